Background: an optimization exercise with open tools, aiming at a short achievable clock period and few clock cycles. Do not read the settings as production practice.
The RTL was checked by simulation tests, not by an equivalence proof against the original design.
Runs are listed by start time; runs that overlapped did not see each other's results, and the first one shown may already differ from the original design.
Some runs may be left out. An edit can pass the tests and still lose a function that they never use.
Power figures rest on the tool's default switching activity, not on a simulated workload.

==> design.v <==
package attn_types_pkg;
  typedef logic [32-1:0] word_t;   
  typedef logic [16-1:0] dim_t;          
  typedef enum logic [2:0] {
    IDLE,
    READ_DIMS,      
    CAPTURE_DIMS,   
    RUN_JOB,        
    WAIT_JOB        
  } phase_t;
  typedef enum logic [1:0] {
    PROJECT,   
    SCORE,     
    COPY       
  } job_kind_t;
endpackage
package attn_mem_pkg;
  typedef logic [16-1:0] sram_addr_t;
  localparam sram_addr_t DIMS_ADDR = 16'd0;
  localparam sram_addr_t WEIGHT_BASE = 16'd1;
endpackage
`timescale 1ns/1ns
module attn_ctrl (
  input  logic clk,
  input  logic reset_n,
  input  logic dut_valid,
  output logic dut_ready,
  input  attn_types_pkg::word_t input_read_data,
  input  attn_types_pkg::word_t weight_read_data,
  output logic start,
  output attn_types_pkg::job_kind_t job_kind,
  output attn_mem_pkg::sram_addr_t job_a_base,     
  output attn_mem_pkg::sram_addr_t job_b_base,     
  output attn_mem_pkg::sram_addr_t job_dst_base,   
  output attn_types_pkg::dim_t job_n_rows,
  output attn_types_pkg::dim_t job_n_cols,
  output attn_types_pkg::dim_t job_n_inner,
  input  logic done                                
);
  localparam logic [2:0] JOB_Q = 3'd0;
  localparam logic [2:0] JOB_K = 3'd1;
  localparam logic [2:0] JOB_V = 3'd2;
  localparam logic [2:0] JOB_COPY = 3'd3;
  localparam logic [2:0] JOB_S = 3'd4;
  attn_types_pkg::phase_t phase;
  logic [2:0] job_idx;
  attn_types_pkg::dim_t n_dim;   
  attn_types_pkg::dim_t d_dim;   
  attn_types_pkg::dim_t e_dim;   
  attn_mem_pkg::sram_addr_t ne_size;
  attn_mem_pkg::sram_addr_t de_size;
  assign dut_ready = (phase == attn_types_pkg::IDLE);
  assign start = (phase == attn_types_pkg::RUN_JOB);
  assign ne_size = n_dim * e_dim;   
  assign de_size = d_dim * e_dim;   
  always_comb begin
    job_kind = attn_types_pkg::PROJECT;
    job_a_base = attn_mem_pkg::WEIGHT_BASE;   
    job_b_base = attn_mem_pkg::WEIGHT_BASE;
    job_dst_base = '0;
    job_n_rows = n_dim;
    job_n_cols = e_dim;
    job_n_inner = d_dim;
    case (job_idx)
      JOB_Q: job_dst_base = '0;
      JOB_K: begin
        job_b_base = attn_mem_pkg::WEIGHT_BASE + de_size;
        job_dst_base = ne_size;
      end
      JOB_V: begin
        job_b_base = attn_mem_pkg::WEIGHT_BASE + de_size + de_size;
        job_dst_base = ne_size + ne_size;
      end
      JOB_COPY: begin
        job_kind = attn_types_pkg::COPY;
        job_a_base = ne_size;   
        job_dst_base = '0;
      end
      JOB_S: begin
        job_kind = attn_types_pkg::SCORE;
        job_a_base = '0;
        job_b_base = '0;
        job_dst_base = ne_size + ne_size + ne_size;
        job_n_cols = n_dim;
        job_n_inner = e_dim;
      end
      default: job_dst_base = '0;
    endcase
  end
  always_ff @(posedge clk or negedge reset_n) begin
    if (!reset_n) begin
      phase <= attn_types_pkg::IDLE;
      job_idx <= JOB_Q;
      n_dim <= '0;
      d_dim <= '0;
      e_dim <= '0;
    end else begin
      case (phase)
        attn_types_pkg::IDLE: begin
          if (dut_valid) begin
            phase <= attn_types_pkg::READ_DIMS;
            job_idx <= JOB_Q;
          end
        end
        attn_types_pkg::READ_DIMS: phase <= attn_types_pkg::CAPTURE_DIMS;
        attn_types_pkg::CAPTURE_DIMS: begin
          n_dim <= input_read_data[32-1 -: 16];
          d_dim <= input_read_data[16-1:0];
          e_dim <= weight_read_data[16-1:0];   
          phase <= attn_types_pkg::RUN_JOB;
        end
        attn_types_pkg::RUN_JOB: phase <= attn_types_pkg::WAIT_JOB;
        attn_types_pkg::WAIT_JOB: begin
          if (done) begin
            if (job_idx == JOB_S) begin
              phase <= attn_types_pkg::IDLE;
            end else begin
              job_idx <= job_idx + 3'd1;
              phase <= attn_types_pkg::RUN_JOB;
            end
          end
        end
        default: phase <= attn_types_pkg::IDLE;
      endcase
    end
  end
endmodule
`timescale 1ns/1ns
module mac_engine (
  input  logic clk,
  input  logic reset_n,
  input  logic start,
  input  attn_types_pkg::job_kind_t job_kind,
  input  attn_mem_pkg::sram_addr_t job_a_base,
  input  attn_mem_pkg::sram_addr_t job_b_base,
  input  attn_mem_pkg::sram_addr_t job_dst_base,
  input  attn_types_pkg::dim_t job_n_rows,
  input  attn_types_pkg::dim_t job_n_cols,
  input  attn_types_pkg::dim_t job_n_inner,
  output logic done,
  output attn_mem_pkg::sram_addr_t input_read_address,
  input  attn_types_pkg::word_t    input_read_data,
  output attn_mem_pkg::sram_addr_t weight_read_address,
  input  attn_types_pkg::word_t    weight_read_data,
  output attn_mem_pkg::sram_addr_t result_read_address,
  input  attn_types_pkg::word_t    result_read_data,
  output logic                     result_write_enable,
  output attn_mem_pkg::sram_addr_t result_write_address,
  output attn_types_pkg::word_t    result_write_data,
  output attn_mem_pkg::sram_addr_t scratch_read_address,
  input  attn_types_pkg::word_t    scratch_read_data,
  output logic                     scratch_write_enable,
  output attn_mem_pkg::sram_addr_t scratch_write_address,
  output attn_types_pkg::word_t    scratch_write_data
);
  typedef enum logic [2:0] {
    E_IDLE,
    E_ADDR,      
    E_ACC,       
    E_WRITE,     
    E_COPY_RD,
    E_COPY_WR
  } engine_state_t;
  engine_state_t state;
  attn_types_pkg::dim_t row_cnt;
  attn_types_pkg::dim_t col_cnt;
  attn_types_pkg::dim_t k_cnt;
  attn_mem_pkg::sram_addr_t copy_idx;
  attn_types_pkg::word_t acc;
  attn_types_pkg::word_t product;
  logic done_r;
  logic is_project;
  attn_types_pkg::dim_t last_row;
  attn_types_pkg::dim_t last_col;
  attn_types_pkg::dim_t last_inner;
  attn_mem_pkg::sram_addr_t copy_last;
  attn_mem_pkg::sram_addr_t a_addr;
  attn_mem_pkg::sram_addr_t b_addr;
  attn_mem_pkg::sram_addr_t dst_addr;
  assign done = done_r;
  assign is_project = (job_kind == attn_types_pkg::PROJECT);
  assign last_row = job_n_rows - 16'd1;
  assign last_col = job_n_cols - 16'd1;
  assign last_inner = job_n_inner - 16'd1;
  assign copy_last = job_n_rows * job_n_cols - 16'd1;
  assign a_addr = job_a_base + row_cnt * job_n_inner + k_cnt;
  assign b_addr = job_b_base + col_cnt * job_n_inner + k_cnt;
  assign dst_addr = job_dst_base + row_cnt * job_n_cols + col_cnt;
  assign product = is_project ? input_read_data * weight_read_data
                              : result_read_data * scratch_read_data;
  always_comb begin
    input_read_address = attn_mem_pkg::DIMS_ADDR;
    weight_read_address = attn_mem_pkg::DIMS_ADDR;
    result_read_address = attn_mem_pkg::DIMS_ADDR;
    scratch_read_address = attn_mem_pkg::DIMS_ADDR;
    result_write_enable = 1'b0;
    result_write_address = '0;
    result_write_data = '0;
    scratch_write_enable = 1'b0;
    scratch_write_address = '0;
    scratch_write_data = '0;
    case (state)
      E_ADDR: begin
        if (is_project) begin
          input_read_address = a_addr;
          weight_read_address = b_addr;
        end else begin
          result_read_address = a_addr;   
          scratch_read_address = b_addr;  
        end
      end
      E_WRITE: begin
        result_write_enable = 1'b1;
        result_write_address = dst_addr;
        result_write_data = acc;
      end
      E_COPY_RD: result_read_address = job_a_base + copy_idx;
      E_COPY_WR: begin
        scratch_write_enable = 1'b1;
        scratch_write_address = job_dst_base + copy_idx;
        scratch_write_data = result_read_data;
      end
      default: ;
    endcase
  end
  always_ff @(posedge clk or negedge reset_n) begin
    if (!reset_n) begin
      state <= E_IDLE;
      row_cnt <= '0;
      col_cnt <= '0;
      k_cnt <= '0;
      copy_idx <= '0;
      done_r <= 1'b0;
    end else begin
      done_r <= 1'b0;
      case (state)
        E_IDLE: begin
          if (start) begin
            row_cnt <= '0;
            col_cnt <= '0;
            k_cnt <= '0;
            copy_idx <= '0;
            state <= (job_kind == attn_types_pkg::COPY) ? E_COPY_RD : E_ADDR;
          end
        end
        E_ADDR: state <= E_ACC;
        E_ACC: begin
          k_cnt <= k_cnt + 16'd1;
          state <= (k_cnt == last_inner) ? E_WRITE : E_ADDR;
        end
        E_WRITE: begin
          k_cnt <= '0;
          state <= E_ADDR;
          if (col_cnt == last_col) begin
            col_cnt <= '0;
            if (row_cnt == last_row) begin
              state <= E_IDLE;
              done_r <= 1'b1;
            end else begin
              row_cnt <= row_cnt + 16'd1;
            end
          end else begin
            col_cnt <= col_cnt + 16'd1;
          end
        end
        E_COPY_RD: state <= E_COPY_WR;
        E_COPY_WR: begin
          if (copy_idx == copy_last) begin
            state <= E_IDLE;
            done_r <= 1'b1;
          end else begin
            copy_idx <= copy_idx + 16'd1;
            state <= E_COPY_RD;
          end
        end
        default: state <= E_IDLE;
      endcase
    end
  end
  always_ff @(posedge clk) begin
    if (state == E_ACC) begin
      acc <= acc + product;
    end else if (state == E_WRITE || state == E_IDLE) begin
      acc <= '0;
    end
  end
endmodule
`timescale 1ns/1ns
module attn_top (
  input  logic clk,
  input  logic reset_n,
  input  logic dut_valid,
  output logic dut_ready,
  output logic [16-1:0] sram_input_read_address,
  input  logic [32-1:0] sram_input_read_data,
  output logic [16-1:0] sram_weight_read_address,
  input  logic [32-1:0] sram_weight_read_data,
  output logic [16-1:0] sram_result_read_address,
  input  logic [32-1:0] sram_result_read_data,
  output logic                    sram_result_write_enable,
  output logic [16-1:0] sram_result_write_address,
  output logic [32-1:0] sram_result_write_data,
  output logic [16-1:0] sram_scratchpad_read_address,
  input  logic [32-1:0] sram_scratchpad_read_data,
  output logic                    sram_scratchpad_write_enable,
  output logic [16-1:0] sram_scratchpad_write_address,
  output logic [32-1:0] sram_scratchpad_write_data
);
  logic start;
  attn_types_pkg::job_kind_t job_kind;
  attn_mem_pkg::sram_addr_t job_a_base;
  attn_mem_pkg::sram_addr_t job_b_base;
  attn_mem_pkg::sram_addr_t job_dst_base;
  attn_types_pkg::dim_t job_n_rows;
  attn_types_pkg::dim_t job_n_cols;
  attn_types_pkg::dim_t job_n_inner;
  logic done;
  attn_ctrl u_ctrl (
    .clk              (clk),
    .reset_n          (reset_n),
    .dut_valid        (dut_valid),
    .dut_ready        (dut_ready),
    .input_read_data  (sram_input_read_data),
    .weight_read_data (sram_weight_read_data),
    .start            (start),
    .job_kind         (job_kind),
    .job_a_base       (job_a_base),
    .job_b_base       (job_b_base),
    .job_dst_base     (job_dst_base),
    .job_n_rows       (job_n_rows),
    .job_n_cols       (job_n_cols),
    .job_n_inner      (job_n_inner),
    .done             (done)
  );
  mac_engine u_engine (
    .clk                   (clk),
    .reset_n               (reset_n),
    .start                 (start),
    .job_kind              (job_kind),
    .job_a_base            (job_a_base),
    .job_b_base            (job_b_base),
    .job_dst_base          (job_dst_base),
    .job_n_rows            (job_n_rows),
    .job_n_cols            (job_n_cols),
    .job_n_inner           (job_n_inner),
    .done                  (done),
    .input_read_address    (sram_input_read_address),
    .input_read_data       (sram_input_read_data),
    .weight_read_address   (sram_weight_read_address),
    .weight_read_data      (sram_weight_read_data),
    .result_read_address   (sram_result_read_address),
    .result_read_data      (sram_result_read_data),
    .result_write_enable   (sram_result_write_enable),
    .result_write_address  (sram_result_write_address),
    .result_write_data     (sram_result_write_data),
    .scratch_read_address  (sram_scratchpad_read_address),
    .scratch_read_data     (sram_scratchpad_read_data),
    .scratch_write_enable  (sram_scratchpad_write_enable),
    .scratch_write_address (sram_scratchpad_write_address),
    .scratch_write_data    (sram_scratchpad_write_data)
  );
endmodule
==> run.sh <==
#!/bin/bash
# synth_recipe.tcl (not shown) runs the flow's synth.tcl, then flattens the netlist and writes it again
# the make line also repeats each setting of config.mk as NAME=value (left out here)
make -C /OpenROAD-flow-scripts/flow DESIGN_CONFIG=/design/flow/config.mk WORK_HOME=/design/flow/orfs CLKGATE_MAP_FILE= SYNTH_SCRIPT=/design/flow/synth_recipe.tcl finish
==> config.mk <==
export PLATFORM = sky130hd
export DESIGN_NAME = attn_top
export DESIGN_NICKNAME = attn_top
export VERILOG_FILES = /design/flow/design.v
export SDC_FILE = /design/flow/constraint.sdc
export NUM_CORES = 4
export LEC_CHECK = 0
export CAP_MARGIN = 20
export CORE_MARGIN = 2
export CORE_UTILIZATION = 40
export SLEW_MARGIN = 20
==> constraint.sdc <==
create_clock -name core_clock -period 16.0 [get_ports {clk}]
set_input_delay 3.2000 -clock core_clock [delete_from_list [all_inputs] [get_ports {clk}]]
set_output_delay 3.2000 -clock core_clock [all_outputs]
set_load 0.01 [all_outputs]
==> summary.md, run 1 <==
| Metric | Value |
|---|---|
| Number of placement rows | `between 150 and 200` |
| Critical Path RT | `around 13 ns` |
| Top-area cell type share of the netlist area | `~39%` |
| Yosys cell types | `88` |
| H-tree depth | `4` |
| Final Hold Slack | `~0.57 ns` |
| Clock slew at reported path FFs | `around 0.07 ns` |
| Post-Place Cells | `approximately 11000` |
| Layout net count | `10931` |
| Worst EP arrival | `12.25 ns` |
| Final period util | `between 90% and 100%` |
| Chip width | `about 430 microns` |
| CTS tree | `done` |
| Largest net degree at the start of global routing | `70` |
| Final Hold Viols | `0` |
| CTS Sinks | `154` |
| HPWL after detailed placement | `195 mm` |
| RePlAce Congestion | `0.956` |
| Mapped Area | `just over 0.07 sq mm` |
| Initial antenna violation count | `7` |
| Die outline area | `about 0.18 sq mm` |
| Final non-filler cell total | `11152` |
| Final Max Slew Viols | `0` |
| Max incr delay on CP | `0.54 ns` |
| Cell taking the most area after synthesis | `fa_1` |
| Max clock buf depth | `2` |
| Asr flop ratio synth | `about four fifths` |
| Pre-Repair DR Iteration Count | `6` |
| DRT iter0 DRCs | `roughly 4400` |
| Core area | `between 0.15 and 0.2 sq mm` |
| Layout area overhead | `8.67%` |
| Relative slew margins | `about 20%` |
| Critical Path Most Common Cell | `fa_1` |
| EDFF count, synth | `32` |
| Most common cell after layout, fill and taps aside | `inv_1` |
| Number of max-cap violations | `0` |
| Clock Skews | `about 0.017 ns` |
| Synthesized area per cell | `between 8 and 9 sq um` |
| Yosys synthesis warning count | `2` |
| Via density | `approximately 5.3` |
| Tot GR Track Use | `between 20 and 30%` |
| Worst path slowest cell | `dfrtp_1` |
| I/O pin cnt | `between 200 and 300` |
| Tightest Hold Check Type | `reg2reg` |
| Crit Path Category | `reg2out` |
| ANT nets after route | `0` |
| Initial core utilization | `between 40 and 50%` |
| Status | `no timing/DRC/antenna violations` |
| Footprint of the multi-input gates | `0.0595 sq mm` |
| Fin crit period | `15.45 ns` |
| Worst Setup Start Kind | `register` |
| F_max | `64.7 MHz` |
| Crit Path Max Fanout | `12` |
| Sequential area share after synthesis | `roughly 5.6%` |
| Filler cells | `17938` |
| Reg with most FFs | `u_engine.acc` |
| Most frequent cells in the layout | `inv_1, nand2_1, fa_1` |
| Worst skew pair latency | `around 0.52 ns` |
| FF+latch count, synth | `154` |
| Final WL | `approximately 240 mm` |
| Drc violations | `0` |
| Root Buffer | `clkbuf_16` |
| Vias | `between 50000 and 60000` |
| RSZ-0062 raised after global routing | `yes` |
| Post-CTS Setup Bufs | `0` |
| Sequential cell area | `about 0.0040 sq mm` |
| Synth Instances | `~8700` |
| Vias in the first global route | `62501` |
| First-pass GRT wire length | `about 380 mm` |
| CTS Buf Count | `17` |
| Die height | `roughly 430 microns` |
| Port Buffer Count | `~290` |
| Grt ovf | `0` |
| DR WL/cell | `roughly 22 microns` |
| Leading cell types by total area after synthesis | `fa_1, ha_1, inv_1` |
| Max reg flops | `32` |
| Setup Viol. Count Final | `0` |
| Layout Utilization | `43.6%` |
| Worst Setup End Kind | `output pin` |
| Ys flop type | `dfrtp_1` |
| Share of layout cells above drive strength 1 | `between 3 and 4%` |
| Worst Tran Pin Value | `1.19 ns` |
==> what timing repair did <==
item | in CTS | in global routing
pin swaps | 0 | 1
hold buffers | 0 | 0
resized for setup | 3 | 10
setup endpoints to repair | 2 | 3
==> Yosys cell counts (20+ instances only) <==
library cell / number
xnor2_1: 431
nor3_1: 59
edfxtp_1: 32
ha_1: 639
nand2_1: 1492
nand4_1: 34
and2_1: 521
fa_1: 1397
xor2_1: 152
o21ai_0: 147
nand2b_1: 37
clkbuf_1: 426
nand3_1: 74
and3_1: 133
nor2b_1: 45
dfrtp_1: 122
a21o_1: 44
mux2i_1: 24
mux2_2: 56
a211oi_1: 20
nor4_1: 22
a21oi_1: 190
or2_2: 26
o21bai_1: 32
inv_1: 1921
o21a_1: 38
nor2_1: 337
==> per-stage QoR <==
stage                     cell area [sq um]  setup TNS (ns)  worst slack (ns)
after CTS                             78500               0            0.0897
after detailed placement              78000               0             0.343
final                                 78600               0             0.552
after global placement                78000               0             0.585
after floorplan                       72300               0              1.72
after global routing                  78600        -0.00796          -0.00796
==> final timing paths <==
path / from / to / slack [ns] / cells past startpoint
max: u_ctrl.d_dim[6] / sram_scratchpad_read_address[15] / 0.55 / 41
min: u_engine.done_r / u_ctrl.phase[2] / 0.57 / 2
max reg2reg: u_ctrl.job_idx[0] / u_engine.copy_idx[4] / 6.04 / 24
min reg2reg: u_engine.done_r / u_ctrl.phase[2] / 0.57 / 2
max in group asynchronous: reset_n / u_engine.state[0] / 11.92 / 2
min in group asynchronous: reset_n / u_ctrl.phase[1] / 2.63 / 1
==> per-layer routing <==
layer  wire length, microns  GRT usage (%)  vias up
met5                      0              0        -
met4                  14000           13.1        0
met3                  17900           4.30      496
met2                 116000           45.0     2279
met1                  97100           34.2    29811
li1                       -              -    26088
==> area by class of cell <==
| class | count | area share [%] |
|---|---|---|
| Clock inverter | 12 | 0.115 |
| Inverter | 1927 | 9.20 |
| Tap cell | 2370 | 3.77 |
| Clock buffer | 20 | 0.573 |
| Timing Repair Buffer | 481 | 5.51 |
| Sequential cell | 154 | 5.12 |
| Antenna cell | 5 | 0.0159 |
| Multi-Input combinational cell | 6183 | 75.7 |
==> worst max-delay path, delay by kind of cell, from the launching register on <==
kind            cells  cell delay [ns]
buf+inv             7             1.02
fa+ha+maj          13             5.64
compound gates      6             1.15
flops               1             0.54
simple gates        5             1.21
xor+xnor           10             2.15
==> cells by family (layout without fill, tap and decap cells) <==
group	count (synthesis)	in the layout	synth area share, %
compound gates	630	630	5.55
xor+xnor	596	596	7.47
fa+ha+maj	2036	2036	49.7
buf+inv	2373	2440	12.3
flops	154	154	5.55
mux	81	81	1.24
other cells	0	5	0
simple gates	2840	2840	18.1
Testbench counts, summed over its fixed seeds: cycles 551,984.
Power of run 1 is left out: the tool's default activity adds up to more than one toggle a clock period on the data nets, which glitch-free logic cannot reach.
==> inputs of run 2 (changes only) <==
==> design.v (replaced) <==
package attn_types_pkg;
  typedef logic [32-1:0] word_t;   
  typedef logic [16-1:0] dim_t;          
  typedef enum logic [2:0] {
    IDLE,
    READ_DIMS,      
    CAPTURE_DIMS,   
    RUN_JOB,        
    WAIT_JOB        
  } phase_t;
  typedef enum logic [1:0] {
    PROJECT,   
    SCORE,     
    COPY       
  } job_kind_t;
endpackage
package attn_mem_pkg;
  typedef logic [16-1:0] sram_addr_t;
  localparam sram_addr_t DIMS_ADDR = 16'd0;
  localparam sram_addr_t WEIGHT_BASE = 16'd1;
endpackage
`timescale 1ns/1ns
module attn_ctrl (
  input  logic clk,
  input  logic reset_n,
  input  logic dut_valid,
  output logic dut_ready,
  input  attn_types_pkg::word_t input_read_data,
  input  attn_types_pkg::word_t weight_read_data,
  output logic start,
  output attn_types_pkg::job_kind_t job_kind,
  output attn_mem_pkg::sram_addr_t job_a_base,     
  output attn_mem_pkg::sram_addr_t job_b_base,     
  output attn_mem_pkg::sram_addr_t job_dst_base,   
  output attn_types_pkg::dim_t job_n_rows,
  output attn_types_pkg::dim_t job_n_cols,
  output attn_types_pkg::dim_t job_n_inner,
  input  logic done                                
);
  localparam logic [2:0] JOB_Q = 3'd0;
  localparam logic [2:0] JOB_K = 3'd1;
  localparam logic [2:0] JOB_V = 3'd2;
  localparam logic [2:0] JOB_COPY = 3'd3;
  localparam logic [2:0] JOB_S = 3'd4;
  attn_types_pkg::phase_t phase;
  logic [2:0] job_idx;
  attn_types_pkg::dim_t n_dim;   
  attn_types_pkg::dim_t d_dim;   
  attn_types_pkg::dim_t e_dim;   
  attn_mem_pkg::sram_addr_t ne_size;
  attn_mem_pkg::sram_addr_t de_size;
  assign dut_ready = (phase == attn_types_pkg::IDLE);
  assign start = (phase == attn_types_pkg::RUN_JOB);
  assign ne_size = n_dim * e_dim;   
  assign de_size = d_dim * e_dim;   
  always_comb begin
    job_kind = attn_types_pkg::PROJECT;
    job_a_base = attn_mem_pkg::WEIGHT_BASE;   
    job_b_base = attn_mem_pkg::WEIGHT_BASE;
    job_dst_base = '0;
    job_n_rows = n_dim;
    job_n_cols = e_dim;
    job_n_inner = d_dim;
    case (job_idx)
      JOB_Q: job_dst_base = '0;
      JOB_K: begin
        job_b_base = attn_mem_pkg::WEIGHT_BASE + de_size;
        job_dst_base = ne_size;
      end
      JOB_V: begin
        job_b_base = attn_mem_pkg::WEIGHT_BASE + de_size + de_size;
        job_dst_base = ne_size + ne_size;
      end
      JOB_COPY: begin
        job_kind = attn_types_pkg::COPY;
        job_a_base = ne_size;   
        job_dst_base = '0;
      end
      JOB_S: begin
        job_kind = attn_types_pkg::SCORE;
        job_a_base = '0;
        job_b_base = '0;
        job_dst_base = ne_size + ne_size + ne_size;
        job_n_cols = n_dim;
        job_n_inner = e_dim;
      end
      default: job_dst_base = '0;
    endcase
  end
  always_ff @(posedge clk or negedge reset_n) begin
    if (!reset_n) begin
      phase <= attn_types_pkg::IDLE;
      job_idx <= JOB_Q;
      n_dim <= '0;
      d_dim <= '0;
      e_dim <= '0;
    end else begin
      case (phase)
        attn_types_pkg::IDLE: begin
          if (dut_valid) begin
            phase <= attn_types_pkg::READ_DIMS;
            job_idx <= JOB_Q;
          end
        end
        attn_types_pkg::READ_DIMS: phase <= attn_types_pkg::CAPTURE_DIMS;
        attn_types_pkg::CAPTURE_DIMS: begin
          n_dim <= input_read_data[32-1 -: 16];
          d_dim <= input_read_data[16-1:0];
          e_dim <= weight_read_data[16-1:0];   
          phase <= attn_types_pkg::RUN_JOB;
        end
        attn_types_pkg::RUN_JOB: phase <= attn_types_pkg::WAIT_JOB;
        attn_types_pkg::WAIT_JOB: begin
          if (done) begin
            if (job_idx == JOB_S) begin
              phase <= attn_types_pkg::IDLE;
            end else begin
              job_idx <= job_idx + 3'd1;
              phase <= attn_types_pkg::RUN_JOB;
            end
          end
        end
        default: phase <= attn_types_pkg::IDLE;
      endcase
    end
  end
endmodule
`timescale 1ns/1ns
module csa_level #(
  parameter int N = 3
) (
  input  logic [N*32-1:0] x,
  output logic [((N / 3) * 2 + N % 3)*32-1:0] y
);
  localparam int G = N / 3;
  for (genvar g = 0; g < G; g++) begin : g_csa
    logic [31:0] p, q, r, maj;
    assign p = x[(3 * g) * 32 +: 32];
    assign q = x[(3 * g + 1) * 32 +: 32];
    assign r = x[(3 * g + 2) * 32 +: 32];
    assign maj = (p & q) | (p & r) | (q & r);
    assign y[(2 * g) * 32 +: 32] = p ^ q ^ r;
    assign y[(2 * g + 1) * 32 +: 32] = {maj[30:0], 1'b0};
  end
  for (genvar g = 0; g < N % 3; g++) begin : g_pass
    assign y[(2 * G + g) * 32 +: 32] = x[(3 * G + g) * 32 +: 32];
  end
endmodule
module mac_lane (
  input  logic        clk,
  input  logic        en_d,        
  input  logic        xst_we,
  input  logic [3:0]  xst_wslot,
  input  logic [31:0] xst_wdata,
  input  logic        kst_we,
  input  logic [3:0]  kst_wslot,
  input  logic [3:0]  rd_slot_d,
  input  logic [1:0]  a_sel_d,     
  input  logic [31:0] a_ext,
  input  logic [31:0] b_in,
  input  logic        first_d,
  output logic [31:0] res
);
  logic en;
  logic [15:0][31:0] xst;
  logic [15:0][31:0] kst;
  logic [3:0] rd_slot;
  logic [1:0] a_sel;
  logic [31:0] a_reg;
  logic [31:0] b_reg;
  logic first;
  logic [7*32-1:0] rows_q;
  logic [31:0] acc_s;
  logic [31:0] acc_c;
  always_ff @(posedge clk) begin
    en <= en_d;
    for (int s = 0; s < 16; s++) begin
      if (xst_we && xst_wslot == 4'(s)) xst[s] <= xst_wdata;
      if (kst_we && kst_wslot == 4'(s)) kst[s] <= res;
    end
    if (en) begin
      rd_slot <= rd_slot_d;
      a_sel <= a_sel_d;
      case (a_sel)
        2'd0: a_reg <= xst[rd_slot];
        2'd1: a_reg <= kst[rd_slot];
        default: a_reg <= a_ext;
      endcase
      b_reg <= b_in;
      first <= first_d;
    end
  end
  logic [32*32-1:0] rows0;
  for (genvar r = 0; r < 32; r++) begin : g_row
    assign rows0[r * 32 +: 32] = b_reg[r] ? (a_reg << r) : 32'd0;
  end
  logic [22*32-1:0] rows1;
  logic [15*32-1:0] rows2;
  logic [10*32-1:0] rows3;
  logic [7*32-1:0] rows4;
  csa_level #(.N(32)) u_l1 (.x(rows0), .y(rows1));
  csa_level #(.N(22)) u_l2 (.x(rows1), .y(rows2));
  csa_level #(.N(15)) u_l3 (.x(rows2), .y(rows3));
  csa_level #(.N(10)) u_l4 (.x(rows3), .y(rows4));
  always_ff @(posedge clk) begin
    rows_q <= rows4;
  end
  logic [9*32-1:0] acc0;
  logic [6*32-1:0] acc1;
  logic [4*32-1:0] acc2;
  logic [3*32-1:0] acc3;
  logic [2*32-1:0] acc4;
  assign acc0 = {first ? 64'd0 : {acc_c, acc_s}, rows_q};
  csa_level #(.N(9)) u_a1 (.x(acc0), .y(acc1));
  csa_level #(.N(6)) u_a2 (.x(acc1), .y(acc2));
  csa_level #(.N(4)) u_a3 (.x(acc2), .y(acc3));
  csa_level #(.N(3)) u_a4 (.x(acc3), .y(acc4));
  always_ff @(posedge clk) begin
    acc_s <= acc4[31:0];
    acc_c <= acc4[63:32];
  end
  assign res = acc_s + acc_c;
endmodule
`timescale 1ns/1ns
module attn_top (
  input  logic clk,
  input  logic reset_n,
  input  logic dut_valid,
  output logic dut_ready,
  output logic [16-1:0] sram_input_read_address,
  input  logic [32-1:0] sram_input_read_data,
  output logic [16-1:0] sram_weight_read_address,
  input  logic [32-1:0] sram_weight_read_data,
  output logic [16-1:0] sram_result_read_address,
  input  logic [32-1:0] sram_result_read_data,
  output logic                    sram_result_write_enable,
  output logic [16-1:0] sram_result_write_address,
  output logic [32-1:0] sram_result_write_data,
  output logic [16-1:0] sram_scratchpad_read_address,
  input  logic [32-1:0] sram_scratchpad_read_data,
  output logic                    sram_scratchpad_write_enable,
  output logic [16-1:0] sram_scratchpad_write_address,
  output logic [32-1:0] sram_scratchpad_write_data
);
  localparam int NL = 1;    
  typedef enum logic [3:0] {
    R_IDLE,
    R_D1,      
    R_D2,      
    R_D3,      
    R_D4,      
    R_PWAIT,   
    R_PROJ,    
    R_S,       
    R_SPROJ,   
    R_SWAIT,   
    R_SS,      
    R_FIN      
  } rstate_t;
  localparam logic [1:0] A_X = 2'd0;     
  localparam logic [1:0] A_K = 2'd1;     
  localparam logic [1:0] A_IN = 2'd2;    
  localparam logic [1:0] A_SCR = 2'd3;   
  rstate_t rs, rs_n;
  logic ready_q, ready_n;
  logic [6:0] n_r, d_r, e_r;
  logic [6:0] n_n, d_n, e_n;
  logic [6:0] nm1_r, dm1_r, em1_r;   
  logic [6:0] nm1_n, dm1_n, em1_n;
  logic [12:0] ne_a, ne_b, thr_a, thr_b;   
  logic fast_r, fast_n;
  logic [15:0] ne_r;       
  logic [15:0] thr_r;      
  logic [6:0] pper_r;      
  logic [6:0] sper_r;      
  logic [7:0] e3_r;        
  logic [15:0] gpm_r;      
  logic [6:0] nout_r;      
  logic [6:0] sinc_r;      
  logic [15:0] ia, wa, ra, sa;
  logic [15:0] ia_n, wa_n, ra_n, sa_n;
  logic [31:0] in_q, w_q, r_q, s_q;
  logic [6:0] ik, ik_n;
  logic [7:0] ig, ig_n;
  logic [6:0] sk, sj, si, sk_n, sj_n, si_n;
  logic [1:0] sm, sm_n;
  logic [15:0] row_base, col_base, mat_base;
  logic [15:0] row_base_n, col_base_n, mat_base_n;
  logic [6:0] gap, gap_n;   
  logic [6:0] gap_eff;      
  logic v0, v1, v2, v3, v4, v5, v0_n;
  logic f0, f1, f2, f3, f0_n;
  logic l0, l1, l2, l3, l4, l5, l0_n;
  logic [3:0] k0, k1, k0_n;
  logic [1:0] as0, as1, as2, as0_n;
  logic bs0, bs1, bs2, bs0_n;   
  logic xw_act, xw_act_n;
  logic [3:0] xl, xs, xl_n, xs_n;
  logic [1:0] dm, dm_n;
  logic [15:0] dj, dj_n;
  logic [15:0] mb, mb_n;
  logic we_q, swe_q, we_n, swe_n;
  logic [6:0] cnt, cnt_n;
  logic [15:0] waddr, saddr, waddr_n, saddr_n;
  logic [6:0] stride, stride_n;
  logic [31:0] obuf [NL];
  logic [31:0] sdat;           
  logic [NL-1:0] ob_ld;        
  logic [NL-1:0] ob_sh;        
  logic [NL-1:0] kwe;          
  logic [31:0] res [NL];
  logic group_done;
  logic fast_c;
  logic pipe_busy;
  assign dut_ready = ready_q;
  assign sram_input_read_address = ia;
  assign sram_weight_read_address = wa;
  assign sram_result_read_address = ra;
  assign sram_scratchpad_read_address = sa;
  assign sram_result_write_enable = we_q;
  assign sram_result_write_address = waddr;
  assign sram_result_write_data = obuf[0];
  assign sram_scratchpad_write_enable = swe_q;
  assign sram_scratchpad_write_address = saddr;
  assign sram_scratchpad_write_data = sdat;
  assign group_done = v5 & l5;
  assign fast_c = 1'b0;   
  assign pipe_busy = v0 | v1 | v2 | v3 | v4 | v5;
  assign gap_eff = (v0 && l0) ? nout_r : gap;
  always_ff @(posedge clk) begin
    in_q <= sram_input_read_data;
    w_q <= sram_weight_read_data;
    r_q <= sram_result_read_data;
    s_q <= sram_scratchpad_read_data;
  end
  always_ff @(posedge clk) begin
    ne_a <= 13'(n_r) * 13'(e_r[3:0]);
    ne_b <= 13'(n_r) * 13'(e_r[6:4]);
    thr_a <= 13'(nm1_r) * 13'(d_r[3:0]);
    thr_b <= 13'(nm1_r) * 13'(d_r[6:4]);
    ne_r <= 16'(ne_a) + {2'b0, ne_b[9:0], 4'b0};
    thr_r <= 16'(thr_a) + {2'b0, thr_b[9:0], 4'b0};
    pper_r <= (dm1_r > nm1_r) ? dm1_r : nm1_r;
    sper_r <= (em1_r > nm1_r) ? em1_r : nm1_r;
    e3_r <= 8'(e_r) + 8'(e_r) + 8'(em1_r);
    gpm_r <= fast_r ? 16'(em1_r) : ne_r - 16'd1;
    nout_r <= fast_r ? n_r : 7'd1;
    sinc_r <= fast_r ? n_r : 7'd1;
  end
  always_comb begin
    rs_n = rs;
    ready_n = ready_q;
    n_n = n_r;
    d_n = d_r;
    e_n = e_r;
    nm1_n = nm1_r;
    dm1_n = dm1_r;
    em1_n = em1_r;
    fast_n = fast_r;
    ia_n = ia;
    wa_n = wa;
    ra_n = ra;
    sa_n = sa;
    ik_n = ik;
    ig_n = ig;
    sk_n = sk;
    sj_n = sj;
    si_n = si;
    sm_n = sm;
    row_base_n = row_base;
    col_base_n = col_base;
    mat_base_n = mat_base;
    xw_act_n = xw_act;
    xl_n = xl;
    xs_n = xs;
    dm_n = dm;
    dj_n = dj;
    mb_n = mb;
    we_n = we_q;
    swe_n = swe_q;
    cnt_n = cnt;
    waddr_n = waddr;
    saddr_n = saddr;
    stride_n = stride;
    v0_n = 1'b0;
    f0_n = 1'b0;
    l0_n = 1'b0;
    k0_n = k0;
    as0_n = as0;
    bs0_n = bs0;
    if (v0 && l0) gap_n = nout_r - 7'd1;
    else if (gap != 7'd0) gap_n = gap - 7'd1;
    else gap_n = gap;
    if (xw_act) begin
      if (xs == dm1_r[3:0]) begin
        xs_n = '0;
        if (xl == nm1_r[3:0]) xw_act_n = 1'b0;
        else xl_n = xl + 4'd1;
      end else begin
        xs_n = xs + 4'd1;
      end
    end
    case (rs)
      R_IDLE: begin
        if (dut_valid) begin
          ready_n = 1'b0;
          rs_n = R_D1;
          ia_n = 16'd1;
          dm_n = '0;
          dj_n = '0;
          mb_n = '0;
        end
      end
      R_D1: begin
        ia_n = ia + 16'd1;
        rs_n = R_D2;
      end
      R_D2: begin
        ia_n = ia + 16'd1;
        n_n = in_q[22:16];
        d_n = in_q[6:0];
        e_n = w_q[6:0];
        nm1_n = in_q[22:16] - 7'd1;
        dm1_n = in_q[6:0] - 7'd1;
        em1_n = w_q[6:0] - 7'd1;
        xw_act_n = 1'b1;
        xl_n = '0;
        xs_n = '0;
        rs_n = R_D3;
      end
      R_D3: begin
        fast_n = fast_c;
        ik_n = '0;
        ig_n = '0;
        if (fast_c) begin
          ia_n = ia + 16'd1;
          rs_n = R_D4;
        end else begin
          xw_act_n = 1'b0;
          sk_n = '0;
          sj_n = '0;
          si_n = '0;
          sm_n = '0;
          row_base_n = 16'd1;
          col_base_n = 16'd1;
          mat_base_n = 16'd1;
          rs_n = R_SPROJ;
        end
      end
      R_D4: begin
        ia_n = ia + 16'd1;
        rs_n = R_PWAIT;
      end
      R_PWAIT: begin
        ia_n = ia + 16'd1;
        if (ia >= thr_r) rs_n = R_PROJ;
      end
      R_PROJ: begin
        ia_n = ia + 16'd1;
        v0_n = (ik < d_r);
        f0_n = (ik == 7'd0);
        l0_n = (ik == dm1_r);
        k0_n = ik[3:0];
        as0_n = A_X;
        bs0_n = 1'b0;
        if (ik < d_r) wa_n = wa + 16'd1;
        if (ik == pper_r) begin
          ik_n = '0;
          if (ig == e3_r) begin
            ig_n = '0;
            rs_n = R_S;
          end else begin
            ig_n = ig + 8'd1;
          end
        end else begin
          ik_n = ik + 7'd1;
        end
      end
      R_S: begin
        if (!(ig == 8'd0 && ik == 7'd0 && (dm < 2'd2 || gap_eff >= 7'(e_r)))) begin
          v0_n = (ik < e_r);
          f0_n = (ik == 7'd0);
          l0_n = (ik == em1_r);
          k0_n = ik[3:0];
          as0_n = A_K;
          bs0_n = 1'b1;
          if (ik < e_r) ra_n = (ik == 7'd0 && ig == 8'd0) ? 16'd0 : ra + 16'd1;
          if (ik == sper_r) begin
            ik_n = '0;
            if (ig == 8'(nm1_r)) begin
              ig_n = '0;
              rs_n = R_FIN;
            end else begin
              ig_n = ig + 8'd1;
            end
          end else begin
            ik_n = ik + 7'd1;
          end
        end
      end
      R_SPROJ: begin
        v0_n = 1'b1;
        f0_n = (sk == 7'd0);
        l0_n = (sk == dm1_r);
        as0_n = A_IN;
        bs0_n = 1'b0;
        ia_n = (sk == 7'd0) ? row_base : ia + 16'd1;
        wa_n = (sk == 7'd0) ? col_base : wa + 16'd1;
        if (sk == dm1_r) begin
          sk_n = '0;
          if (sj == em1_r) begin
            sj_n = '0;
            if (si == nm1_r) begin
              si_n = '0;
              row_base_n = 16'd1;
              col_base_n = col_base + 16'(d_r);
              mat_base_n = col_base + 16'(d_r);
              if (sm == 2'd2) rs_n = R_SWAIT;
              else sm_n = sm + 2'd1;
            end else begin
              si_n = si + 7'd1;
              row_base_n = row_base + 16'(d_r);
              col_base_n = mat_base;
            end
          end else begin
            sj_n = sj + 7'd1;
            col_base_n = col_base + 16'(d_r);
          end
        end else begin
          sk_n = sk + 7'd1;
        end
      end
      R_SWAIT: begin
        sk_n = '0;
        sj_n = '0;
        si_n = '0;
        row_base_n = '0;   
        col_base_n = '0;   
        if (!pipe_busy && !we_q) rs_n = R_SS;
      end
      R_SS: begin
        v0_n = 1'b1;
        f0_n = (sk == 7'd0);
        l0_n = (sk == em1_r);
        as0_n = A_SCR;
        bs0_n = 1'b1;
        ra_n = (sk == 7'd0) ? row_base : ra + 16'd1;
        sa_n = (sk == 7'd0) ? col_base : sa + 16'd1;
        if (sk == em1_r) begin
          sk_n = '0;
          if (sj == nm1_r) begin
            sj_n = '0;
            col_base_n = '0;
            row_base_n = row_base + 16'(e_r);
            if (si == nm1_r) rs_n = R_FIN;
            else si_n = si + 7'd1;
          end else begin
            sj_n = sj + 7'd1;
            col_base_n = col_base + 16'(e_r);
          end
        end else begin
          sk_n = sk + 7'd1;
        end
      end
      R_FIN: begin
        if (!pipe_busy && (!we_q || cnt == 7'd0)) begin
          ready_n = 1'b1;
          rs_n = R_IDLE;
          ia_n = '0;
          wa_n = '0;
        end
      end
      default: rs_n = R_IDLE;
    endcase
    if (group_done) begin
      we_n = 1'b1;
      cnt_n = nout_r - 7'd1;
      if (dm != 2'd3) begin
        waddr_n = mb + dj;
        saddr_n = dj;
        swe_n = (dm == 2'd1);
        stride_n = fast_r ? e_r : 7'd1;
        if (dj == gpm_r) begin
          dj_n = '0;
          dm_n = dm + 2'd1;
          mb_n = mb + ne_r;
        end else begin
          dj_n = dj + 16'd1;
        end
      end else begin
        waddr_n = mb;
        mb_n = mb + 16'(sinc_r);
        swe_n = 1'b0;
        stride_n = 7'd1;
      end
    end else if (we_q) begin
      waddr_n = waddr + 16'(stride);
      saddr_n = saddr + 16'(stride);
      if (cnt == 7'd0) begin
        we_n = 1'b0;
        swe_n = 1'b0;
      end else begin
        cnt_n = cnt - 7'd1;
      end
    end
  end
  always_ff @(posedge clk or negedge reset_n) begin
    if (!reset_n) begin
      rs <= R_IDLE;
      ready_q <= 1'b1;
      ia <= '0;
      wa <= '0;
      v0 <= 1'b0;
      v1 <= 1'b0;
      v2 <= 1'b0;
      v3 <= 1'b0;
      v4 <= 1'b0;
      v5 <= 1'b0;
      xw_act <= 1'b0;
      we_q <= 1'b0;
      swe_q <= 1'b0;
      gap <= '0;
    end else begin
      rs <= rs_n;
      ready_q <= ready_n;
      ia <= ia_n;
      wa <= wa_n;
      v0 <= v0_n;
      v1 <= v0;
      v2 <= v1;
      v3 <= v2;
      v4 <= v3;
      v5 <= v4;
      xw_act <= xw_act_n;
      we_q <= we_n;
      swe_q <= swe_n;
      gap <= gap_n;
    end
  end
  always_ff @(posedge clk) begin
    n_r <= n_n;
    d_r <= d_n;
    e_r <= e_n;
    nm1_r <= nm1_n;
    dm1_r <= dm1_n;
    em1_r <= em1_n;
    fast_r <= fast_n;
    ra <= ra_n;
    sa <= sa_n;
    ik <= ik_n;
    ig <= ig_n;
    sk <= sk_n;
    sj <= sj_n;
    si <= si_n;
    sm <= sm_n;
    row_base <= row_base_n;
    col_base <= col_base_n;
    mat_base <= mat_base_n;
    xl <= xl_n;
    xs <= xs_n;
    dm <= dm_n;
    dj <= dj_n;
    mb <= mb_n;
    cnt <= cnt_n;
    waddr <= waddr_n;
    saddr <= saddr_n;
    stride <= stride_n;
    f0 <= f0_n;
    f1 <= f0;
    f2 <= f1;
    f3 <= f2;
    l0 <= l0_n;
    l1 <= l0;
    l2 <= l1;
    l3 <= l2;
    l4 <= l3;
    l5 <= l4;
    k0 <= k0_n;
    k1 <= k0;
    as0 <= as0_n;
    as1 <= as0;
    as2 <= as1;
    bs0 <= bs0_n;
    bs1 <= bs0;
    bs2 <= bs1;
  end
  always_ff @(posedge clk or negedge reset_n) begin
    if (!reset_n) begin
      ob_ld <= '0;
      ob_sh <= '0;
      kwe <= '0;
    end else begin
      for (int l = 0; l < NL; l++) begin
        ob_ld[l] <= v4 & l4 & (nout_r > 7'(l));
        ob_sh[l] <= we_n & (nout_r > 7'(l));
        kwe[l] <= v4 & l4 & fast_r & (dm_n == 2'd1) & (n_r > 7'(l));
      end
    end
  end
  always_ff @(posedge clk) begin
    for (int l = 0; l < NL; l++) begin
      if (ob_ld[l]) obuf[l] <= res[l];
      else if (ob_sh[l]) obuf[l] <= (l < NL - 1) ? obuf[(l + 1) % NL] : obuf[l];
    end
    if (group_done && dm == 2'd1) sdat <= res[0];
    else if (ob_sh[0]) sdat <= obuf[1];
  end
  for (genvar l = 0; l < NL; l++) begin : g_lane
    mac_lane u_lane (
      .clk       (clk),
      .en_d      (n_r > 7'(l)),
      .xst_we    (xw_act && xl == 4'(l)),
      .xst_wslot (xs),
      .xst_wdata (in_q),
      .kst_we    (kwe[l]),
      .kst_wslot (dj[3:0]),
      .rd_slot_d (k1),
      .a_sel_d   (as1),
      .a_ext     ((as2 == A_IN) ? in_q : s_q),
      .b_in      (bs2 ? r_q : w_q),
      .first_d   (f3),
      .res       (res[l])
    );
  end
endmodule
==> run 2 against run 1 <==
Effect of this change:
- still clean on timing, DRC and antenna
- via count down 21%
- sequential share of layout area up 37 points
- maximum frequency rose to 2.9 times the previous value
- die area up 3.3%
- utilization up 2.8 points
- non-clock buffer count down 117
- synthesized cell count down 31%
==> summary.md, run 2 <==
| Metric | Value |
|---|---|
| Crit Path Category | `reg2out (unchanged)` |
| Asr flop ratio synth | `3.89% (was 79.2%)` |
| Cts hold-fix bufs | `0 (unchanged)` |
| F_max | `189 MHz (was 64.7 MHz)` |
| Setup TNS Final | `0 ns (unchanged)` |
| I/O pin cnt | `294 (unchanged)` |
| Max reg flops | `512 (was 32)` |
| Setup Viol. Count Final | `0 (unchanged)` |
| Max clock buf depth | `3 (was 2)` |
| Pint | `around 7300 uW` |
| RePlAce Congestion | `0.861 (was 0.956)` |
| Largest net degree at the start of global routing | `129 (was 70)` |
| CP Buf/Inv Count | `1 (was 7)` |
| Fin area | `0.0860 sq mm (was 0.0786 sq mm)` |
| CTS Buf Count | `155 (was 17)` |
| Post-synth top cells | `edfxtp_1, inv_1, nand2_1, fa_1, dfxtp_1 (was inv_1, nand2_1, fa_1, ha_1, and2_1)` |
| Share of layout cells above drive strength 1 | `9.33% (was 3.98%)` |
| Worst Setup End Kind | `output pin (unchanged)` |
| Final period util | `33.0% (was 96.5%)` |
| Mapped Area | `0.0747 sq mm (was 0.0723 sq mm)` |
| CTS Sinks | `1387 (was 154)` |
| Die height | `436 microns (was 429 microns)` |
| Crit path depth | `1 (was 41)` |
| Core area | `0.185 sq mm (was 0.180 sq mm)` |
| Root Buffer | `clkbuf_16 (unchanged)` |
| Vias | `46064 (was 58674)` |
| Most frequent cells in the layout | `edfxtp_1, inv_1, nand2_1 (was inv_1, nand2_1, fa_1)` |
| Worst reg-to-reg setup slack | `11.32 ns (was 6.04 ns)` |
| Status | `no timing/DRC/antenna violations (unchanged)` |
| Hold Path Depth | `0 (was 2)` |
| Tot GR Track Use | `19.4% (was 27.0%)` |
| Leading cell types by total area after synthesis | `edfxtp_1, fa_1, dfxtp_1 (was fa_1, ha_1, inv_1)` |
| Leak | `~0.034 uW` |
| First-pass GRT wire length | `284 mm (was 380 mm)` |
| Clock power frac | `between 30% and 40%` |
| Sw frac | `between 20 and 30%` |
| Worst Setup Start Kind | `register (unchanged)` |
| Synthesized area per cell | `12.3 sq um (was 8.30 sq um)` |
| Max incr delay on CP | `0.64 ns (was 0.54 ns)` |
| Top-area cell type share of the netlist area | `34.3% (was 38.7%)` |
| Port Buffer Count | `293 (unchanged)` |
| Relative slew margins | `27.3% (was 20.2%)` |
| RR Endpoint | `si[3] (was u_engine.copy_idx[4])` |
| Final Max Slew Viols | `0 (unchanged)` |
| RSZ-0062 raised after global routing | `no (was yes)` |
| Placement Cell Area | `0.0804 sq mm (was 0.0780 sq mm)` |
| Worst r2r path cells | `8 (was 24)` |
| Crit Path Max Fanout | `5 (was 12)` |
| Chip width | `436 microns (was 429 microns)` |
| Largest regs | `g_lane.u_lane.xst: 512 flops, g_lane.u_lane.rows_q: 117 flops` |
| Critical path, cell by cell | `clkdlybuf4s50_1` |
| Layout area overhead | `15.1% (was 8.67%)` |
| DRT iter0 DRCs | `3058 (was 4403)` |
| Grt ovf | `0 (unchanged)` |
| Layout net count | `7311 (was 10931)` |
| ANT nets after route | `0 (unchanged)` |
| Yosys cell types | `87 (was 88)` |
| Layout Utilization | `46.4% (was 43.6%)` |
| Net Switching | `2870 uW` |
| Reg with most FFs | `g_lane.u_lane.xst (was u_engine.acc)` |
| Drc violations | `0 (unchanged)` |
| Ys flop type | `edfxtp_1 (was dfrtp_1)` |
| Vias in the first global route | `47621 (was 62501)` |
| Most common cell after layout, fill and taps aside | `edfxtp_1 (was inv_1)` |
| Count leader, synth | `edfxtp_1 (was inv_1)` |
| CP top delay family | `flip-flops (was adder cells)` |
| Sequential area share after synthesis | `49.0% (was 5.55%)` |
| Yosys synthesis warning count | `5 (was 2)` |
| Die outline area | `0.190 sq mm (was 0.184 sq mm)` |
| Number of max-cap violations | `0 (unchanged)` |
| Critical Path RT | `12.80 ns (about the same)` |
| Initial core utilization | `40.3% (was 40.1%)` |
| Clock slew at reported path FFs | `0.06 ns (was 0.07 ns)` |
| Clock Skews | `0.0478 ns (was 0.0169 ns)` |
| Pre-Repair DR Iteration Count | `7 (was 6)` |
| Final WL | `184 mm (was 245 mm)` |
| Worst Tran Pin Value | `1.09 ns (was 1.19 ns)` |
| P per Cell Area | `118 mW/mm^2` |
| Number of placement rows | `158 (was 156)` |
| Post_cts resized | `0 (was 3)` |
| Gate power share | `between 20% and 30%` |
| EDFF count, synth | `853 (was 32)` |
| Hold_sp | `l1 (was u_engine.done_r)` |
| DR WL/cell | `20.5 microns (was 22.0 microns)` |
| Tightest Hold Check Type | `reg2reg (unchanged)` |
| Via density | `5.15 (was 5.26)` |
| Worst path slowest cell | `dfrtp_1 (unchanged)` |
| Peak VDD IR | `between 0.09 and 0.1 mV` |
| R2r startpoint | `rs[3] (was u_ctrl.job_idx[0])` |
| Synth Instances | `6053 (was 8710)` |
| Worst skew pair latency | `0.83 ns (was 0.52 ns)` |
| H-tree depth | `4 (unchanged)` |
| HPWL after detailed placement | `124 mm (was 195 mm)` |
| Worst EP arrival | `2.08 ns (was 12.25 ns)` |
| Fin crit period | `5.28 ns (was 15.45 ns)` |
| Seq pwr share | `41.7%` |
| Post-CTS Setup Bufs | `0 (unchanged)` |
| CTS tree | `done (unchanged)` |
| Cell taking the most area after synthesis | `edfxtp_1 (was fa_1)` |
| FF+latch count, synth | `1387 (was 154)` |
| WHS Endpoint | `l2 (was u_ctrl.phase[2])` |
| Initial antenna violation count | `13 (was 7)` |
| Final Hold Viols | `0 (unchanged)` |
run 2: changes by cell type in the layout (fill, tap and decap cells not counted), moves of 64 or more:
cell       previous run  this run
edfxtp_1             32       853
nand2_1            1490       606
clkbuf_16            17       163
xnor2_1             427       264
mux4_2                0       160
and2_1              521       274
inv_1              1921       621
nor2_1              335       236
fa_1               1397       506
ha_1                639       350
dfrtp_1             116        52
and3_1              133        55
dfxtp_1               0       478
buf_4               186        68
run 2: worst max path at each step:
| stage | start | endpoint | slack [ns] |
|---|---|---|---|
| floorplan | rs[1] | d_r[0] | 11.34 |
| global placement | dut_valid | mb[15] | 10.43 |
| detailed placement | dut_valid | mb[15] | 10.43 |
| CTS | rs[3] | si[3] | 10.48 |
| global route | ob_sh | sram_result_write_enable | 10.66 |
| finish | ob_sh | sram_result_write_enable | 10.72 |
run 2: area by class of cell:
| class | instances | area, sq um |
|---|---|---|
| flip-flops and latches | 1387 | 36600 |
| inverters | 623 | 2340 |
| diodes | 14 | 35.0 |
| fillers | 16725 | 99400 |
| multi-input cells | 3793 | 35000 |
| clock buffers | 207 | 4450 |
| well taps | 2480 | 3100 |
| repair buffers | 364 | 3480 |
| clock inverters | 81 | 1050 |
run 2: routing by layer:
layer | up-vias | part of all wire, % | global-route usage (%)
met5 | - | 0 | 0
met4 | 0 | 2.9 | 6.53
met3 | 264 | 5.2 | 3.10
met2 | 1178 | 49 | 32.9
met1 | 23394 | 43 | 25.2
li1 | 21228 | - | -
run 2: power groups by stage:
| stage | clock, uW | sequential [uW] | combinational, uW |
|---|---|---|---|
| after floorplan | 0 | 4270 | 1670 |
| after global placement | 0 | 4320 | 2180 |
| after detailed placement | 0 | 4330 | 2270 |
| after CTS | 3850 | 4250 | 2270 |
| after global routing | 3980 | 4270 | 2660 |
| final | 3740 | 4250 | 2190 |
run 2: cell families (layout without fill, tap and decap cells):
family / Yosys count / after routing / synth area share (%)
AO/OA/AOI/OAI: 683 / 683 / 5.78
XOR/XNOR: 424 / 424 / 4.97
adder cells (fa/ha/maj): 856 / 856 / 19.4
buffers and inverters: 873 / 1275 / 4.46
flip-flops: 1387 / 1387 / 49.0
multiplexers: 244 / 244 / 6.07
other: 0 / 14 / 0
AND/OR/NAND/NOR: 1586 / 1586 / 10.3
run 2: per-stage QoR:
| step | total power, uW | setup WS, ns | instances | hold slack (ns) |
|---|---|---|---|---|
| 2_1_floorplan | 5930 | 11.34 | 6053 | 0.310 |
| 5_1_grt | 10900 | 10.66 | 8947 | 0.323 |
| 6_report | 10200 | 10.72 | 8949 | 0.316 |
| 3_5_place_dp | 6590 | 10.43 | 8646 | 0.312 |
| 4_1_cts | 10400 | 10.48 | 8934 | 0.315 |
| 3_3_place_gp | 6500 | 10.43 | 8645 | 0.312 |
Testbench counts for the RTL of run 2, summed over its fixed seeds: cycles 257,619.
==> inputs of run 3 (changes only) <==
--- a/design.v
+++ b/design.v
@@ -149,23 +149,20 @@
 module mac_lane (
   input  logic        clk,
   input  logic        en_d,        
-  input  logic        xst_we,
-  input  logic [3:0]  xst_wslot,
-  input  logic [31:0] xst_wdata,
-  input  logic        kst_we,
-  input  logic [3:0]  kst_wslot,
+  input  logic        st_we,
+  input  logic [3:0]  st_wslot,
+  input  logic [31:0] st_wdata,
   input  logic [3:0]  rd_slot_d,
-  input  logic [1:0]  a_sel_d,     
+  input  logic        use_store_d,
   input  logic [31:0] a_ext,
   input  logic [31:0] b_in,
   input  logic        first_d,
   output logic [31:0] res
 );
   logic en;
-  logic [15:0][31:0] xst;
-  logic [15:0][31:0] kst;
+  logic [15:0][31:0] store;
   logic [3:0] rd_slot;
-  logic [1:0] a_sel;
+  logic use_store;
   logic [31:0] a_reg;
   logic [31:0] b_reg;
   logic first;
@@ -175,17 +172,12 @@
   always_ff @(posedge clk) begin
     en <= en_d;
     for (int s = 0; s < 16; s++) begin
-      if (xst_we && xst_wslot == 4'(s)) xst[s] <= xst_wdata;
-      if (kst_we && kst_wslot == 4'(s)) kst[s] <= res;
+      if (st_we && st_wslot == 4'(s)) store[s] <= st_wdata;
     end
     if (en) begin
       rd_slot <= rd_slot_d;
-      a_sel <= a_sel_d;
-      case (a_sel)
-        2'd0: a_reg <= xst[rd_slot];
-        2'd1: a_reg <= kst[rd_slot];
-        default: a_reg <= a_ext;
-      endcase
+      use_store <= use_store_d;
+      a_reg <= use_store ? store[rd_slot] : a_ext;
       b_reg <= b_in;
       first <= first_d;
     end
@@ -242,76 +234,88 @@
   output logic [16-1:0] sram_scratchpad_write_address,
   output logic [32-1:0] sram_scratchpad_write_data
 );
-  localparam int NL = 1;    
+  localparam int NL = 8;        
+  localparam int LW = 3;        
   typedef enum logic [3:0] {
     R_IDLE,
     R_D1,      
     R_D2,      
     R_D3,      
     R_D4,      
-    R_PWAIT,   
+    R_XL,      
     R_PROJ,    
+    R_SQ,      
+    R_KL,      
     R_S,       
     R_SPROJ,   
     R_SWAIT,   
     R_SS,      
     R_FIN      
   } rstate_t;
-  localparam logic [1:0] A_X = 2'd0;     
-  localparam logic [1:0] A_K = 2'd1;     
+  localparam logic [1:0] A_ST = 2'd0;    
   localparam logic [1:0] A_IN = 2'd2;    
   localparam logic [1:0] A_SCR = 2'd3;   
   rstate_t rs, rs_n;
   logic ready_q, ready_n;
-  logic [6:0] n_r, d_r, e_r;
-  logic [6:0] n_n, d_n, e_n;
-  logic [6:0] nm1_r, dm1_r, em1_r;   
-  logic [6:0] nm1_n, dm1_n, em1_n;
-  logic [12:0] ne_a, ne_b, thr_a, thr_b;   
+  logic [6:0] n_r, d_r, e_r, n_n, d_n, e_n;
+  logic [6:0] nm1_r, dm1_r, em1_r, nm1_n, dm1_n, em1_n;
   logic fast_r, fast_n;
+  logic [12:0] ne_a, ne_b;
   logic [15:0] ne_r;       
-  logic [15:0] thr_r;      
-  logic [6:0] pper_r;      
-  logic [6:0] sper_r;      
+  logic [15:0] ne3_r;      
+  logic [15:0] nde_r;      
+  logic [15:0] nle_r;      
   logic [7:0] e3_r;        
-  logic [15:0] gpm_r;      
-  logic [6:0] nout_r;      
-  logic [6:0] sinc_r;      
-  logic [15:0] ia, wa, ra, sa;
-  logic [15:0] ia_n, wa_n, ra_n, sa_n;
+  logic [15:0] ia, wa, ra, sa, ia_n, wa_n, ra_n, sa_n;
   logic [31:0] in_q, w_q, r_q, s_q;
+  logic [6:0] t0, t0_n;
+  logic [6:0] tm1, tm1_n;
+  logic [15:0] tbase, tbase_n;     
+  logic [15:0] toff, toff_n;       
+  logic [6:0] per_r, per_n;        
   logic [6:0] ik, ik_n;
   logic [7:0] ig, ig_n;
   logic [6:0] sk, sj, si, sk_n, sj_n, si_n;
   logic [1:0] sm, sm_n;
   logic [15:0] row_base, col_base, mat_base;
   logic [15:0] row_base_n, col_base_n, mat_base_n;
-  logic [6:0] gap, gap_n;   
-  logic [6:0] gap_eff;      
+  logic [15:0] gb, gb_n;           
+  logic [1:0] gm, gm_n;            
+  logic [6:0] gap, gap_n;          
+  logic [6:0] gap_eff;
   logic v0, v1, v2, v3, v4, v5, v0_n;
   logic f0, f1, f2, f3, f0_n;
   logic l0, l1, l2, l3, l4, l5, l0_n;
   logic [3:0] k0, k1, k0_n;
   logic [1:0] as0, as1, as2, as0_n;
   logic bs0, bs1, bs2, bs0_n;   
+  logic [15:0] ob0, ob1, ob2, ob3, ob4, ob5, ob0_n;    
+  logic [6:0] on0, on1, on2, on3, on4, on5, on0_n;     
+  logic [6:0] ost0, ost1, ost2, ost3, ost4, ost5, ost0_n;   
+  logic ok0, ok1, ok2, ok3, ok4, ok5, ok0_n;           
+  logic xw_go0, xw_go1, xw_go0_n;    
+  logic xw_src, xw_src_n;            
   logic xw_act, xw_act_n;
-  logic [3:0] xl, xs, xl_n, xs_n;
-  logic [1:0] dm, dm_n;
-  logic [15:0] dj, dj_n;
-  logic [15:0] mb, mb_n;
+  logic [LW-1:0] xl, xl_n;
+  logic [3:0] xs, xs_n;
+  logic [6:0] xlen_m1, xlen_m1_n;    
+  logic [6:0] xrow_m1, xrow_m1_n;    
   logic we_q, swe_q, we_n, swe_n;
   logic [6:0] cnt, cnt_n;
   logic [15:0] waddr, saddr, waddr_n, saddr_n;
   logic [6:0] stride, stride_n;
   logic [31:0] obuf [NL];
-  logic [31:0] sdat;           
-  logic [NL-1:0] ob_ld;        
-  logic [NL-1:0] ob_sh;        
-  logic [NL-1:0] kwe;          
+  logic [31:0] sdat;
+  logic [NL-1:0] ob_ld;
+  logic [NL-1:0] ob_sh;
   logic [31:0] res [NL];
   logic group_done;
   logic fast_c;
   logic pipe_busy;
+  logic last_tile;
+  logic [6:0] tm1_first;    
+  logic [6:0] tm1_next;     
+  logic [6:0] rem_next;     
   assign dut_ready = ready_q;
   assign sram_input_read_address = ia;
   assign sram_weight_read_address = wa;
@@ -324,9 +328,13 @@
   assign sram_scratchpad_write_address = saddr;
   assign sram_scratchpad_write_data = sdat;
   assign group_done = v5 & l5;
-  assign fast_c = 1'b0;   
+  assign fast_c = (n_r <= 7'd16) && (d_r <= 7'd16) && (e_r <= 7'd16);
   assign pipe_busy = v0 | v1 | v2 | v3 | v4 | v5;
-  assign gap_eff = (v0 && l0) ? nout_r : gap;
+  assign gap_eff = (v0 && l0) ? on0 + 7'd1 : gap;
+  assign last_tile = (7'(t0) + 7'(NL) > nm1_r);
+  assign rem_next = nm1_r - t0 - 7'(NL);
+  assign tm1_first = (nm1_r > 7'(NL - 1)) ? 7'(NL - 1) : nm1_r;
+  assign tm1_next = (rem_next > 7'(NL - 1)) ? 7'(NL - 1) : rem_next;
   always_ff @(posedge clk) begin
     in_q <= sram_input_read_data;
     w_q <= sram_weight_read_data;
@@ -336,16 +344,11 @@
   always_ff @(posedge clk) begin
     ne_a <= 13'(n_r) * 13'(e_r[3:0]);
     ne_b <= 13'(n_r) * 13'(e_r[6:4]);
-    thr_a <= 13'(nm1_r) * 13'(d_r[3:0]);
-    thr_b <= 13'(nm1_r) * 13'(d_r[6:4]);
     ne_r <= 16'(ne_a) + {2'b0, ne_b[9:0], 4'b0};
-    thr_r <= 16'(thr_a) + {2'b0, thr_b[9:0], 4'b0};
-    pper_r <= (dm1_r > nm1_r) ? dm1_r : nm1_r;
-    sper_r <= (em1_r > nm1_r) ? em1_r : nm1_r;
+    ne3_r <= ne_r + ne_r + ne_r;
+    nde_r <= 16'(d_r) << LW;
+    nle_r <= 16'(e_r) << LW;
     e3_r <= 8'(e_r) + 8'(e_r) + 8'(em1_r);
-    gpm_r <= fast_r ? 16'(em1_r) : ne_r - 16'd1;
-    nout_r <= fast_r ? n_r : 7'd1;
-    sinc_r <= fast_r ? n_r : 7'd1;
   end
   always_comb begin
     rs_n = rs;
@@ -361,6 +364,11 @@
     wa_n = wa;
     ra_n = ra;
     sa_n = sa;
+    t0_n = t0;
+    tm1_n = tm1;
+    tbase_n = tbase;
+    toff_n = toff;
+    per_n = per_r;
     ik_n = ik;
     ig_n = ig;
     sk_n = sk;
@@ -370,12 +378,15 @@
     row_base_n = row_base;
     col_base_n = col_base;
     mat_base_n = mat_base;
+    gb_n = gb;
+    gm_n = gm;
+    xw_go0_n = 1'b0;
+    xw_src_n = xw_src;
     xw_act_n = xw_act;
     xl_n = xl;
     xs_n = xs;
-    dm_n = dm;
-    dj_n = dj;
-    mb_n = mb;
+    xlen_m1_n = xlen_m1;
+    xrow_m1_n = xrow_m1;
     we_n = we_q;
     swe_n = swe_q;
     cnt_n = cnt;
@@ -388,14 +399,22 @@
     k0_n = k0;
     as0_n = as0;
     bs0_n = bs0;
-    if (v0 && l0) gap_n = nout_r - 7'd1;
+    ob0_n = ob0;
+    on0_n = on0;
+    ost0_n = ost0;
+    ok0_n = ok0;
+    if (v0 && l0) gap_n = on0;
     else if (gap != 7'd0) gap_n = gap - 7'd1;
     else gap_n = gap;
-    if (xw_act) begin
-      if (xs == dm1_r[3:0]) begin
+    if (xw_go1) begin
+      xw_act_n = 1'b1;
+      xl_n = '0;
+      xs_n = '0;
+    end else if (xw_act) begin
+      if (7'(xs) == xlen_m1) begin
         xs_n = '0;
-        if (xl == nm1_r[3:0]) xw_act_n = 1'b0;
-        else xl_n = xl + 4'd1;
+        if (7'(xl) == xrow_m1) xw_act_n = 1'b0;
+        else xl_n = xl + LW'(1);
       end else begin
         xs_n = xs + 4'd1;
       end
@@ -405,42 +424,34 @@
         if (dut_valid) begin
           ready_n = 1'b0;
           rs_n = R_D1;
-          ia_n = 16'd1;
-          dm_n = '0;
-          dj_n = '0;
-          mb_n = '0;
         end
       end
-      R_D1: begin
-        ia_n = ia + 16'd1;
-        rs_n = R_D2;
-      end
+      R_D1: rs_n = R_D2;
       R_D2: begin
-        ia_n = ia + 16'd1;
         n_n = in_q[22:16];
         d_n = in_q[6:0];
         e_n = w_q[6:0];
         nm1_n = in_q[22:16] - 7'd1;
         dm1_n = in_q[6:0] - 7'd1;
         em1_n = w_q[6:0] - 7'd1;
-        xw_act_n = 1'b1;
-        xl_n = '0;
-        xs_n = '0;
         rs_n = R_D3;
       end
       R_D3: begin
         fast_n = fast_c;
         ik_n = '0;
         ig_n = '0;
+        sk_n = '0;
+        sj_n = '0;
+        si_n = '0;
+        sm_n = '0;
+        gb_n = '0;
+        gm_n = '0;
         if (fast_c) begin
-          ia_n = ia + 16'd1;
+          t0_n = '0;
+          tbase_n = 16'd1;
+          toff_n = '0;
           rs_n = R_D4;
         end else begin
-          xw_act_n = 1'b0;
-          sk_n = '0;
-          sj_n = '0;
-          si_n = '0;
-          sm_n = '0;
           row_base_n = 16'd1;
           col_base_n = 16'd1;
           mat_base_n = 16'd1;
@@ -448,48 +459,130 @@
         end
       end
       R_D4: begin
-        ia_n = ia + 16'd1;
-        rs_n = R_PWAIT;
+        tm1_n = tm1_first;
+        per_n = (dm1_r > tm1_first) ? dm1_r : tm1_first;
+        ia_n = tbase;
+        xw_go0_n = 1'b1;
+        xw_src_n = 1'b0;
+        xlen_m1_n = dm1_r;
+        xrow_m1_n = tm1_first;
+        rs_n = R_XL;
       end
-      R_PWAIT: begin
+      R_XL: begin
         ia_n = ia + 16'd1;
-        if (ia >= thr_r) rs_n = R_PROJ;
+        wa_n = '0;
+        if (xw_act && 7'(xl) == tm1 && !xw_go1 && !xw_go0) begin
+          ik_n = '0;
+          ig_n = '0;
+          gm_n = '0;
+          gb_n = toff;
+          rs_n = R_PROJ;
+        end
       end
       R_PROJ: begin
         ia_n = ia + 16'd1;
-        v0_n = (ik < d_r);
-        f0_n = (ik == 7'd0);
-        l0_n = (ik == dm1_r);
-        k0_n = ik[3:0];
-        as0_n = A_X;
-        bs0_n = 1'b0;
-        if (ik < d_r) wa_n = wa + 16'd1;
-        if (ik == pper_r) begin
-          ik_n = '0;
-          if (ig == e3_r) begin
-            ig_n = '0;
-            rs_n = R_S;
+        if (!(ig == 8'd0 && ik == 7'd0 && gap_eff >= 7'(d_r))) begin
+          v0_n = (ik <= dm1_r);
+          f0_n = (ik == 7'd0);
+          l0_n = (ik == dm1_r);
+          k0_n = ik[3:0];
+          as0_n = A_ST;
+          bs0_n = 1'b0;
+          ob0_n = gb;
+          on0_n = tm1;
+          ost0_n = e_r;
+          ok0_n = (gm == 2'd1);
+          if (ik <= dm1_r) wa_n = wa + 16'd1;
+          if (ik == per_r) begin
+            ik_n = '0;
+            if (7'(ig) - 7'(gm) * 7'(e_r) == em1_r) begin
+              gm_n = gm + 2'd1;
+              gb_n = gb + ne_r - 16'(em1_r);
+            end else begin
+              gb_n = gb + 16'd1;
+            end
+            if (ig == e3_r) begin
+              ig_n = '0;
+              if (last_tile) begin
+                rs_n = R_SQ;
+              end else begin
+                t0_n = t0 + 7'(NL);
+                tm1_n = tm1_next;
+                per_n = (dm1_r > tm1_next) ? dm1_r : tm1_next;
+                tbase_n = tbase + nde_r;
+                toff_n = toff + nle_r;
+                ia_n = tbase + nde_r;
+                xw_go0_n = 1'b1;
+                xw_src_n = 1'b0;
+                xlen_m1_n = dm1_r;
+                xrow_m1_n = tm1_next;
+                rs_n = R_XL;
+              end
+            end else begin
+              ig_n = ig + 8'd1;
+            end
           end else begin
-            ig_n = ig + 8'd1;
+            ik_n = ik + 7'd1;
           end
-        end else begin
-          ik_n = ik + 7'd1;
+        end
+      end
+      R_SQ: begin
+        t0_n = '0;
+        tbase_n = '0;
+        if (!pipe_busy && !we_q) begin
+          tm1_n = tm1_first;
+          per_n = (em1_r > tm1_first) ? em1_r : tm1_first;
+          sa_n = '0;
+          xw_go0_n = 1'b1;
+          xw_src_n = 1'b1;
+          xlen_m1_n = em1_r;
+          xrow_m1_n = tm1_first;
+          rs_n = R_KL;
+        end
+      end
+      R_KL: begin
+        sa_n = sa + 16'd1;
+        ra_n = '0;
+        if (xw_act && 7'(xl) == tm1 && !xw_go1 && !xw_go0) begin
+          ik_n = '0;
+          ig_n = '0;
+          gb_n = ne3_r + 16'(t0);
+          rs_n = R_S;
         end
       end
       R_S: begin
-        if (!(ig == 8'd0 && ik == 7'd0 && (dm < 2'd2 || gap_eff >= 7'(e_r)))) begin
-          v0_n = (ik < e_r);
+        sa_n = sa + 16'd1;
+        if (!(ig == 8'd0 && ik == 7'd0 && gap_eff >= 7'(e_r))) begin
+          v0_n = (ik <= em1_r);
           f0_n = (ik == 7'd0);
           l0_n = (ik == em1_r);
           k0_n = ik[3:0];
-          as0_n = A_K;
+          as0_n = A_ST;
           bs0_n = 1'b1;
-          if (ik < e_r) ra_n = (ik == 7'd0 && ig == 8'd0) ? 16'd0 : ra + 16'd1;
-          if (ik == sper_r) begin
+          ob0_n = gb;
+          on0_n = tm1;
+          ost0_n = 7'd1;
+          ok0_n = 1'b0;
+          if (ik <= em1_r) ra_n = (ik == 7'd0 && ig == 8'd0) ? 16'd0 : ra + 16'd1;
+          if (ik == per_r) begin
             ik_n = '0;
+            gb_n = gb + 16'(n_r);
             if (ig == 8'(nm1_r)) begin
               ig_n = '0;
-              rs_n = R_FIN;
+              if (last_tile) begin
+                rs_n = R_FIN;
+              end else begin
+                t0_n = t0 + 7'(NL);
+                tm1_n = tm1_next;
+                per_n = (em1_r > tm1_next) ? em1_r : tm1_next;
+                tbase_n = tbase + nle_r;
+                sa_n = tbase + nle_r;
+                xw_go0_n = 1'b1;
+                xw_src_n = 1'b1;
+                xlen_m1_n = em1_r;
+                xrow_m1_n = tm1_next;
+                rs_n = R_KL;
+              end
             end else begin
               ig_n = ig + 8'd1;
             end
@@ -504,10 +597,15 @@
         l0_n = (sk == dm1_r);
         as0_n = A_IN;
         bs0_n = 1'b0;
+        ob0_n = gb;
+        on0_n = '0;
+        ost0_n = 7'd1;
+        ok0_n = (sm == 2'd1);
         ia_n = (sk == 7'd0) ? row_base : ia + 16'd1;
         wa_n = (sk == 7'd0) ? col_base : wa + 16'd1;
         if (sk == dm1_r) begin
           sk_n = '0;
+          gb_n = gb + 16'd1;
           if (sj == em1_r) begin
             sj_n = '0;
             if (si == nm1_r) begin
@@ -544,10 +642,15 @@
         l0_n = (sk == em1_r);
         as0_n = A_SCR;
         bs0_n = 1'b1;
+        ob0_n = gb;
+        on0_n = '0;
+        ost0_n = 7'd1;
+        ok0_n = 1'b0;
         ra_n = (sk == 7'd0) ? row_base : ra + 16'd1;
         sa_n = (sk == 7'd0) ? col_base : sa + 16'd1;
         if (sk == em1_r) begin
           sk_n = '0;
+          gb_n = gb + 16'd1;
           if (sj == nm1_r) begin
             sj_n = '0;
             col_base_n = '0;
@@ -574,25 +677,11 @@
     endcase
     if (group_done) begin
       we_n = 1'b1;
-      cnt_n = nout_r - 7'd1;
-      if (dm != 2'd3) begin
-        waddr_n = mb + dj;
-        saddr_n = dj;
-        swe_n = (dm == 2'd1);
-        stride_n = fast_r ? e_r : 7'd1;
-        if (dj == gpm_r) begin
-          dj_n = '0;
-          dm_n = dm + 2'd1;
-          mb_n = mb + ne_r;
-        end else begin
-          dj_n = dj + 16'd1;
-        end
-      end else begin
-        waddr_n = mb;
-        mb_n = mb + 16'(sinc_r);
-        swe_n = 1'b0;
-        stride_n = 7'd1;
-      end
+      swe_n = ok5;
+      cnt_n = on5;
+      waddr_n = ob5;
+      saddr_n = ob5 - ne_r;
+      stride_n = ost5;
     end else if (we_q) begin
       waddr_n = waddr + 16'(stride);
       saddr_n = saddr + 16'(stride);
@@ -616,6 +705,8 @@
       v3 <= 1'b0;
       v4 <= 1'b0;
       v5 <= 1'b0;
+      xw_go0 <= 1'b0;
+      xw_go1 <= 1'b0;
       xw_act <= 1'b0;
       we_q <= 1'b0;
       swe_q <= 1'b0;
@@ -631,6 +722,8 @@
       v3 <= v2;
       v4 <= v3;
       v5 <= v4;
+      xw_go0 <= xw_go0_n;
+      xw_go1 <= xw_go0;
       xw_act <= xw_act_n;
       we_q <= we_n;
       swe_q <= swe_n;
@@ -647,6 +740,11 @@
     fast_r <= fast_n;
     ra <= ra_n;
     sa <= sa_n;
+    t0 <= t0_n;
+    tm1 <= tm1_n;
+    tbase <= tbase_n;
+    toff <= toff_n;
+    per_r <= per_n;
     ik <= ik_n;
     ig <= ig_n;
     sk <= sk_n;
@@ -656,11 +754,13 @@
     row_base <= row_base_n;
     col_base <= col_base_n;
     mat_base <= mat_base_n;
+    gb <= gb_n;
+    gm <= gm_n;
+    xw_src <= xw_src_n;
     xl <= xl_n;
     xs <= xs_n;
-    dm <= dm_n;
-    dj <= dj_n;
-    mb <= mb_n;
+    xlen_m1 <= xlen_m1_n;
+    xrow_m1 <= xrow_m1_n;
     cnt <= cnt_n;
     waddr <= waddr_n;
     saddr <= saddr_n;
@@ -683,17 +783,39 @@
     bs0 <= bs0_n;
     bs1 <= bs0;
     bs2 <= bs1;
+    ob0 <= ob0_n;
+    ob1 <= ob0;
+    ob2 <= ob1;
+    ob3 <= ob2;
+    ob4 <= ob3;
+    ob5 <= ob4;
+    on0 <= on0_n;
+    on1 <= on0;
+    on2 <= on1;
+    on3 <= on2;
+    on4 <= on3;
+    on5 <= on4;
+    ost0 <= ost0_n;
+    ost1 <= ost0;
+    ost2 <= ost1;
+    ost3 <= ost2;
+    ost4 <= ost3;
+    ost5 <= ost4;
+    ok0 <= ok0_n;
+    ok1 <= ok0;
+    ok2 <= ok1;
+    ok3 <= ok2;
+    ok4 <= ok3;
+    ok5 <= ok4;
   end
   always_ff @(posedge clk or negedge reset_n) begin
     if (!reset_n) begin
       ob_ld <= '0;
       ob_sh <= '0;
-      kwe <= '0;
     end else begin
       for (int l = 0; l < NL; l++) begin
-        ob_ld[l] <= v4 & l4 & (nout_r > 7'(l));
-        ob_sh[l] <= we_n & (nout_r > 7'(l));
-        kwe[l] <= v4 & l4 & fast_r & (dm_n == 2'd1) & (n_r > 7'(l));
+        ob_ld[l] <= v4 & l4 & (on4 >= 7'(l));
+        ob_sh[l] <= we_n & (n_r > 7'(l));
       end
     end
   end
@@ -702,24 +824,22 @@
       if (ob_ld[l]) obuf[l] <= res[l];
       else if (ob_sh[l]) obuf[l] <= (l < NL - 1) ? obuf[(l + 1) % NL] : obuf[l];
     end
-    if (group_done && dm == 2'd1) sdat <= res[0];
-    else if (ob_sh[0]) sdat <= obuf[1];
+    if (group_done && ok5) sdat <= res[0];
+    else if (ob_sh[0]) sdat <= obuf[1 % NL];
   end
   for (genvar l = 0; l < NL; l++) begin : g_lane
     mac_lane u_lane (
-      .clk       (clk),
-      .en_d      (n_r > 7'(l)),
-      .xst_we    (xw_act && xl == 4'(l)),
-      .xst_wslot (xs),
-      .xst_wdata (in_q),
-      .kst_we    (kwe[l]),
-      .kst_wslot (dj[3:0]),
-      .rd_slot_d (k1),
-      .a_sel_d   (as1),
-      .a_ext     ((as2 == A_IN) ? in_q : s_q),
-      .b_in      (bs2 ? r_q : w_q),
-      .first_d   (f3),
-      .res       (res[l])
+      .clk         (clk),
+      .en_d        (n_r > 7'(l)),
+      .st_we       (xw_act && xl == LW'(l)),
+      .st_wslot    (xs),
+      .st_wdata    (xw_src ? s_q : in_q),
+      .rd_slot_d   (k1),
+      .use_store_d (as1 == A_ST),
+      .a_ext       ((as2 == A_IN) ? in_q : s_q),
+      .b_in        (bs2 ? r_q : w_q),
+      .first_d     (f3),
+      .res         (res[l])
     );
   end
 endmodule
==> run 3 against run 2 <==
Effect of this change:
- now fails the layout checks on antenna rules
- clock-buffer cell count is 784 higher
- sequential share of layout area grew 1.9 points
- die area rose to 5.2 times the previous value
- global-route usage grew 2.3 points
- worst hold slack got worse by 0.044 ns
- clock skew increased by 0.081 ns
- non-clock buffer count is 432 higher
- via count rose to 4.9 times the previous value
- sequential power rose to 5.7 times the previous value
- maximum frequency down 4.2%
- power rose to 6.5 times the previous value
- first-iteration DRC count grew to 6.8 times the previous value
- critical path type unchanged
- largest power group unchanged
==> summary.md, run 3 <==
| Metric | Value |
|---|---|
| F_max | `181 MHz (was 189 MHz)` |
| P per Cell Area | `150 mW/mm^2 (was 118 mW/mm^2)` |
| Share of layout cells above drive strength 1 | `11.6% (was 9.33%)` |
| Sequential area share after synthesis | `49.6% (was 49.0%)` |
| Ys flop type | `edfxtp_1 (unchanged)` |
| RePlAce Congestion | `0.850 (was 0.861)` |
| Reg with most FFs | `g_lane.u_lane.store (was g_lane.u_lane.xst)` |
| Post-synth top cells | `edfxtp_1, inv_1, fa_1, and2_1, nand2_1 (was edfxtp_1, inv_1, nand2_1, fa_1, dfxtp_1)` |
| Worst skew pair latency | `1.17 ns (was 0.83 ns)` |
| Post_cts resized | `0 (unchanged)` |
| CTS Buf Count | `779 (was 155)` |
| Yosys synthesis warning count | `5 (unchanged)` |
| Top-area cell type share of the netlist area | `39.9% (was 34.3%)` |
| Layout Check Failures | `antenna rules` |
| Cell taking the most area after synthesis | `edfxtp_1 (unchanged)` |
| Leading cell types by total area after synthesis | `edfxtp_1, fa_1, dfxtp_1 (unchanged)` |
| Final Hold Viols | `0 (unchanged)` |
| ANT nets after route | `1 (was 0)` |
| Count leader, synth | `edfxtp_1 (unchanged)` |
| Max clock buf depth | `5 (was 3)` |
| CP top delay family | `buffers and inverters (was flip-flops)` |
| Post-CTS Setup Bufs | `0 (unchanged)` |
| Tot GR Track Use | `21.7% (was 19.4%)` |
| Chip width | `998 microns (was 436 microns)` |
| Mapped Area | `0.396 sq mm (was 0.0747 sq mm)` |
| Critical path, cell by cell | `clkdlybuf4s50_1 (unchanged)` |
| Max incr delay on CP | `0.66 ns (was 0.64 ns)` |
| Number of placement rows | `365 (was 158)` |
| Die outline area | `0.997 sq mm (was 0.190 sq mm)` |
| Vias | `224488 (was 46064)` |
| Tightest Hold Check Type | `reg2reg (unchanged)` |
| CTS tree | `done (unchanged)` |
| Place WS | `10.69 ns (was 10.43 ns)` |
| HPWL after detailed placement | `744 mm (was 124 mm)` |
| Setup TNS Final | `0 ns (unchanged)` |
| Most frequent cells in the layout | `edfxtp_1, inv_1, fa_1 (was edfxtp_1, inv_1, nand2_1)` |
| Initial antenna violation count | `102 (was 13)` |
| Worst Setup Start Kind | `register (unchanged)` |
| Max reg flops | `4096 (was 512)` |
| Final WL | `1080 mm (was 184 mm)` |
| Status | `complete, but fails checks (was no timing/DRC/antenna violations)` |
| Final period util | `34.5% (was 33.0%)` |
| Leak | `0.174 uW (was 0.0339 uW)` |
| Worst Tran Pin Value | `1.33 ns (was 1.09 ns)` |
| Crit Path Category | `reg2out (unchanged)` |
| Initial core utilization | `40.1% (was 40.3%)` |
| Filler cells | `87572 (was 16725)` |
| First-pass GRT wire length | `1600 mm (was 284 mm)` |
| DR WL/cell | `25.3 microns (was 20.5 microns)` |
| Layout area overhead | `11.7% (was 15.1%)` |
| Crit Path Max Fanout | `7 (was 5)` |
| Most common cell after layout, fill and taps aside | `edfxtp_1 (unchanged)` |
| Final Max Slew Viols | `0 (unchanged)` |
| Worst path slowest cell | `clkdlybuf4s50_1 (was dfrtp_1)` |
| Setup Viol. Count Final | `0 (unchanged)` |
| Grt ovf | `0 (unchanged)` |
| Footprint of the multi-input gates | `0.182 sq mm (was 0.0350 sq mm)` |
| Fin crit period | `5.52 ns (was 5.28 ns)` |
| Worst EP arrival | `2.31 ns (was 2.08 ns)` |
| FF+latch count, synth | `7153 (was 1387)` |
| Layout net count | `34053 (was 7311)` |
| CP Buf/Inv Count | `1 (unchanged)` |
| Number of max-cap violations | `0 (unchanged)` |
| DRT iter0 DRCs | `20909 (was 3058)` |
| Via density | `5.24 (was 5.15)` |
| Final WS setup | `10.49 ns (was 10.72 ns)` |
| Yosys cell types | `91 (was 87)` |
| RSZ-0062 raised after global routing | `no (unchanged)` |
| CTS Sinks | `7153 (was 1387)` |
| Drc violations | `0 (unchanged)` |
| Clock Skews | `0.129 ns (was 0.0478 ns)` |
| Largest regs | `g_lane.u_lane.store: 4096 flops, g_lane.u_lane.rows_q: 936 flops (was g_lane.u_lane.xst: 512 flops, g_lane.u_lane.rows_q: 117 flops)` |
| H-tree depth | `6 (was 4)` |
| Relative slew margins | `10.7% (was 27.3%)` |
| Port Buffer Count | `293 (unchanged)` |
| Critical Path RT | `12.80 ns (about the same)` |
| Core area | `0.987 sq mm (was 0.185 sq mm)` |
| Pre-Repair DR Iteration Count | `8 (was 7)` |
| Peak VDD IR | `0.141 mV (was 0.0974 mV)` |
| Worst Setup End Kind | `output pin (unchanged)` |
| Sequential cell area | `0.196 sq mm (was 0.0366 sq mm)` |
| EDFF count, synth | `5259 (was 853)` |
| Die height | `998 microns (was 436 microns)` |
| Cts hold-fix bufs | `0 (unchanged)` |
| I/O pin cnt | `294 (unchanged)` |
| Synth Instances | `28395 (was 6053)` |
| Synthesized area per cell | `13.9 sq um (was 12.3 sq um)` |
| Largest net degree at the start of global routing | `129 (unchanged)` |
| Asr flop ratio synth | `0.979% (was 3.89%)` |
| Vias in the first global route | `235905 (was 47621)` |
| Clock slew at reported path FFs | `0.07 ns (was 0.06 ns)` |
| Root Buffer | `clkbuf_16 (unchanged)` |
## run 3: cell types whose count changed in the layout (fill, tap and decap cells not counted), sizes merged, moves of 785 or more
cell    before   now
edfxtp     853  5259
fa         506  3764
inv        629  3880
and2       275  3056
dfxtp      480  1824
nand2      609  1859
mux4       160  1280
ha         350  1431
clkbuf     207   992
## run 3: cells by family (layout without fill, tap and decap cells)
family	Yosys count	count (layout)	share of synthesized area, %
flip-flops	7153	7153	49.6
AND/OR/NAND/NOR	6599	6599	8.82
adder cells (fa/ha/maj)	5195	5195	23.6
buffers and inverters	5105	6038	4.85
AO/OA/AOI/OAI	1662	1662	2.60
multiplexers	1603	1603	8.19
XOR/XNOR	1076	1076	2.38
other	2	276	0.00190
## run 3: metrics by stage
step / power, uW / std cells / hold slack, ns / utilization, % / instance area (sq um)
6_report: 66100 / 42814 / 0.272 / 44.8 / 442000
3_3_place_gp: 48100 / 41119 / 0.310 / 42.1 / 416000
4_1_cts: 67100 / 42529 / 0.275 / 44.7 / 441000
3_5_place_dp: 49000 / 41135 / 0.312 / 42.1 / 416000
5_1_grt: 71700 / 42616 / 0.291 / 44.7 / 442000
2_1_floorplan: 41300 / 28407 / 0.310 / - / 396000
## run 3: worst register-to-register path, delay by kind of cell (launching register included)
family	cells	cell delay, ns
AOI/OAI and AO/OA	11	2.35
adders and majority gates	2	0.72
DFF	1	0.66
and+or+nand+nor	5	0.41
buffers and inverters	2	0.28
xor gates and xnor gates	1	0.18
## run 3: final cells by class
type                       instances  area share [%]
antenna                          262           0.148
sequential                      7153            44.4
inverter                        3848            3.27
clock inverter                   403           0.930
tap                            13212            3.74
clock buffer                     991            4.74
multi-input combinational      16149            41.2
timing repair buffer             796            1.62
## run 3: per-layer routing
metal	track usage [%]	vias to the layer above	wire, microns
li1	-	95856	-
met1	29.1	118433	441000
met2	35.6	8412	519000
met3	3.34	1771	77200
met4	9.08	16	44300
met5	0	-	112
## run 3: where the power goes
part           switching, uW  internal [uW]  leakage, uW
Clock                   7530          10500       0.0123
Combinational          13400          10500       0.0976
Sequential              1500          22700       0.0644
## run 3: worst paths after layout
kind | slack [ns] | startpoint | to | depth (start not counted)
setup reg to reg | 11.09 | nm1_r[1] | per_r[1] | 21
setup / recovery | 10.49 | ia[11] | sram_input_read_address[11] | 1
hold / removal | 0.27 | as1[0] | as2[0] | 0
hold reg to reg | 0.27 | as1[0] | as2[0] | 0
max in group asynchronous | 12.62 | reset_n | ob_ld[4] | 2
min in group asynchronous | 1.96 | reset_n | ia[1] | 1
Testbench counts for the RTL of run 3, summed over its fixed seeds: cycles 56,539.
==> inputs of run 4 (changes only) <==
--- a/design.v
+++ b/design.v
@@ -234,8 +234,8 @@
   output logic [16-1:0] sram_scratchpad_write_address,
   output logic [32-1:0] sram_scratchpad_write_data
 );
-  localparam int NL = 8;        
-  localparam int LW = 3;        
+  localparam int NL = 4;        
+  localparam int LW = 2;        
   typedef enum logic [3:0] {
     R_IDLE,
     R_D1,      
==> run 4 against run 3 <==
Effect of this change:
- now clean on timing, DRC and antenna
- worst hold slack better by 0.011 ns
- first-iteration DRC count shrank 42%
- non-clock buffer count is 196 lower
- clock skew shrank 0.020 ns
- maximum frequency up 1.7%
- combinational power down 52%
- cell area decreased by 45%
- clock power is 45% lower
- highest routed layer unchanged
- via count decreased by 44%
- die area down 45%
==> summary.md, run 4 <==
| Metric | Value |
|---|---|
| Die height | `742 microns (was 998 microns)` |
| Max clock buf depth | `4 (was 5)` |
| Largest regs | `g_lane.u_lane.store: 2048 flops, g_lane.u_lane.rows_q: 468 flops (was g_lane.u_lane.store: 4096 flops, g_lane.u_lane.rows_q: 936 flops)` |
| Reg with most FFs | `g_lane.u_lane.store (unchanged)` |
| Post-Place Cells | `23247 (was 41135)` |
| Share of layout cells above drive strength 1 | `11.4% (was 11.6%)` |
| Drc violations | `0 (unchanged)` |
| Final Hold Viols | `0 (unchanged)` |
| Max reg flops | `2048 (was 4096)` |
| HPWL after detailed placement | `410 mm (was 744 mm)` |
| Clock Skews | `0.109 ns (was 0.129 ns)` |
| CTS tree | `done (unchanged)` |
| H-tree depth | `5 (was 6)` |
| Placement Cell Area | `0.230 sq mm (was 0.416 sq mm)` |
| Die outline area | `0.551 sq mm (was 0.997 sq mm)` |
| CP top delay family | `buffers and inverters (unchanged)` |
| Port Buffer Count | `293 (unchanged)` |
| Fin area | `0.244 sq mm (was 0.442 sq mm)` |
| Tot GR Track Use | `21.7% (about the same)` |
| Worst path slowest cell | `clkdlybuf4s50_1 (unchanged)` |
| RSZ-0062 raised after global routing | `no (unchanged)` |
| Number of max-cap violations | `0 (unchanged)` |
| Asr flop ratio synth | `1.56% (was 0.979%)` |
| Yosys cell types | `86 (was 91)` |
| FF+latch count, synth | `3971 (was 7153)` |
| Worst Setup End Kind | `output pin (unchanged)` |
| Core area | `0.544 sq mm (was 0.987 sq mm)` |
| Vias | `125751 (was 224488)` |
| Status | `no timing/DRC/antenna violations (was complete, but fails checks)` |
| Post-CTS Setup Bufs | `0 (unchanged)` |
| Initial antenna violation count | `57 (was 102)` |
| Cts hold-fix bufs | `0 (unchanged)` |
| DRT iter0 DRCs | `12175 (was 20909)` |
| EDFF count, synth | `2806 (was 5259)` |
| Worst Tran Pin Value | `1.26 ns (was 1.33 ns)` |
| Setup Viol. Count Final | `0 (unchanged)` |
| Mapped Area | `0.218 sq mm (was 0.396 sq mm)` |
| Relative slew margins | `15.1% (was 10.7%)` |
| Tightest Hold Check Type | `reg2reg (unchanged)` |
| Max incr delay on CP | `0.64 ns (was 0.66 ns)` |
| Most frequent cells in the layout | `edfxtp_1, inv_1, fa_1 (unchanged)` |
| Synth Instances | `16095 (was 28395)` |
| Crit Path Max Fanout | `2 (was 7)` |
| Clock slew at reported path FFs | `0.06 ns (was 0.07 ns)` |
| Largest net degree at the start of global routing | `129 (unchanged)` |
| F_max | `184 MHz (was 181 MHz)` |
| Grt ovf | `0 (unchanged)` |
| Critical path, cell by cell | `clkdlybuf4s50_1 (unchanged)` |
| Final non-filler cell total | `24072 (was 42814)` |
| Crit Path Category | `reg2out (unchanged)` |
| Critical Path RT | `12.80 ns (about the same)` |
| Ys flop type | `edfxtp_1 (unchanged)` |
| Fin crit period | `5.42 ns (was 5.52 ns)` |
| Final Hold Slack | `0.283 ns (was 0.272 ns)` |
| Via density | `5.22 (was 5.24)` |
| I/O pin cnt | `294 (unchanged)` |
| CTS Buf Count | `425 (was 779)` |
| Setup TNS Final | `0 ns (unchanged)` |
| Synthesized area per cell | `13.5 sq um (was 13.9 sq um)` |
| P per Cell Area | `139 mW/mm^2 (was 150 mW/mm^2)` |
| Leak | `0.0965 uW (was 0.174 uW)` |
| Post_cts resized | `0 (unchanged)` |
| Layout area overhead | `12.2% (was 11.7%)` |
| Initial core utilization | `40.1% (about the same)` |
| CP Buf/Inv Count | `1 (unchanged)` |
| Most common cell after layout, fill and taps aside | `edfxtp_1 (unchanged)` |
| Worst Setup Start Kind | `register (unchanged)` |
| Cell taking the most area after synthesis | `edfxtp_1 (unchanged)` |
| Top-area cell type share of the netlist area | `38.7% (was 39.9%)` |
| Sequential area share after synthesis | `49.5% (was 49.6%)` |
| ANT nets after route | `0 (was 1)` |
| Post-synth top cells | `edfxtp_1, inv_1, fa_1, and2_1, dfxtp_1 (was edfxtp_1, inv_1, fa_1, and2_1, nand2_1)` |
| First-pass GRT wire length | `885 mm (was 1600 mm)` |
| Count leader, synth | `edfxtp_1 (unchanged)` |
| Vias in the first global route | `130273 (was 235905)` |
| DR WL/cell | `24.8 microns (was 25.3 microns)` |
| CTS Sinks | `3971 (was 7153)` |
| Layout Utilization | `45.0% (was 44.8%)` |
| Worst EP arrival | `2.22 ns (was 2.31 ns)` |
| Number of placement rows | `271 (was 365)` |
| Root Buffer | `clkbuf_16 (unchanged)` |
| RePlAce Congestion | `0.913 (was 0.850)` |
| Final period util | `33.9% (was 34.5%)` |
| Final WL | `598 mm (was 1080 mm)` |
| Layout net count | `19334 (was 34053)` |
| Final Max Slew Viols | `0 (unchanged)` |
| Worst skew pair latency | `1.05 ns (was 1.17 ns)` |
| Pre-Repair DR Iteration Count | `7 (was 8)` |
| Filler cells | `48598 (was 87572)` |
| Leading cell types by total area after synthesis | `edfxtp_1, fa_1, dfxtp_1 (unchanged)` |
| Chip width | `742 microns (was 998 microns)` |
| Yosys synthesis warning count | `5 (unchanged)` |
| Peak VDD IR | `0.127 mV (was 0.141 mV)` |
-- run 4: metrics by stage --
step / setup WS [ns] / total power, uW
3_5_place_dp: 10.86 / 24600
4_1_cts: 10.50 / 34500
6_report: 10.58 / 34100
5_1_grt: 10.55 / 36900
3_3_place_gp: 10.88 / 24300
2_1_floorplan: 10.48 / 20800
-- run 4: kinds of logic after synthesis --
logic type	count (synthesis)	share of synthesized area, %
AO/OA/AOI/OAI	1190	3.39
XOR/XNOR	739	2.97
adder cells (fa/ha/maj)	2756	22.4
buffers and inverters	2727	4.71
flip-flops	3971	49.5
multiplexers	886	7.85
other	2	0.00345
AND/OR/NAND/NOR	3824	9.16
-- run 4: path summary, 6_finish.rpt --
kind	from	endpoint	slack [ns]	cells after the start
worst max-delay path	ready_q	dut_ready	10.58	1
worst min-delay path	on2[5]	on3[5]	0.28	0
worst max register to register	on0[1]	tbase[11]	10.81	13
worst min register to register	on2[5]	on3[5]	0.28	0
max in group asynchronous	reset_n	ob_ld[1]	12.70	2
min in group asynchronous	reset_n	wa[14]	2.12	1
-- run 4: report_power, final --
part	leakage, uW	internal, uW	switching (uW)
clock	0.00683	5630	4280
sequential	0.0356	12200	576
combinational	0.0541	4920	6490
-- run 4: worst reg2reg max path, stage by stage (launching register included) --
cell and delay, ns:
edfxtp_1 0.44, ha_1 0.24, and3_1 0.21, xnor2_1 0.13, o21ai_0 0.33, ha_1 0.32, and2_1 0.16, o21ai_0 0.14
o21ai_0 0.14, o311a_1 0.41, nor3_1 0.63, o2bb2ai_1 0.19, nor3_1 0.81, o21a_1 0.70
-- run 4: final cells by class --
cell class / count / area [sq um] / area share (%)
Tap cell: 7234 / 9050 / 3.70
Clock inverter: 239 / 2320 / 0.950
Multi-Input combinational cell: 9420 / 100000 / 41.1
Sequential cell: 3971 / 108000 / 44.2
Antenna cell: 28 / 70.1 / 0.0287
Timing Repair Buffer: 600 / 5340 / 2.19
Clock buffer: 551 / 11700 / 4.77
Inverter: 2029 / 7620 / 3.12
-- run 4: per-layer routing --
| metal | vias to the layer above | share of wire [%] | track usage (%) | routed length (microns) |
|---|---|---|---|---|
| met2 | 4389 | 45 | 33.8 | 272000 |
| met5 | - | 0.012 | 0 | 69 |
| met3 | 819 | 7.9 | 3.93 | 47400 |
| met4 | 10 | 3.4 | 6.91 | 20500 |
| met1 | 65624 | 43 | 30.9 | 258000 |
| li1 | 54909 | - | - | - |
Testbench counts for the RTL of run 4, summed over its fixed seeds: cycles 84,851.
==> inputs of run 5 (changes only) <==
--- a/design.v
+++ b/design.v
@@ -234,8 +234,8 @@
   output logic [16-1:0] sram_scratchpad_write_address,
   output logic [32-1:0] sram_scratchpad_write_data
 );
-  localparam int NL = 4;        
-  localparam int LW = 2;        
+  localparam int NL = 6;        
+  localparam int LW = 3;        
   typedef enum logic [3:0] {
     R_IDLE,
     R_D1,      
@@ -346,8 +346,8 @@
     ne_b <= 13'(n_r) * 13'(e_r[6:4]);
     ne_r <= 16'(ne_a) + {2'b0, ne_b[9:0], 4'b0};
     ne3_r <= ne_r + ne_r + ne_r;
-    nde_r <= 16'(d_r) << LW;
-    nle_r <= 16'(e_r) << LW;
+    nde_r <= 16'(d_r) * 16'(NL);
+    nle_r <= 16'(e_r) * 16'(NL);
     e3_r <= 8'(e_r) + 8'(e_r) + 8'(em1_r);
   end
   always_comb begin
==> run 5 against run 4 <==
Effect of this change:
- utilization about the same
- flip-flop and latch count increased by 1600
- clock-buffer cell count increased by 279
- non-clock buffer count increased by 152
- worst hold slack improved by 0.017 ns
- first-iteration DRC count increased by 47%
- global-route usage increased by 1.3 points
- critical endpoint is now sram_result_read_address[14]
- highest routed layer unchanged
==> summary.md, run 5 <==
| Metric | Value |
|---|---|
| Worst Tran Pin Value | `1.30 ns (was 1.26 ns)` |
| Synthesized area per cell | `13.8 sq um (was 13.5 sq um)` |
| Final WS setup | `10.01 ns (was 10.58 ns)` |
| I/O pin cnt | `294 (unchanged)` |
| Largest regs | `g_lane.u_lane.store: 3072 flops, g_lane.u_lane.rows_q: 702 flops (was g_lane.u_lane.store: 2048 flops, g_lane.u_lane.rows_q: 468 flops)` |
| Worst EP arrival | `2.79 ns (was 2.22 ns)` |
| DRT iter0 DRCs | `17958 (was 12175)` |
| Number of max-cap violations | `0 (unchanged)` |
| Post-CTS Setup Bufs | `0 (unchanged)` |
| Max reg flops | `3072 (was 2048)` |
| Leading cell types by total area after synthesis | `edfxtp_1, fa_1, dfxtp_1 (unchanged)` |
| Asr flop ratio synth | `1.18% (was 1.56%)` |
| Top-area cell type share of the netlist area | `39.4% (was 38.7%)` |
| Setup TNS Final | `0 ns (unchanged)` |
| Root Buffer | `clkbuf_16 (unchanged)` |
| Most frequent cells in the layout | `edfxtp_1, inv_1, fa_1 (unchanged)` |
| Sequential area share after synthesis | `49.5% (about the same)` |
| Layout area overhead | `12.3% (was 12.2%)` |
| Clock slew at reported path FFs | `0.06 ns (about the same)` |
| Relative slew margins | `12.4% (was 15.1%)` |
| Vias | `177915 (was 125751)` |
| Pre-Repair DR Iteration Count | `8 (was 7)` |
| Tightest Hold Check Type | `reg2reg (unchanged)` |
| Filler cells | `68322 (was 48598)` |
| Yosys synthesis warning count | `5 (unchanged)` |
| Vias in the first global route | `186119 (was 130273)` |
| Post_cts resized | `0 (unchanged)` |
| Critical Path RT | `12.80 ns (about the same)` |
| Status | `no timing/DRC/antenna violations (unchanged)` |
| Cell taking the most area after synthesis | `edfxtp_1 (unchanged)` |
| Number of placement rows | `322 (was 271)` |
| Critical path, cell by cell | `clkdlybuf4s50_1 (unchanged)` |
| Drc violations | `0 (unchanged)` |
| Layout Utilization | `45.0% (about the same)` |
| Initial core utilization | `40.1% (about the same)` |
| CTS Buf Count | `616 (was 425)` |
| RSZ-0062 raised after global routing | `no (unchanged)` |
| Cts hold-fix bufs | `0 (unchanged)` |
| Crit Path Max Fanout | `3 (was 2)` |
| Port Buffer Count | `293 (unchanged)` |
| Final WL | `894 mm (was 598 mm)` |
| Chip width | `881 microns (was 742 microns)` |
| FF+latch count, synth | `5571 (was 3971)` |
| Layout net count | `26870 (was 19334)` |
| Worst path slowest cell | `clkdlybuf4s50_1 (unchanged)` |
| Met3 GRT Util | `4.97% (was 3.93%)` |
| Initial antenna violation count | `126 (was 57)` |
| Worst reg-to-reg setup slack | `11.36 ns (was 10.81 ns)` |
| Core area | `0.767 sq mm (was 0.544 sq mm)` |
| Place WS | `10.87 ns (was 10.86 ns)` |
| Tot GR Track Use | `23.0% (was 21.7%)` |
| Final Hold Viols | `0 (unchanged)` |
| Worst Setup Start Kind | `register (unchanged)` |
| Met2 GRT Util | `36.0% (was 33.8%)` |
| CP Buf/Inv Count | `1 (unchanged)` |
| CP top delay family | `buffers and inverters (unchanged)` |
| Fin crit period | `5.99 ns (was 5.42 ns)` |
| CTS Sinks | `5571 (was 3971)` |
| CTS tree | `done (unchanged)` |
| Post-synth top cells | `edfxtp_1, inv_1, fa_1, and2_1, dfxtp_1 (unchanged)` |
| HPWL after detailed placement | `622 mm (was 410 mm)` |
| Most common cell after layout, fill and taps aside | `edfxtp_1 (unchanged)` |
| DR WL/cell | `26.6 microns (was 24.8 microns)` |
| Busiest grt layer | `met2 (unchanged)` |
| Mapped Area | `0.308 sq mm (was 0.218 sq mm)` |
| Yosys cell types | `87 (was 86)` |
| Share of layout cells above drive strength 1 | `11.8% (was 11.4%)` |
| Reg with most FFs | `g_lane.u_lane.store (unchanged)` |
| Final Max Slew Viols | `0 (unchanged)` |
| Worst Setup End Kind | `output pin (unchanged)` |
| H-tree depth | `6 (was 5)` |
| F_max | `167 MHz (was 184 MHz)` |
| EDFF count, synth | `4037 (was 2806)` |
| M1 GR Usage | `31.6% (was 30.9%)` |
| Die height | `881 microns (was 742 microns)` |
| Setup Viol. Count Final | `0 (unchanged)` |
| ANT nets after route | `0 (unchanged)` |
| Crit Path Category | `reg2out (unchanged)` |
| Count leader, synth | `edfxtp_1 (unchanged)` |
| Via density | `5.29 (was 5.22)` |
| Die outline area | `0.776 sq mm (was 0.551 sq mm)` |
| Max clock buf depth | `4 (unchanged)` |
| Worst skew pair latency | `1.13 ns (was 1.05 ns)` |
| First-pass GRT wire length | `1300 mm (was 885 mm)` |
| Grt ovf | `0 (unchanged)` |
| Synth Instances | `22318 (was 16095)` |
| Largest net degree at the start of global routing | `129 (unchanged)` |
| Ys flop type | `edfxtp_1 (unchanged)` |
| Final period util | `37.4% (was 33.9%)` |
| RePlAce Congestion | `0.897 (was 0.913)` |
| Max incr delay on CP | `1.05 ns (was 0.64 ns)` |
| Clock Skews | `0.0737 ns (was 0.109 ns)` |
run 5: path summary, 6_finish.rpt:
check / startpoint / endpoint / cells past startpoint
max: ra[14] / sram_result_read_address[14] / 1
min: on1[5] / on2[5] / 0
max reg2reg: t0[1] / per_r[0] / 18
min reg2reg: on1[5] / on2[5] / 0
max in group asynchronous: reset_n / wa[2] / 2
min in group asynchronous: reset_n / xw_go0 / 1
run 5: cell type report:
type	count	area (sq um)	share of cell area (%)
Antenna cell	170	425	0.123
Inverter	2957	11100	3.22
Clock buffer	830	17000	4.91
Timing Repair Buffer	752	6680	1.94
Clock inverter	302	2990	0.865
Sequential cell	5571	152000	44.1
Multi-Input combinational cell	12828	142000	41.1
Tap cell	10206	12800	3.70
run 5: cells by family after synthesis:
logic type | after synthesis | synth area share (%)
DFF | 5571 | 49.5
and+or+nand+nor | 5142 | 8.81
adders and majority gates | 4013 | 23.3
buffers and inverters | 3937 | 4.81
AOI/OAI and AO/OA | 1495 | 2.98
muxes | 1230 | 7.99
xor gates and xnor gates | 928 | 2.64
other | 2 | 0.00244
run 5: stage by stage:
stage,hold WS (ns),cells,instance area [sq um]
final,0.300,33616,345000
after global routing,0.314,33520,345000
after CTS,0.308,33433,344000
after global placement,0.310,32295,324000
after detailed placement,0.312,32301,325000
after floorplan,0.310,22336,308000
run 5: per-layer routing:
layer,vias up,share of wire (%)
li1,75816,-
met3,1323,9.3
met1,93438,41
met4,38,4.1
met5,-,0.030
met2,7300,46
Testbench counts for the RTL of run 5, summed over its fixed seeds: cycles 66,577.
Power of run 5 is not shown: default switching activity piles up to over one toggle a cycle in this logic, so the estimate is an artifact.

-- separate check: timing with driven ports --
Ports are ideal in the flow. The routed layouts listed here were re-timed in OpenROAD.
Step 1: set_driving_cell puts a clkbuf_16 on clk and a buf_2 on each other input, an assumption about the parent block.
Step 2 times the ports against the registers' clock, not the clock port: input delays grow and output delays shrink by t, the midpoint of the rising clock arrivals with the driver on.
Slacks: ideal / step 1 / step 2; pairs: ideal / step 1.
run | t (ns) | setup WS [ns] | worst setup path after step 2 | worst data-port slew with drivers (ns) | pins driven straight from the clock port
run 1 | 0.587 | 0.552 / 0.477 / 1.064 | register to output | 0.14 | 1
run 2 | 0.894 | 10.716 / 10.628 / 10.349 | input to register | 0.15 | 1
run 3 | 1.255 | 10.485 / 10.335 / 10.610 | input to register | 0.09 | 1
run 4 | 1.118 | 10.576 / 10.457 / 10.776 | input to register | 0.11 | 1
run 5 | 1.255 | 10.013 / 9.852 / 10.603 | input to register | 0.27 | 1
The setup slack of run 2, which loses most, moves by -0.088 ns with the drivers and by -0.367 ns with both steps.
